Context: an optimization exercise on an open-source flow, tuned for a short achievable clock period and few clock cycles per item. The choices shown serve that exercise and are no tape-out recipe.
In this exercise RTL edits were held to simulation tests only and were not proved equivalent to the original.
Order is by start time. A run may have started before the one above it ended, and the first run may already hold edits.
The series may have gaps, and a smaller design here may also do less where the tests do not look.
No activity file was given, so power comes from the tool's default toggle rates.

$ cat flow/config.mk
export PLATFORM = sky130hd
export DESIGN_NAME = icache_top
export DESIGN_NICKNAME = icache_top
export VERILOG_FILES = /design/flow/design.v
export SDC_FILE = /design/flow/constraint.sdc
export NUM_CORES = 4
export LEC_CHECK = 0
export CAP_MARGIN = 20
export CORE_MARGIN = 2
export CORE_UTILIZATION = 40
export SLEW_MARGIN = 20
$ cat flow/constraint.sdc
create_clock -name core_clock -period 6.0 [get_ports {clk}]
set_input_delay 1.2000 -clock core_clock [delete_from_list [all_inputs] [get_ports {clk}]]
set_output_delay 1.2000 -clock core_clock [all_outputs]
set_load 0.01 [all_outputs]
$ cat flow/design.v
package cache_pkg;
   typedef logic [(32 - ($clog2(8)) - ($clog2(4)) - ($clog2(32 / 8)))-1:0]      tag_t;
   typedef logic [($clog2(8))-1:0]    index_t;
   typedef logic [($clog2(4))-1:0] word_sel_t;  
   typedef logic [32-1:0]     word_t;
   typedef logic [(32 * 4)-1:0]     line_t;
   typedef struct packed {
      tag_t      tag;
      index_t    index;
      word_sel_t word_sel;
   } req_t;
   typedef struct packed {
      req_t        req;
      tag_t [1:0]  tags;
      logic [1:0]  valid;
      line_t [1:0] lines;
   } lookup_t;
   typedef struct packed {
      logic   write;
      logic   way;
      index_t index;
      tag_t   tag;
      line_t  line;
   } fill_t;
   typedef enum logic [1:0] {idle, fetch, wait_word, install} refill_state_t;
endpackage
`timescale 1ns/1ps
module sram_array #(
   parameter int width = 32,
   parameter int depth = 8
) (
   input  logic              clk,
   input  cache_pkg::index_t addr,
   input  logic [width-1:0]  wdata,
   input  logic              we,
   output logic [width-1:0]  rdata
);
   logic [width-1:0]  mem [depth];
   cache_pkg::index_t addr_q;
   always_ff @(posedge clk) begin
      if (we) begin
         mem[addr] <= wdata;
      end
      addr_q <= addr;  
   end
   assign rdata = mem[addr_q];
endmodule
`timescale 1ns/1ps
module cache_lookup (
   input  logic                    clk,
   input  logic                    reset,
   input  logic                    ce,
   input  logic [32-1:0] addr,
   input  logic                    busy,
   output logic                    ready,
   input  cache_pkg::fill_t        fill,
   output cache_pkg::index_t       array_addr,
   input  cache_pkg::tag_t [1:0]   tags,
   input  cache_pkg::line_t [1:0]  lines,
   output cache_pkg::lookup_t      lookup,
   output logic                    lookup_valid
);
   cache_pkg::req_t                         req_in;
   cache_pkg::req_t                         req_q;
   logic                         accept;
   logic [1:0][8-1:0]  valid_q;  
   assign req_in.tag      = addr[32-1 -: (32 - ($clog2(8)) - ($clog2(4)) - ($clog2(32 / 8)))];
   assign req_in.index    = addr[($clog2(32 / 8)) + ($clog2(4)) +: ($clog2(8))];
   assign req_in.word_sel = addr[($clog2(32 / 8)) +: ($clog2(4))];
   assign ready  = !lookup_valid && !busy;
   assign accept = ce && ready;
   assign array_addr = fill.write ? fill.index : req_in.index;
   always_ff @(posedge clk) begin
      if (reset) begin
         lookup_valid <= 1'b0;
         valid_q      <= '0;
      end else begin
         lookup_valid <= accept;
         if (fill.write) begin
            valid_q[fill.way][fill.index] <= 1'b1;
         end
      end
   end
   always_ff @(posedge clk) begin
      if (accept) begin
         req_q <= req_in;
      end
   end
   always_comb begin
      lookup.req   = req_q;
      lookup.tags  = tags;
      lookup.lines = lines;
      lookup.valid = {valid_q[1][req_q.index], valid_q[0][req_q.index]};
   end
endmodule
`timescale 1ns/1ps
module cache_hit_select (
   input  logic               clk,
   input  logic               reset,
   input  cache_pkg::lookup_t lookup,
   input  logic               lookup_valid,
   input  logic               fill_done,
   input  cache_pkg::word_t   fill_word,
   input  logic               rdata_ready,
   output cache_pkg::word_t   rdata,
   output logic               rdata_valid,
   output logic               busy,
   output logic               miss_start,
   output cache_pkg::req_t    miss_req,
   output logic               victim
);
   logic [1:0]             hit;
   logic                   hit_way;
   cache_pkg::line_t                  hit_line;
   cache_pkg::word_t                  hit_word;
   logic                   new_victim;
   logic                   miss_wait;  
   logic [8-1:0] lru;        
   always_comb begin
      for (int w = 0; w < 2; w++) begin
         hit[w] = lookup.valid[w] && (lookup.tags[w] == lookup.req.tag);
      end
   end
   assign hit_way  = hit[1];
   assign hit_line = lookup.lines[hit_way];
   assign hit_word = hit_line[lookup.req.word_sel * 32 +: 32];
   always_comb begin
      if (!lookup.valid[0]) begin
         new_victim = 1'b0;
      end else if (!lookup.valid[1]) begin
         new_victim = 1'b1;
      end else begin
         new_victim = lru[lookup.req.index];
      end
   end
   assign busy = rdata_valid || miss_wait;
   always_ff @(posedge clk) begin
      if (reset) begin
         rdata_valid <= 1'b0;
         miss_wait   <= 1'b0;
         miss_start  <= 1'b0;
         lru         <= '0;
      end else begin
         miss_start <= 1'b0;
         if (rdata_valid && rdata_ready) begin
            rdata_valid <= 1'b0;
         end
         if (lookup_valid) begin
            if (|hit) begin
               rdata_valid              <= 1'b1;
               lru[lookup.req.index]    <= ~hit_way;
            end else begin
               miss_start <= 1'b1;
               miss_wait  <= 1'b1;
            end
         end
         if (fill_done) begin
            rdata_valid         <= 1'b1;
            miss_wait           <= 1'b0;
            lru[miss_req.index] <= ~victim;  
         end
      end
   end
   always_ff @(posedge clk) begin
      if (lookup_valid && |hit) begin
         rdata <= hit_word;
      end else if (fill_done) begin
         rdata <= fill_word;
      end
      if (lookup_valid && !(|hit)) begin
         miss_req <= lookup.req;
         victim   <= new_victim;
      end
   end
endmodule
`timescale 1ns/1ps
module cache_refill (
   input  logic                     clk,
   input  logic                     reset,
   input  logic                     miss_start,
   input  cache_pkg::req_t          miss_req,
   input  logic                     victim,
   output logic [32-1:0] mem_addr,
   output logic                     mem_ce,
   input  cache_pkg::word_t         mem_rdata,
   input  logic                     mem_rdata_valid,
   output cache_pkg::fill_t         fill,
   output logic                     fill_done,
   output cache_pkg::word_t         fill_word
);
   cache_pkg::refill_state_t state;
   cache_pkg::word_sel_t     count;  
   cache_pkg::req_t          req_q;
   logic          way_q;
   cache_pkg::line_t         line_buf;
   logic          last_word;
   assign last_word = (count == cache_pkg::word_sel_t'(4 - 1));
   assign mem_ce   = (state == cache_pkg::fetch);
   assign mem_addr = {req_q.tag, req_q.index, count, {($clog2(32 / 8)){1'b0}}};
   always_ff @(posedge clk) begin
      if (reset) begin
         state     <= cache_pkg::idle;
         count     <= '0;
         fill_done <= 1'b0;
      end else begin
         fill_done <= 1'b0;
         case (state)
            cache_pkg::idle: begin
               if (miss_start) begin
                  count <= '0;
                  state <= cache_pkg::fetch;
               end
            end
            cache_pkg::fetch: state <= cache_pkg::wait_word;  
            cache_pkg::wait_word: begin
               if (mem_rdata_valid) begin
                  if (last_word) begin
                     state <= cache_pkg::install;
                  end else begin
                     count <= count + 1'b1;
                     state <= cache_pkg::fetch;
                  end
               end
            end
            cache_pkg::install: begin
               fill_done <= 1'b1;
               state     <= cache_pkg::idle;
            end
            default: state <= cache_pkg::idle;
         endcase
      end
   end
   always_ff @(posedge clk) begin
      if (state == cache_pkg::idle && miss_start) begin
         req_q <= miss_req;
         way_q <= victim;
      end
      if (state == cache_pkg::wait_word && mem_rdata_valid) begin
         line_buf[count * 32 +: 32] <= mem_rdata;
      end
   end
   always_comb begin
      fill.write = (state == cache_pkg::install);
      fill.way   = way_q;
      fill.index = req_q.index;
      fill.tag   = req_q.tag;
      fill.line  = line_buf;
   end
   assign fill_word = line_buf[req_q.word_sel * 32 +: 32];
endmodule
`timescale 1ns/1ps
module icache_top (
   input  logic                     clk,
   input  logic                     reset,
   input  logic                     ce,
   input  logic [32-1:0] addr,
   output logic                     ready,
   output cache_pkg::word_t         rdata,
   output logic                     rdata_valid,
   input  logic                     rdata_ready,
   output logic [32-1:0] mem_addr,
   output logic                     mem_ce,
   input  cache_pkg::word_t         mem_rdata,
   input  logic                     mem_rdata_valid
);
   logic        busy;
   logic        lookup_valid;
   logic        miss_start;
   logic        victim;
   logic        fill_done;
   cache_pkg::lookup_t     lookup;
   cache_pkg::req_t        miss_req;
   cache_pkg::fill_t       fill;
   cache_pkg::word_t       fill_word;
   cache_pkg::index_t      array_addr;
   cache_pkg::tag_t [1:0]  way_tags;
   cache_pkg::line_t [1:0] way_lines;
   cache_lookup lookup_i (
      .clk          (clk),
      .reset        (reset),
      .ce           (ce),
      .addr         (addr),
      .busy         (busy),
      .ready        (ready),
      .fill         (fill),
      .array_addr   (array_addr),
      .tags         (way_tags),
      .lines        (way_lines),
      .lookup       (lookup),
      .lookup_valid (lookup_valid)
   );
   cache_hit_select hit_select_i (
      .clk          (clk),
      .reset        (reset),
      .lookup       (lookup),
      .lookup_valid (lookup_valid),
      .fill_done    (fill_done),
      .fill_word    (fill_word),
      .rdata_ready  (rdata_ready),
      .rdata        (rdata),
      .rdata_valid  (rdata_valid),
      .busy         (busy),
      .miss_start   (miss_start),
      .miss_req     (miss_req),
      .victim       (victim)
   );
   cache_refill refill_i (
      .clk             (clk),
      .reset           (reset),
      .miss_start      (miss_start),
      .miss_req        (miss_req),
      .victim          (victim),
      .mem_addr        (mem_addr),
      .mem_ce          (mem_ce),
      .mem_rdata       (mem_rdata),
      .mem_rdata_valid (mem_rdata_valid),
      .fill            (fill),
      .fill_done       (fill_done),
      .fill_word       (fill_word)
   );
   for (genvar w = 0; w < 2; w++) begin : g_way
      logic way_we;
      assign way_we = fill.write && (fill.way == 1'(w));
      sram_array #(.width((32 - ($clog2(8)) - ($clog2(4)) - ($clog2(32 / 8)))), .depth(8)) tag_ram_i (
         .clk   (clk),
         .addr  (array_addr),
         .wdata (fill.tag),
         .we    (way_we),
         .rdata (way_tags[w])
      );
      sram_array #(.width((32 * 4)), .depth(8)) line_ram_i (
         .clk   (clk),
         .addr  (array_addr),
         .wdata (fill.line),
         .we    (way_we),
         .rdata (way_lines[w])
      );
   end
endmodule
$ cat flow/run.sh
#!/bin/bash
# synth_recipe.tcl (not shown) runs the flow's synth.tcl, then flattens the netlist and writes it again
# the make line also repeats each setting of config.mk as NAME=value (left out here)
make -C /OpenROAD-flow-scripts/flow DESIGN_CONFIG=/design/flow/config.mk WORK_HOME=/design/flow/orfs CLKGATE_MAP_FILE= SYNTH_SCRIPT=/design/flow/synth_recipe.tcl finish
==> summary.txt, run 1 <==
outcome=finished clean; #FFs+latches synth=2,736; Setup Fix Bufs, Post-CTS=0; Max Cap Viol=0; TritonCTS Buffers=289; Worst-Margin Slew=1120 ps; worst skew pair latency=920 ps; initial core utilization=0.403; delay-heaviest family, CP=simple AND/OR/NAND/NOR gates; Post-synth top flop=edfxtp_1; CTS H-tree depth=5; core box area=0.263 mm²; Hold Crit Class=flip-flop to flip-flop; PortBufs=131; yosys warns=5; CP bufs+invs=3; fmax=200 MHz; Via-to-Cell Ratio=5.72; fin util=0.458; final setup vio count=0; vias in the first global route=51.7k; Area Overhead vs Synth=13.6%; worst r2r path cells=13; Die H=519 µm; r2r endpoint=hit_select_i.lru[7]; GRT Overall Usage=0.193; most common cell after layout, fill and taps aside=edfxtp_1; cell leakage power=36.6 nW; final antenna-violating net count=0; Routed WL=263,000 µm; Min-Delay Path Depth=0; DRC Markers=0; Mapped Area=0.106 mm²; Die ar.=0.269 mm²; I/O pins=136; Post-Synthesis Cells=4,965; initial antenna violation count=25; vias=51.1k; GRT overflow=0; CTS Hold Bufs=0; pwr/cell area=320 mW/mm²; most frequent cells in the layout=edfxtp_1 (2,700), mux4_2 (628), mux2i_1 (304); fin crit share=0.832; distinct cell type count after synthesis=48; WP depth=13; Post-Place Setup Slack=991 ps; FFs w/ async S/R, synth=0; clock sinks=2,736; IR Drop Worst-Case VDD=0.286 mV; crit path to=hit_select_i.lru[7]; Slew Viols, Final=0; row count=188; Longest Clk Path Bufs=4; Starting DRT DRC Count=5,815; first-pass GRT wire length=376,000 µm; final net count=5,299; Final Critical Period=4990 ps; RSZ-0062 raised after global routing=no; Post-synth EDFFs=2,700; Crit Path Class=flip-flop to flip-flop; critical path's slowest cell=dfxtp_4; Root Buffer Master=clkbuf_16; Mean Syn Cell Area=21.3 µm²; first-pass iteration count of the detailed router=5; Final GP Congestion=0.747; cell chain of the critical path=buf_4, buf_4, mux4_2, mux2i_1, xnor2_1, nor4_1, nand4_1, nor4b_4, o21a_4, buf_12, and2_1, nand4_1, a31oi_1; endpoints failing hold=0; R2R setup slack=1010 ps; Worst slew margin=0.254; crit end category=flip-flop; largest net degree at the start of global routing=134; CP max FO=74; sequential fraction of the synthesis area=0.772; share of cells above drive strength 1=0.218; Die Wd=519 µm; startpoint types=flip-flop; DR WL/cell=29.5 µm; crit path DAT=5810 ps; CTS tree=done; Worst Skew=71.4 ps; CTS resizes=0; max incr delay on CP=740 ps; data required time of the worst path=6820 ps; Final WS setup=1010 ps; Post-DP HPWL=128,000 µm; Worst-path clk slew=60 ps
flip-flops by register name, indices dropped and copies added, names as in the netlist, 2 cells and up, named ones only:
register,flops
refill_i.line_buf,128
hit_select_i.miss_req,30
lookup_i.valid_q,16
lookup_i.req_q,30
refill_i.count,2
refill_i.req_q,30
hit_select_i.lru,8
g_way.tag_ram_i.mem,400
hit_select_i.rdata,32
g_way.line_ram_i.mem,2048
refill_i.state,2
layout make-up:
type                            count  area, µm²
Inverter                          140        531
Sequential cell                  2736      81800
Clock inverter                    126        902
Antenna cell                        6       15.0
Fill cell                       22000     143000
Multi-Input combinational cell   1800      22500
Tap cell                         3515       4400
Timing Repair Buffer              246       2630
Clock buffer                      351       7600
Yosys cell counts (25+ instances only):
cell	instances	area, µm²
edfxtp_1	2700	81100
mux4_2	628	14100
mux2i_1	304	3040
nand2_1	187	702
clkbuf_1	157	589
inv_1	140	526
o21ai_0	131	656
nor2_1	114	428
o22ai_1	66	413
buf_2	58	290
a221oi_1	43	377
a31oi_1	39	244
buf_4	37	278
mux2_2	37	417
dfxtp_1	36	721
o211ai_1	32	240
xor2_1	31	272
a21oi_1	28	140
buf_1	25	93.8
cells by family after synthesis:
family	after synthesis	share of synthesized area
simple gates	403	0.0167
buf+inv	430	0.0181
compound gates	356	0.0209
mux	969	0.166
fa+ha+maj	17	0.00201
xor+xnor	53	0.00438
other cells	1	0.0000354
flops	2736	0.772
per-stage QoR:
stage / area, µm² / std cells / hold slack (ps) / TNS, ps / power [W]
floorplan: 106000 / 4966 / 400 / -3009320 / 0.0220
global placement: 112000 / 8435 / 401 / 0 / 0.0224
detailed placement: 112000 / 8437 / 405 / 0 / 0.0225
CTS: 120000 / 8914 / 410 / 0 / 0.0388
global route: 120000 / 8915 / 422 / 0 / 0.0396
finish: 120000 / 8920 / 413 / 0 / 0.0385
power breakdown:
group	switching, W	total, W	internal [W]	leakage, nW
registers	0.0000989	0.0209	0.0208	22.7
logic	0.000626	0.00115	0.000524	9.75
clock network	0.00696	0.0165	0.00950	4.16
total	0.00769	0.0385	0.0308	36.6
metal layers:
metal / share of wire / wire length (µm) / global-route usage
met5: 0.00022 / 59 / 0
met3: 0.073 / 19300 / 0.0316
met1: 0.43 / 113000 / 0.279
met2: 0.48 / 125000 / 0.308
met4: 0.023 / 6000 / 0.0472
worst min path at each step:
stage                    endpoint  slack (ps)                       from
6_report       refill_i.req_q[19]         410  hit_select_i.miss_req[19]
5_1_grt        refill_i.req_q[16]         420  hit_select_i.miss_req[16]
4_1_cts        refill_i.req_q[19]         410  hit_select_i.miss_req[19]
3_5_place_dp   refill_i.req_q[17]         400  hit_select_i.miss_req[17]
3_3_place_gp   refill_i.req_q[20]         400  hit_select_i.miss_req[20]
2_1_floorplan   refill_i.req_q[0]         400   hit_select_i.miss_req[0]
Testbench counts, summed over its fixed seeds: cycles 121,535, items 20,000.
==> run 2: changes to the inputs <==
--- a/flow/design.v
+++ b/flow/design.v
@@ -263,77 +263,266 @@
    input  cache_pkg::word_t         mem_rdata,
    input  logic                     mem_rdata_valid
 );
-   logic        busy;
-   logic        lookup_valid;
-   logic        miss_start;
-   logic        victim;
-   logic        fill_done;
-   cache_pkg::lookup_t     lookup;
-   cache_pkg::req_t        miss_req;
-   cache_pkg::fill_t       fill;
-   cache_pkg::word_t       fill_word;
-   cache_pkg::index_t      array_addr;
-   cache_pkg::tag_t [1:0]  way_tags;
-   cache_pkg::line_t [1:0] way_lines;
-   cache_lookup lookup_i (
-      .clk          (clk),
-      .reset        (reset),
-      .ce           (ce),
-      .addr         (addr),
-      .busy         (busy),
-      .ready        (ready),
-      .fill         (fill),
-      .array_addr   (array_addr),
-      .tags         (way_tags),
-      .lines        (way_lines),
-      .lookup       (lookup),
-      .lookup_valid (lookup_valid)
-   );
-   cache_hit_select hit_select_i (
-      .clk          (clk),
-      .reset        (reset),
-      .lookup       (lookup),
-      .lookup_valid (lookup_valid),
-      .fill_done    (fill_done),
-      .fill_word    (fill_word),
-      .rdata_ready  (rdata_ready),
-      .rdata        (rdata),
-      .rdata_valid  (rdata_valid),
-      .busy         (busy),
-      .miss_start   (miss_start),
-      .miss_req     (miss_req),
-      .victim       (victim)
-   );
-   cache_refill refill_i (
-      .clk             (clk),
-      .reset           (reset),
-      .miss_start      (miss_start),
-      .miss_req        (miss_req),
-      .victim          (victim),
-      .mem_addr        (mem_addr),
-      .mem_ce          (mem_ce),
-      .mem_rdata       (mem_rdata),
-      .mem_rdata_valid (mem_rdata_valid),
-      .fill            (fill),
-      .fill_done       (fill_done),
-      .fill_word       (fill_word)
-   );
-   for (genvar w = 0; w < 2; w++) begin : g_way
-      logic way_we;
-      assign way_we = fill.write && (fill.way == 1'(w));
-      sram_array #(.width((32 - ($clog2(8)) - ($clog2(4)) - ($clog2(32 / 8)))), .depth(8)) tag_ram_i (
-         .clk   (clk),
-         .addr  (array_addr),
-         .wdata (fill.tag),
-         .we    (way_we),
-         .rdata (way_tags[w])
-      );
-      sram_array #(.width((32 * 4)), .depth(8)) line_ram_i (
-         .clk   (clk),
-         .addr  (array_addr),
-         .wdata (fill.line),
-         .we    (way_we),
-         .rdata (way_lines[w])
-      );
+   localparam int Q  = 32;             
+   localparam int QW = $clog2(Q + 1);
+   localparam int D  = 8;             
+   localparam int DW = $clog2(D);
+   logic [15:0][24:0]   tag_q;
+   logic [15:0]         valid_q;
+   logic [7:0]          lru_q;        
+   logic [63:0][31:0]   data_q;
+   logic [63:0]         pres_q;       
+   logic [15:0][DW-1:0] own_q;        
+   logic        r_v;
+   logic [29:0] r_a;                  
+   logic        ready_q;
+   logic        accept;
+   assign ready  = ready_q;
+   assign accept = ce && ready_q;
+   logic [24:0] r_tag;
+   logic [2:0]  r_set;
+   logic [1:0]  r_k;
+   assign r_tag = r_a[29:5];
+   assign r_set = r_a[4:2];
+   assign r_k   = r_a[1:0];
+   logic [D-1:0][27:0]   mq_line;     
+   logic [D-1:0]         mq_way;
+   logic [D-1:0][1:0]    mq_k0;       
+   logic [DW-1:0]        mq_head, mq_iss, mq_tail;
+   logic [DW:0]          mq_cnt;
+   logic [1:0]           iss_cnt;     
+   logic                 have_read_q;
+   logic [29:0]          nr_addr;
+   logic                 nr_way;
+   logic                 nr_last;
+   logic                 outst_q;
+   logic [DW-1:0]        out_seq;
+   logic [1:0]           out_k;
+   logic [3:0]           out_slot;
+   logic                 out_last;
+   logic                 arr_v;
+   logic [31:0]          arr_data;
+   logic [DW-1:0]        arr_seq;
+   logic [1:0]           arr_k;
+   logic [3:0]           arr_slot;
+   logic                 arr_last;
+   logic strobe;
+   assign strobe   = have_read_q && (!outst_q || mem_rdata_valid);
+   assign mem_ce   = strobe;
+   assign mem_addr = {nr_addr, 2'b00};
+   logic        h0, h1, hit, victim, lk_way;
+   logic [3:0]  hslot;
+   logic [31:0] hd;
+   logic        hp;
+   logic [DW-1:0] ho;
+   logic        miss;
+   always_comb begin
+      h0     = valid_q[{1'b0, r_set}] && (tag_q[{1'b0, r_set}] == r_tag);
+      h1     = valid_q[{1'b1, r_set}] && (tag_q[{1'b1, r_set}] == r_tag);
+      hit    = h0 || h1;
+      miss   = r_v && !hit;
+      if (!valid_q[{1'b0, r_set}])      victim = 1'b0;
+      else if (!valid_q[{1'b1, r_set}]) victim = 1'b1;
+      else                              victim = lru_q[r_set];
+      lk_way = hit ? h1 : victim;
+      hslot  = {h1, r_set};
+      hd     = data_q[{hslot, r_k}];
+      hp     = pres_q[{hslot, r_k}];
+      ho     = own_q[hslot];
+   end
+   logic          n_dv;
+   logic [31:0]   n_data;
+   logic [DW-1:0] n_seq;
+   logic          n_fwd;
+   always_comb begin
+      n_seq  = hit ? ho : mq_tail;
+      n_fwd  = arr_v && (arr_seq == ho) && (arr_k == r_k);
+      n_dv   = hit && (hp || n_fwd);
+      n_data = hp ? hd : arr_data;
+   end
+   logic [Q-1:0]          q_v;
+   logic [Q-1:0]          q_dv;
+   logic [Q-1:0][31:0]    q_data;
+   logic [Q-1:0][DW-1:0]  q_seq;
+   logic [Q-1:0][1:0]     q_k;
+   logic [QW-1:0]         q_cnt;
+   assign rdata_valid = q_v[0] && q_dv[0];
+   assign rdata       = q_data[0];
+   logic pop;
+   assign pop = rdata_valid && rdata_ready;
+   logic [Q-1:0]          c_dv;
+   logic [Q-1:0][31:0]    c_data;
+   always_comb begin
+      for (int i = 0; i < Q; i++) begin
+         if (q_v[i] && !q_dv[i] && arr_v && q_seq[i] == arr_seq && q_k[i] == arr_k) begin
+            c_dv[i]   = 1'b1;
+            c_data[i] = arr_data;
+         end else begin
+            c_dv[i]   = q_dv[i];
+            c_data[i] = q_data[i];
+         end
+      end
+   end
+   logic [Q-1:0]          a_v, a_dv, b_v, b_dv;
+   logic [Q-1:0][31:0]    a_data, b_data;
+   logic [Q-1:0][DW-1:0]  a_seq, b_seq;
+   logic [Q-1:0][1:0]     a_k, b_k;
+   always_comb begin
+      for (int i = 0; i < Q; i++) begin
+         if (r_v && q_cnt == QW'(i)) begin
+            a_v[i] = 1'b1; a_dv[i] = n_dv; a_data[i] = n_data; a_seq[i] = n_seq; a_k[i] = r_k;
+         end else begin
+            a_v[i] = q_v[i]; a_dv[i] = c_dv[i]; a_data[i] = c_data[i]; a_seq[i] = q_seq[i]; a_k[i] = q_k[i];
+         end
+         if (r_v && q_cnt == QW'(i + 1)) begin
+            b_v[i] = 1'b1; b_dv[i] = n_dv; b_data[i] = n_data; b_seq[i] = n_seq; b_k[i] = r_k;
+         end else if (i < Q - 1) begin
+            b_v[i] = q_v[i+1]; b_dv[i] = c_dv[i+1]; b_data[i] = c_data[i+1]; b_seq[i] = q_seq[i+1]; b_k[i] = q_k[i+1];
+         end else begin
+            b_v[i] = 1'b0; b_dv[i] = 1'b0; b_data[i] = c_data[i]; b_seq[i] = q_seq[i]; b_k[i] = q_k[i];
+         end
+      end
+   end
+   logic [QW-1:0] q_cnt_a, q_cnt_b;
+   assign q_cnt_a = q_cnt + QW'(r_v);
+   assign q_cnt_b = q_cnt + QW'(r_v) - QW'(1);
+   logic [DW:0] mq_cnt_n;
+   assign mq_cnt_n = mq_cnt + (DW+1)'(miss) - (DW+1)'(arr_v && arr_last);
+   always_ff @(posedge clk) begin
+      if (reset) begin
+         q_v   <= '0;
+         q_cnt <= '0;
+      end else if (pop) begin
+         q_v   <= b_v;
+         q_cnt <= q_cnt_b;
+      end else begin
+         q_v   <= a_v;
+         q_cnt <= q_cnt_a;
+      end
+   end
+   always_ff @(posedge clk) begin
+      if (pop) begin
+         q_dv   <= b_dv;
+         q_data <= b_data;
+         q_seq  <= b_seq;
+         q_k    <= b_k;
+      end else begin
+         q_dv   <= a_dv;
+         q_data <= a_data;
+         q_seq  <= a_seq;
+         q_k    <= a_k;
+      end
+   end
+   logic ready_a, ready_b;
+   always_comb begin
+      ready_a = (q_cnt_a + QW'(accept) <= QW'(Q - 1)) && (mq_cnt_n + (DW+1)'(accept) <= (DW+1)'(D - 2));
+      ready_b = (q_cnt_b + QW'(accept) <= QW'(Q - 1)) && (mq_cnt_n + (DW+1)'(accept) <= (DW+1)'(D - 2));
+   end
+   always_ff @(posedge clk) begin
+      if (reset) begin
+         r_v     <= 1'b0;
+         ready_q <= 1'b1;
+      end else begin
+         r_v     <= accept;
+         ready_q <= pop ? ready_b : ready_a;
+      end
+   end
+   always_ff @(posedge clk) begin
+      if (accept) begin
+         r_a <= addr[31:2];
+      end
+   end
+   always_ff @(posedge clk) begin
+      if (reset) begin
+         valid_q <= '0;
+         lru_q   <= '0;
+      end else if (r_v) begin
+         lru_q[r_set] <= !lk_way;
+         if (!hit) begin
+            valid_q[{victim, r_set}] <= 1'b1;
+         end
+      end
+   end
+   always_ff @(posedge clk) begin
+      if (arr_v && own_q[arr_slot] == arr_seq) begin
+         data_q[{arr_slot, arr_k}] <= arr_data;
+         pres_q[{arr_slot, arr_k}] <= 1'b1;
+      end
+      if (miss) begin
+         tag_q[{victim, r_set}]             <= r_tag;
+         own_q[{victim, r_set}]             <= mq_tail;
+         pres_q[{victim, r_set, 2'b00} +: 4] <= 4'b0000;
+      end
+   end
+   always_ff @(posedge clk) begin
+      if (miss) begin
+         mq_line[mq_tail] <= {r_tag, r_set};
+         mq_way[mq_tail]  <= victim;
+         mq_k0[mq_tail]   <= r_k;
+      end
+   end
+   logic [DW-1:0] iss_s;
+   logic [1:0]    cnt_s;
+   logic [DW-1:0] tail_n;
+   assign iss_s  = (iss_cnt == 2'd3) ? mq_iss + 1'b1 : mq_iss;
+   assign cnt_s  = iss_cnt + 1'b1;
+   assign tail_n = miss ? mq_tail + 1'b1 : mq_tail;
+   logic [30:0] ln_0, ln_s;
+   always_comb begin
+      if (miss && mq_iss == mq_tail) ln_0 = {r_tag, r_set, victim, r_k};
+      else                           ln_0 = {mq_line[mq_iss], mq_way[mq_iss], mq_k0[mq_iss]};
+      if (miss && iss_s == mq_tail)  ln_s = {r_tag, r_set, victim, r_k};
+      else                           ln_s = {mq_line[iss_s], mq_way[iss_s], mq_k0[iss_s]};
+   end
+   logic [29:0] nra_0, nra_s;
+   assign nra_0 = {ln_0[30:3], ln_0[1:0] + iss_cnt};
+   assign nra_s = {ln_s[30:3], ln_s[1:0] + cnt_s};
+   always_ff @(posedge clk) begin
+      if (reset) begin
+         mq_head     <= '0;
+         mq_iss      <= '0;
+         mq_tail     <= '0;
+         mq_cnt      <= '0;
+         iss_cnt     <= '0;
+         have_read_q <= 1'b0;
+         outst_q     <= 1'b0;
+         arr_v       <= 1'b0;
+      end else begin
+         mq_tail <= tail_n;
+         mq_cnt  <= mq_cnt_n;
+         if (arr_v && arr_last) mq_head <= mq_head + 1'b1;
+         arr_v <= mem_rdata_valid;
+         if (strobe) begin
+            mq_iss      <= iss_s;
+            iss_cnt     <= cnt_s;
+            have_read_q <= iss_s != tail_n;
+            outst_q     <= 1'b1;
+         end else begin
+            have_read_q <= mq_iss != tail_n;
+            if (mem_rdata_valid) outst_q <= 1'b0;
+         end
+      end
+   end
+   always_ff @(posedge clk) begin
+      if (strobe) begin
+         nr_addr  <= nra_s;
+         nr_way   <= ln_s[2];
+         nr_last  <= cnt_s == 2'd3;
+         out_seq  <= mq_iss;
+         out_k    <= nr_addr[1:0];
+         out_slot <= {nr_way, nr_addr[4:2]};
+         out_last <= nr_last;
+      end else begin
+         nr_addr  <= nra_0;
+         nr_way   <= ln_0[2];
+         nr_last  <= iss_cnt == 2'd3;
+      end
+      if (mem_rdata_valid) begin
+         arr_data <= mem_rdata;
+         arr_seq  <= out_seq;
+         arr_k    <= out_k;
+         arr_slot <= out_slot;
+         arr_last <= out_last;
+      end
    end
 endmodule
==> run 2 against run 1 <==
Compared with the run above:
- setup slack worse by 580 ps
- design area increased by 100%
- register-to-register slack got worse by 580 ps
- final cell count rose to 2.7 times the previous value
- clock power grew 72%
- power increased by 120%
- combinational power rose to 17 times the previous value
- global-route usage increased by 3.0 points
- sequential power increased by 77%
- critical path depth shrank 2
==> summary.txt, run 2 <==
clock group share of total power=0.336; data required time of the worst path=6630 ps; most common cell in the netlist=mux2_2; clock sinks=4,217; Area Overhead vs Synth=11.9%; Crit Path Class=flip-flop to flip-flop; FFs w/ async S/R, synth=0; row count=270; layout filler cell count=48.1k; Final GP Congestion=0.952; Synth top area share=0.396; Mean Syn Cell Area=13.1 µm²; vias=140k; worst hold endpoint=out_last; Min-Delay Path Depth=0; crit path DAT=6200 ps; R2R setup slack=430 ps; startpoint types=flip-flop; CTS H-tree depth=5; Worst-path clk slew=60 ps; placed cells=22.9k; IR Drop Worst-Case VDD=0.262 mV; fin cells=23.7k; critical path's slowest cell=buf_12; CP max FO=177; Worst R2R Start=r_a[2]; I/O pins=136; vias in the first global route=137k; Worst-Margin Slew=1200 ps; cell leakage power=86.5 nW; r2r endpoint=tag_q[78]; most common cell after layout, fill and taps aside=mux2_2; Post-synth top cells=mux2_2 (3,097), edfxtp_1 (2,869), nand2_1 (1,612); max incr delay on CP=690 ps; Slew Viols, Final=0; Final Critical Period=5570 ps; GRT Overall Usage=0.223; Via-to-Cell Ratio=5.92; Post-synth top flop=edfxtp_1; Mapped Area=0.217 mm²; DR WL/cell=26.7 µm; worst skew pair latency=1080 ps; register area=0.113 mm²; Routed WL=633,000 µm; Pint=0.0595 W; DRC Markers=0; CP bufs+invs=5; distinct cell type count after synthesis=89; delay-heaviest family, CP=buffers and inverters; sequential share of power=0.439; Post-Synthesis Cells=16.6k; Final WS setup=430 ps; CTS tree=done; most area-consuming cells after synthesis=edfxtp_1 (40%), mux2_2 (16%), dfxtp_1 (12%), mux4_2 (9.4%), mux2i_1 (5.8%); Die Wd=741 µm; Hold Startpoint=nr_last; sequential fraction of the synthesis area=0.520; Worst Skew=77.4 ps; share of cells above drive strength 1=0.336; Post-synth EDFFs=2,869; initial core utilization=0.402; Worst slew margin=0.195; Largest register FFs=2,048; Hold WS=412 ps; Hold Crit Class=flip-flop to flip-flop; Top Registers=data_q (2048), q_data (1024), tag_q (400); Biggest register=data_q; first-pass iteration count of the detailed router=9; final antenna-violating net count=0; PortBufs=131; TritonCTS Buffers=462; Die H=741 µm; multi-input logic area=0.0982 mm²; Longest Clk Path Bufs=4; fin crit share=0.928; crit end category=flip-flop; cell mode on critical path=buf_12; sw power=0.0248 W; cell chain of the critical path=buf_12, mux4_2, mux2i_1, a211o_1, a2111oi_4, and4_4, buf_12, nor3b_4, buf_4, buf_12, buf_12; Post-Place Setup Slack=520 ps; final setup vio count=0; RSZ-0062 raised after global routing=no; core box area=0.541 mm²; GRT overflow=0; initial antenna violation count=27; outcome=finished clean; Combinational Power Share=0.225; final net count=16.2k; Synth area leader=edfxtp_1; Post-DP HPWL=383,000 µm; most frequent cells in the layout=mux2_2 (3,097), edfxtp_1 (2,869), nand2_1 (1,593); CTS Hold Bufs=0; CTS resizes=0; Root Buffer Master=clkbuf_16; Starting DRT DRC Count=14.1k; pwr/cell area=347 mW/mm²; Die ar.=0.549 mm²; endpoints failing hold=0; yosys warns=1; first-pass GRT wire length=938,000 µm; #FFs+latches synth=4,217; Sw Share=0.294; fmax=180 MHz; Max Cap Viol=0; Setup Fix Bufs, Post-CTS=0; worst r2r path cells=11; largest net degree at the start of global routing=178; Fin Setup TNS=0 ps
-- run 2: cell count changes after synthesis, sizes merged, moves of 192 or more --
cell / change
buf: +192
a22o: +442
nor2: +366
nand2: +1425
mux4: +278
dfxtp: +1312
clkbuf: +1252
mux2i: +985
o21ai: +1104
mux2: +3061
-- run 2: logic make-up after synthesis --
family	synth area share
DFF	0.520
xor gates and xnor gates	0.00975
other	0.0000173
and+or+nand+nor	0.0520
muxes	0.314
adders and majority gates	0.00273
AOI/OAI and AO/OA	0.0677
buffers and inverters	0.0332
-- run 2: cell type report --
type,count,area share
Antenna cell,9,0.0000926
Multi-Input combinational cell,10600,0.404
Inverter,51,0.000818
Clock inverter,214,0.00840
Tap cell,7208,0.0371
Sequential cell,4217,0.465
Timing Repair Buffer,776,0.0322
Clock buffer,630,0.0526
-- run 2: worst register-to-register path, delay by kind of cell, from the launching register on --
family | cells | cell delay [ps]
mux | 2 | 1250
flops | 1 | 520
simple gates | 2 | 470
buf+inv | 5 | 2340
compound gates | 2 | 310
-- run 2: worst max path at each step --
stage	from	endpoint	slack, ps	cells after the start
2_1_floorplan	arr_slot[0]	pres_q[25]	-46680	11
3_3_place_gp	r_a[2]	tag_q[345]	500	11
3_5_place_dp	r_a[2]	tag_q[349]	520	11
4_1_cts	r_a[2]	tag_q[334]	500	11
5_1_grt	r_a[2]	q_seq[29]	250	14
6_report	r_a[2]	tag_q[78]	430	11
-- run 2: power by group through the flow --
stage                     sequential (W)  clock (W)  combinational [W]
final                             0.0370     0.0283             0.0190
after global routing              0.0374     0.0300             0.0202
after CTS                         0.0370     0.0289             0.0189
after detailed placement          0.0376          0             0.0188
after global placement            0.0375          0             0.0185
after floorplan                   0.0390          0             0.0126
-- run 2: metal layers --
| layer | up-vias | routed length (µm) | track usage |
|---|---|---|---|
| li1 | 62400 | - | - |
| met3 | 985 | 42500 | 0.0351 |
| met4 | 2 | 20400 | 0.0661 |
| met2 | 4711 | 294000 | 0.361 |
| met5 | - | 13 | 0 |
| met1 | 72100 | 276000 | 0.309 |
-- run 2: stage by stage --
step,total power [W],util,instance area (µm²)
4_1_cts,0.0847,0.450,243000
5_1_grt,0.0876,0.450,243000
2_1_floorplan,0.0515,-,217000
3_5_place_dp,0.0564,0.422,228000
3_3_place_gp,0.0560,0.422,228000
6_report,0.0843,0.450,243000
Testbench counts for the RTL of run 2, summed over its fixed seeds: cycles 38,570, items 20,000.
==> run 3: changes to the inputs <==
--- a/flow/design.v
+++ b/flow/design.v
@@ -263,9 +263,10 @@
    input  cache_pkg::word_t         mem_rdata,
    input  logic                     mem_rdata_valid
 );
-   localparam int Q  = 32;             
+   localparam int Q  = 32;            
    localparam int QW = $clog2(Q + 1);
-   localparam int D  = 8;             
+   localparam int KW = $clog2(Q + 2);
+   localparam int D  = 16;            
    localparam int DW = $clog2(D);
    logic [15:0][24:0]   tag_q;
    logic [15:0]         valid_q;
@@ -273,23 +274,10 @@
    logic [63:0][31:0]   data_q;
    logic [63:0]         pres_q;       
    logic [15:0][DW-1:0] own_q;        
-   logic        r_v;
-   logic [29:0] r_a;                  
-   logic        ready_q;
-   logic        accept;
-   assign ready  = ready_q;
-   assign accept = ce && ready_q;
-   logic [24:0] r_tag;
-   logic [2:0]  r_set;
-   logic [1:0]  r_k;
-   assign r_tag = r_a[29:5];
-   assign r_set = r_a[4:2];
-   assign r_k   = r_a[1:0];
    logic [D-1:0][27:0]   mq_line;     
    logic [D-1:0]         mq_way;
    logic [D-1:0][1:0]    mq_k0;       
-   logic [DW-1:0]        mq_head, mq_iss, mq_tail;
-   logic [DW:0]          mq_cnt;
+   logic [DW-1:0]        mq_iss, mq_tail;
    logic [1:0]           iss_cnt;     
    logic                 have_read_q;
    logic [29:0]          nr_addr;
@@ -306,39 +294,177 @@
    logic [1:0]           arr_k;
    logic [3:0]           arr_slot;
    logic                 arr_last;
+   logic                 arr_ok;      
+   logic [63:0]          arr_oh;      
+   logic                 arr_wr;
+   assign arr_wr = arr_v && arr_ok;
+   logic st_now, st_wait;
    logic strobe;
-   assign strobe   = have_read_q && (!outst_q || mem_rdata_valid);
+   assign strobe   = st_now || (st_wait && mem_rdata_valid);
    assign mem_ce   = strobe;
    assign mem_addr = {nr_addr, 2'b00};
-   logic        h0, h1, hit, victim, lk_way;
-   logic [3:0]  hslot;
+   logic ready_q;
+   logic accept;
+   assign ready  = ready_q;
+   assign accept = ce && ready_q;
+   logic        a_v;
+   logic [29:0] a_a;                  
+   logic [7:0]  a_soh;                
+   logic [31:0] a_woh;                
+   always_ff @(posedge clk) begin
+      if (reset) a_v <= 1'b0;
+      else       a_v <= accept;
+   end
+   always_ff @(posedge clk) begin
+      a_a   <= addr[31:2];
+      a_soh <= 8'b1 << addr[6:4];
+      a_woh <= 32'b1 << addr[6:2];
+   end
+   logic        c_v;
+   logic [29:0] c_a;
+   logic [7:0]  c_soh;
+   logic [1:0]  c_m, c_vld, c_p;
+   logic        c_lru;
+   logic [1:0][31:0]   c_d;
+   logic [1:0][DW-1:0] c_o;
+   logic [24:0] c_tag;
+   logic [2:0]  c_set;
+   logic [1:0]  c_k;
+   assign c_tag = c_a[29:5];
+   assign c_set = c_a[4:2];
+   assign c_k   = c_a[1:0];
+   logic        h0, h1, hit, miss, victim, lk_way, hp;
    logic [31:0] hd;
-   logic        hp;
    logic [DW-1:0] ho;
-   logic        miss;
    always_comb begin
-      h0     = valid_q[{1'b0, r_set}] && (tag_q[{1'b0, r_set}] == r_tag);
-      h1     = valid_q[{1'b1, r_set}] && (tag_q[{1'b1, r_set}] == r_tag);
+      h0     = c_vld[0] && c_m[0];
+      h1     = c_vld[1] && c_m[1];
       hit    = h0 || h1;
-      miss   = r_v && !hit;
-      if (!valid_q[{1'b0, r_set}])      victim = 1'b0;
-      else if (!valid_q[{1'b1, r_set}]) victim = 1'b1;
-      else                              victim = lru_q[r_set];
+      miss   = c_v && !hit;
+      if (!c_vld[0])      victim = 1'b0;
+      else if (!c_vld[1]) victim = 1'b1;
+      else                victim = c_lru;
       lk_way = hit ? h1 : victim;
-      hslot  = {h1, r_set};
-      hd     = data_q[{hslot, r_k}];
-      hp     = pres_q[{hslot, r_k}];
-      ho     = own_q[hslot];
+      hp     = h1 ? c_p[1] : c_p[0];
+      hd     = h1 ? c_d[1] : c_d[0];
+      ho     = h1 ? c_o[1] : c_o[0];
+   end
+   logic [24:0] a_tag;
+   logic [2:0]  a_set;
+   logic [1:0]  a_k;
+   assign a_tag = a_a[29:5];
+   assign a_set = a_a[4:2];
+   assign a_k   = a_a[1:0];
+   logic [1:0][24:0]   rt;
+   logic [1:0]         rv, rp;
+   logic [1:0][31:0]   rd;
+   logic [1:0][DW-1:0] ro;
+   logic               rl;
+   always_comb begin
+      for (int w = 0; w < 2; w++) begin
+         rt[w] = '0;
+         ro[w] = '0;
+         rd[w] = '0;
+         for (int s = 0; s < 8; s++) begin
+            rt[w] = rt[w] | (tag_q[w*8 + s] & {25{a_soh[s]}});
+            ro[w] = ro[w] | (own_q[w*8 + s] & {DW{a_soh[s]}});
+         end
+         for (int i = 0; i < 32; i++) begin
+            rd[w] = rd[w] | (data_q[w*32 + i] & {32{a_woh[i]}});
+         end
+         rv[w] = |(valid_q[w*8 +: 8] & a_soh);
+         rp[w] = |(pres_q[w*32 +: 32] & a_woh);
+      end
+      rl = |(lru_q & a_soh);
+   end
+   logic same_set, same_tag;
+   logic [1:0] b_alloc, b_arr;
+   logic [1:0] b_m, b_vld, b_p;
+   logic       b_lru;
+   logic [1:0][31:0]   b_d;
+   logic [1:0][DW-1:0] b_o;
+   always_comb begin
+      same_set = c_v && |(c_soh & a_soh);
+      same_tag = (c_tag == a_tag);
+      for (int w = 0; w < 2; w++) begin
+         b_alloc[w] = miss && same_set && (victim == 1'(w));
+         b_arr[w]   = arr_wr && (arr_slot == {1'(w), a_set}) && (arr_k == a_k);
+         b_m[w]     = b_alloc[w] ? same_tag : (rt[w] == a_tag);
+         b_vld[w]   = b_alloc[w] || rv[w];
+         b_p[w]     = !b_alloc[w] && (b_arr[w] || rp[w]);
+         b_d[w]     = b_arr[w] ? arr_data : rd[w];
+         b_o[w]     = b_alloc[w] ? mq_tail : ro[w];
+      end
+      b_lru = same_set ? !lk_way : rl;
+   end
+   always_ff @(posedge clk) begin
+      if (reset) c_v <= 1'b0;
+      else       c_v <= a_v;
+   end
+   always_ff @(posedge clk) begin
+      c_a   <= a_a;
+      c_soh <= a_soh;
+      c_m   <= b_m;
+      c_vld <= b_vld;
+      c_p   <= b_p;
+      c_lru <= b_lru;
+      c_d   <= b_d;
+      c_o   <= b_o;
+   end
+   logic [15:0] alloc_oh;             
+   assign alloc_oh = {c_soh & {8{miss && victim}}, c_soh & {8{miss && !victim}}};
+   always_ff @(posedge clk) begin
+      if (reset) begin
+         valid_q <= '0;
+         lru_q   <= '0;
+      end else begin
+         for (int s = 0; s < 8; s++) begin
+            if (c_v && c_soh[s]) lru_q[s] <= !lk_way;
+         end
+         valid_q <= valid_q | alloc_oh;
+      end
+   end
+   always_ff @(posedge clk) begin
+      for (int i = 0; i < 64; i++) begin
+         if (arr_wr && arr_oh[i]) begin
+            data_q[i] <= arr_data;
+         end
+         if (alloc_oh[i / 4]) begin
+            pres_q[i] <= 1'b0;
+         end else if (arr_wr && arr_oh[i]) begin
+            pres_q[i] <= 1'b1;
+         end
+      end
+      for (int j = 0; j < 16; j++) begin
+         if (alloc_oh[j]) begin
+            tag_q[j] <= c_tag;
+            own_q[j] <= mq_tail;
+         end
+      end
    end
-   logic          n_dv;
+   logic          n_v, n_dv;
    logic [31:0]   n_data;
    logic [DW-1:0] n_seq;
-   logic          n_fwd;
+   logic [1:0]    n_k;
+   always_ff @(posedge clk) begin
+      if (reset) n_v <= 1'b0;
+      else       n_v <= c_v;
+   end
+   always_ff @(posedge clk) begin
+      n_seq  <= hit ? ho : mq_tail;
+      n_k    <= c_k;
+      n_dv   <= hit && (hp || (arr_v && arr_seq == ho && arr_k == c_k));
+      n_data <= hp ? hd : arr_data;
+   end
+   logic        e_dv;
+   logic [31:0] e_data;
    always_comb begin
-      n_seq  = hit ? ho : mq_tail;
-      n_fwd  = arr_v && (arr_seq == ho) && (arr_k == r_k);
-      n_dv   = hit && (hp || n_fwd);
-      n_data = hp ? hd : arr_data;
+      e_dv   = n_dv;
+      e_data = n_data;
+      if (!n_dv && arr_v && n_seq == arr_seq && n_k == arr_k) begin
+         e_dv   = 1'b1;
+         e_data = arr_data;
+      end
    end
    logic [Q-1:0]          q_v;
    logic [Q-1:0]          q_dv;
@@ -346,160 +472,193 @@
    logic [Q-1:0][DW-1:0]  q_seq;
    logic [Q-1:0][1:0]     q_k;
    logic [QW-1:0]         q_cnt;
-   assign rdata_valid = q_v[0] && q_dv[0];
+   logic                  rv0;        
+   assign rdata_valid = rv0;
    assign rdata       = q_data[0];
    logic pop;
-   assign pop = rdata_valid && rdata_ready;
-   logic [Q-1:0]          c_dv;
-   logic [Q-1:0][31:0]    c_data;
+   assign pop = rv0 && rdata_ready;
+   logic [Q-1:0]          c_dvq;
+   logic [Q-1:0][31:0]    c_dataq;
    always_comb begin
       for (int i = 0; i < Q; i++) begin
-         if (q_v[i] && !q_dv[i] && arr_v && q_seq[i] == arr_seq && q_k[i] == arr_k) begin
-            c_dv[i]   = 1'b1;
-            c_data[i] = arr_data;
+         if (!q_dv[i] && arr_v && q_seq[i] == arr_seq && q_k[i] == arr_k) begin
+            c_dvq[i]   = 1'b1;
+            c_dataq[i] = arr_data;
          end else begin
-            c_dv[i]   = q_dv[i];
-            c_data[i] = q_data[i];
+            c_dvq[i]   = q_dv[i];
+            c_dataq[i] = q_data[i];
          end
       end
    end
-   logic [Q-1:0]          a_v, a_dv, b_v, b_dv;
-   logic [Q-1:0][31:0]    a_data, b_data;
-   logic [Q-1:0][DW-1:0]  a_seq, b_seq;
-   logic [Q-1:0][1:0]     a_k, b_k;
+   logic [Q-1:0]          qa_v, qa_dv, qb_v, qb_dv;
+   logic [Q-1:0][31:0]    qa_data, qb_data;
+   logic [Q-1:0][DW-1:0]  qa_seq, qb_seq;
+   logic [Q-1:0][1:0]     qa_k, qb_k;
    always_comb begin
       for (int i = 0; i < Q; i++) begin
-         if (r_v && q_cnt == QW'(i)) begin
-            a_v[i] = 1'b1; a_dv[i] = n_dv; a_data[i] = n_data; a_seq[i] = n_seq; a_k[i] = r_k;
+         if (n_v && q_cnt == QW'(i)) begin
+            qa_v[i] = 1'b1; qa_dv[i] = e_dv; qa_data[i] = e_data; qa_seq[i] = n_seq; qa_k[i] = n_k;
          end else begin
-            a_v[i] = q_v[i]; a_dv[i] = c_dv[i]; a_data[i] = c_data[i]; a_seq[i] = q_seq[i]; a_k[i] = q_k[i];
+            qa_v[i] = q_v[i]; qa_dv[i] = c_dvq[i]; qa_data[i] = c_dataq[i]; qa_seq[i] = q_seq[i]; qa_k[i] = q_k[i];
          end
-         if (r_v && q_cnt == QW'(i + 1)) begin
-            b_v[i] = 1'b1; b_dv[i] = n_dv; b_data[i] = n_data; b_seq[i] = n_seq; b_k[i] = r_k;
+         if (n_v && q_cnt == QW'(i + 1)) begin
+            qb_v[i] = 1'b1; qb_dv[i] = e_dv; qb_data[i] = e_data; qb_seq[i] = n_seq; qb_k[i] = n_k;
          end else if (i < Q - 1) begin
-            b_v[i] = q_v[i+1]; b_dv[i] = c_dv[i+1]; b_data[i] = c_data[i+1]; b_seq[i] = q_seq[i+1]; b_k[i] = q_k[i+1];
+            qb_v[i] = q_v[i+1]; qb_dv[i] = c_dvq[i+1]; qb_data[i] = c_dataq[i+1]; qb_seq[i] = q_seq[i+1]; qb_k[i] = q_k[i+1];
          end else begin
-            b_v[i] = 1'b0; b_dv[i] = 1'b0; b_data[i] = c_data[i]; b_seq[i] = q_seq[i]; b_k[i] = q_k[i];
+            qb_v[i] = 1'b0; qb_dv[i] = 1'b0; qb_data[i] = c_dataq[i]; qb_seq[i] = q_seq[i]; qb_k[i] = q_k[i];
          end
       end
    end
-   logic [QW-1:0] q_cnt_a, q_cnt_b;
-   assign q_cnt_a = q_cnt + QW'(r_v);
-   assign q_cnt_b = q_cnt + QW'(r_v) - QW'(1);
-   logic [DW:0] mq_cnt_n;
-   assign mq_cnt_n = mq_cnt + (DW+1)'(miss) - (DW+1)'(arr_v && arr_last);
    always_ff @(posedge clk) begin
       if (reset) begin
          q_v   <= '0;
          q_cnt <= '0;
+         rv0   <= 1'b0;
       end else if (pop) begin
-         q_v   <= b_v;
-         q_cnt <= q_cnt_b;
+         q_v   <= qb_v;
+         q_cnt <= q_cnt + QW'(n_v) - QW'(1);
+         rv0   <= qb_v[0] && qb_dv[0];
       end else begin
-         q_v   <= a_v;
-         q_cnt <= q_cnt_a;
+         q_v   <= qa_v;
+         q_cnt <= q_cnt + QW'(n_v);
+         rv0   <= qa_v[0] && qa_dv[0];
       end
    end
    always_ff @(posedge clk) begin
       if (pop) begin
-         q_dv   <= b_dv;
-         q_data <= b_data;
-         q_seq  <= b_seq;
-         q_k    <= b_k;
+         q_dv   <= qb_dv;
+         q_data <= qb_data;
+         q_seq  <= qb_seq;
+         q_k    <= qb_k;
       end else begin
-         q_dv   <= a_dv;
-         q_data <= a_data;
-         q_seq  <= a_seq;
-         q_k    <= a_k;
+         q_dv   <= qa_dv;
+         q_data <= qa_data;
+         q_seq  <= qa_seq;
+         q_k    <= qa_k;
       end
    end
-   logic ready_a, ready_b;
+   logic [KW-1:0] k_cnt;
+   logic [DW:0]   p_cnt;
+   logic          fin, c_hit;
+   assign fin   = arr_v && arr_last;
+   assign c_hit = c_v && hit;
+   logic k_lo, k_mid, k_hi;           
+   always_comb begin
+      k_lo  = (k_cnt <= KW'(Q - 2));
+      k_mid = (k_cnt <= KW'(Q - 1));
+      k_hi  = (k_cnt <= KW'(Q));
+   end
+   logic p_m1, p_0, p_1, p_2;         
    always_comb begin
-      ready_a = (q_cnt_a + QW'(accept) <= QW'(Q - 1)) && (mq_cnt_n + (DW+1)'(accept) <= (DW+1)'(D - 2));
-      ready_b = (q_cnt_b + QW'(accept) <= QW'(Q - 1)) && (mq_cnt_n + (DW+1)'(accept) <= (DW+1)'(D - 2));
+      p_m1 = (p_cnt <= (DW+1)'(D - 3));
+      p_0  = (p_cnt <= (DW+1)'(D - 2));
+      p_1  = (p_cnt <= (DW+1)'(D - 1));
+      p_2  = (p_cnt <= (DW+1)'(D));
+   end
+   logic p_ok_acc, p_ok_idle, k_ok;
+   always_comb begin
+      case ({c_hit, fin})
+         2'b00:   p_ok_acc = p_m1;
+         2'b11:   p_ok_acc = p_1;
+         default: p_ok_acc = p_0;
+      endcase
+      case ({c_hit, fin})
+         2'b00:   p_ok_idle = p_0;
+         2'b11:   p_ok_idle = p_2;
+         default: p_ok_idle = p_1;
+      endcase
+      case ({accept, pop})
+         2'b10:   k_ok = k_lo;
+         2'b01:   k_ok = k_hi;
+         default: k_ok = k_mid;
+      endcase
    end
    always_ff @(posedge clk) begin
       if (reset) begin
-         r_v     <= 1'b0;
          ready_q <= 1'b1;
+         k_cnt   <= '0;
+         p_cnt   <= '0;
       end else begin
-         r_v     <= accept;
-         ready_q <= pop ? ready_b : ready_a;
-      end
-   end
-   always_ff @(posedge clk) begin
-      if (accept) begin
-         r_a <= addr[31:2];
+         ready_q <= k_ok && (accept ? p_ok_acc : p_ok_idle);
+         k_cnt   <= k_cnt + KW'(accept) - KW'(pop);
+         p_cnt   <= p_cnt + (DW+1)'(accept) - (DW+1)'(c_hit) - (DW+1)'(fin);
       end
    end
+   logic [D-1:0] tail_oh;             
    always_ff @(posedge clk) begin
-      if (reset) begin
-         valid_q <= '0;
-         lru_q   <= '0;
-      end else if (r_v) begin
-         lru_q[r_set] <= !lk_way;
-         if (!hit) begin
-            valid_q[{victim, r_set}] <= 1'b1;
+      for (int j = 0; j < D; j++) begin
+         if (miss && tail_oh[j]) begin
+            mq_line[j] <= {c_tag, c_set};
+            mq_way[j]  <= victim;
+            mq_k0[j]   <= c_k;
          end
       end
    end
-   always_ff @(posedge clk) begin
-      if (arr_v && own_q[arr_slot] == arr_seq) begin
-         data_q[{arr_slot, arr_k}] <= arr_data;
-         pres_q[{arr_slot, arr_k}] <= 1'b1;
-      end
-      if (miss) begin
-         tag_q[{victim, r_set}]             <= r_tag;
-         own_q[{victim, r_set}]             <= mq_tail;
-         pres_q[{victim, r_set, 2'b00} +: 4] <= 4'b0000;
-      end
-   end
-   always_ff @(posedge clk) begin
-      if (miss) begin
-         mq_line[mq_tail] <= {r_tag, r_set};
-         mq_way[mq_tail]  <= victim;
-         mq_k0[mq_tail]   <= r_k;
-      end
-   end
    logic [DW-1:0] iss_s;
    logic [1:0]    cnt_s;
    logic [DW-1:0] tail_n;
    assign iss_s  = (iss_cnt == 2'd3) ? mq_iss + 1'b1 : mq_iss;
    assign cnt_s  = iss_cnt + 1'b1;
    assign tail_n = miss ? mq_tail + 1'b1 : mq_tail;
+   logic [D-1:0] iss_oh, iss1_oh;     
+   logic [30:0]  ln_cur, ln_nxt, ln_new;
+   always_comb begin
+      ln_cur = '0;
+      ln_nxt = '0;
+      for (int j = 0; j < D; j++) begin
+         ln_cur = ln_cur | ({mq_line[j], mq_way[j], mq_k0[j]} & {31{iss_oh[j]}});
+         ln_nxt = ln_nxt | ({mq_line[j], mq_way[j], mq_k0[j]} & {31{iss1_oh[j]}});
+      end
+      ln_new = {c_tag, c_set, victim, c_k};
+   end
    logic [30:0] ln_0, ln_s;
    always_comb begin
-      if (miss && mq_iss == mq_tail) ln_0 = {r_tag, r_set, victim, r_k};
-      else                           ln_0 = {mq_line[mq_iss], mq_way[mq_iss], mq_k0[mq_iss]};
-      if (miss && iss_s == mq_tail)  ln_s = {r_tag, r_set, victim, r_k};
-      else                           ln_s = {mq_line[iss_s], mq_way[iss_s], mq_k0[iss_s]};
+      ln_0 = (miss && mq_iss == mq_tail) ? ln_new : ln_cur;
+      if (iss_cnt == 2'd3) ln_s = (miss && mq_iss + 1'b1 == mq_tail) ? ln_new : ln_nxt;
+      else                 ln_s = ln_0;
+   end
+   logic hr_n, os_n;
+   always_comb begin
+      if (strobe) begin
+         hr_n = iss_s != tail_n;
+         os_n = 1'b1;
+      end else begin
+         hr_n = mq_iss != tail_n;
+         os_n = outst_q && !mem_rdata_valid;
+      end
    end
    logic [29:0] nra_0, nra_s;
    assign nra_0 = {ln_0[30:3], ln_0[1:0] + iss_cnt};
    assign nra_s = {ln_s[30:3], ln_s[1:0] + cnt_s};
    always_ff @(posedge clk) begin
       if (reset) begin
-         mq_head     <= '0;
          mq_iss      <= '0;
          mq_tail     <= '0;
-         mq_cnt      <= '0;
+         tail_oh     <= D'(1);
+         iss_oh      <= D'(1);
+         iss1_oh     <= D'(2);
          iss_cnt     <= '0;
          have_read_q <= 1'b0;
          outst_q     <= 1'b0;
+         st_now      <= 1'b0;
+         st_wait     <= 1'b0;
          arr_v       <= 1'b0;
       end else begin
          mq_tail <= tail_n;
-         mq_cnt  <= mq_cnt_n;
-         if (arr_v && arr_last) mq_head <= mq_head + 1'b1;
-         arr_v <= mem_rdata_valid;
+         if (miss) tail_oh <= {tail_oh[D-2:0], tail_oh[D-1]};
+         arr_v   <= mem_rdata_valid;
+         have_read_q <= hr_n;
+         outst_q     <= os_n;
+         st_now      <= hr_n && !os_n;
+         st_wait     <= hr_n && os_n;
          if (strobe) begin
             mq_iss      <= iss_s;
+            if (iss_cnt == 2'd3) begin
+               iss_oh  <= iss1_oh;
+               iss1_oh <= {iss1_oh[D-2:0], iss1_oh[D-1]};
+            end
             iss_cnt     <= cnt_s;
-            have_read_q <= iss_s != tail_n;
-            outst_q     <= 1'b1;
-         end else begin
-            have_read_q <= mq_iss != tail_n;
-            if (mem_rdata_valid) outst_q <= 1'b0;
          end
       end
    end
@@ -523,6 +682,8 @@
          arr_k    <= out_k;
          arr_slot <= out_slot;
          arr_last <= out_last;
+         arr_oh   <= 64'b1 << {out_slot, out_k};
+         arr_ok   <= (own_q[out_slot] == out_seq) && !(miss && {victim, c_set} == out_slot);
       end
    end
 endmodule
--- a/flow/config.mk
+++ b/flow/config.mk
@@ -5,7 +5,11 @@
 export SDC_FILE = /design/flow/constraint.sdc
 export NUM_CORES = 4
 export LEC_CHECK = 0
+export ABC_CLOCK_PERIOD_IN_PS = 2800
 export CAP_MARGIN = 20
 export CORE_MARGIN = 2
-export CORE_UTILIZATION = 40
+export CORE_UTILIZATION = 60
+export CTS_CLUSTER_SIZE = 30
+export SETUP_SLACK_MARGIN = 3.2
 export SLEW_MARGIN = 20
+export TNS_END_PERCENT = 100
==> run 3 against run 2 <==
Compared with the run above:
- final cell count is 16% lower
- hold slack worse by 18 ps
- largest cell class unchanged
- highest routed layer unchanged
- global-route usage is 16 points higher
- non-clock buffer count is 44 lower
==> summary.txt, run 3 <==
outcome=finished clean; Post-synth top cells=edfxtp_1 (3,171), dfxtp_1 (1,650), nand2_1 (1,196); Mean Syn Cell Area=13.0 µm²; CP max FO=1; DR WL/cell=35.8 µm; share of cells above drive strength 1=0.236; Final GP Congestion=0.855; endpoints failing hold=0; fin crit share=0.518; Area Overhead vs Synth=15.9%; Top Registers=data_q (2048), q_data (1024), mq_line (448); startpoint types=flip-flop; Post-synth top flop=edfxtp_1; cell chain of the critical path=buf_2; sequential fraction of the synthesis area=0.653; TritonCTS Buffers=479; worst skew pair latency=1030 ps; Post-DP HPWL=353,000 µm; Slew Viols, Final=0; CTS tree=done; Worst Skew=78.1 ps; Post-Synthesis Cells=15.1k; first-pass GRT wire length=917,000 µm; initial core utilization=0.602; Biggest register=data_q; Longest Clk Path Bufs=4; most frequent cells in the layout=edfxtp_1 (3,171), dfxtp_1 (1,562), mux2i_1 (1,074); Die ar.=0.332 mm²; clock sinks=4,821; #FFs+latches synth=4,821; most common cell in the netlist=edfxtp_1; most area-consuming cells after synthesis=edfxtp_1 (49%), dfxtp_1 (17%), mux2i_1 (5.5%), mux2_2 (5.5%), a22oi_1 (3.6%); crit path DAT=1910 ps; met2 WL=314,000 µm; Max Cap Viol=0; GRT overflow=0; Worst-Margin Slew=1450 ps; GRT Overall Usage=0.380; most common cell after layout, fill and taps aside=edfxtp_1; CP bufs+invs=1; Final Cell Area=0.227 mm²; Starting DRT DRC Count=21.1k; final antenna-violating net count=0; row count=210; Synth area leader=edfxtp_1; Post-synth EDFFs=3,171; final setup vio count=0; Routed WL=712,000 µm; PortBufs=131; core box area=0.326 mm²; Final Critical Period=3110 ps; vias in the first global route=129k; cell leakage power=86.8 nW; critical path's slowest cell=edfxtp_1; I/O pins=136; distinct cell type count after synthesis=63; IR Drop Worst-Case VDD=0.298 mV; Crit Path Class=flip-flop to output port; Die H=576 µm; CTS H-tree depth=5; RSZ-0062 raised after global routing=yes; Worst slew margin=0.0301; final net count=15.2k; Top Layer Used=met5; Largest register FFs=2,048; first-pass iteration count of the detailed router=7; crit end category=output port; FFs w/ async S/R, synth=0; Worst-path clk slew=60 ps; fmax=322 MHz; DRC Markers=0; Root Buffer Master=clkbuf_16; CTS Hold Bufs=0; met3 wire length=91,400 µm; data required time of the worst path=4800 ps; vias=140k; Fin Setup TNS=0 ps; Hold Crit Class=flip-flop to flip-flop; Via-to-Cell Ratio=7.05; largest net degree at the start of global routing=158; Post-DP Area=0.202 mm²; delay-heaviest family, CP=flip-flops; pwr/cell area=347 mW/mm²; Synth top area share=0.485; max incr delay on CP=680 ps; yosys warns=1; Die Wd=576 µm; Mapped Area=0.196 mm²; initial antenna violation count=35; wire length on met1=267,000 µm
run 3: cell types whose count changed in the layout (fill, tap and decap cells not counted), sizes merged, moves of 211 or more:
cell / change
a221oi: +437
nand4: +320
mux4: -887
nand2: -413
mux2i: -211
edfxtp: +302
dfxtp: +302
mux2: -1999
a22oi: +914
o21ai: -218
nor2: +532
run 3: kinds of logic (layout without fill, tap and decap cells):
logic type	after synthesis	after routing	synth area share
AOI/OAI and AO/OA	3446	3446	0.120
xor gates and xnor gates	329	329	0.0147
adders and majority gates	37	37	0.00245
buffers and inverters	1360	1682	0.0282
DFF	4821	4821	0.653
muxes	2080	2196	0.114
other	1	11	0.0000191
and+or+nand+nor	3017	3032	0.0672
run 3: power breakdown:
group          leakage [nW]  internal (W)  switching (W)
clock                  7.66        0.0170         0.0129
combinational          36.8       0.00378        0.00610
sequential             42.3        0.0377        0.00135
total                  86.8        0.0585         0.0204
run 3: final timing paths:
path                                  from         end  slack [ps]  cells past startpoint
worst max-delay path            q_data[14]   rdata[14]        2890                      1
worst min-delay path                a_a[0]      c_a[0]         390                      0
worst min register to register      a_a[0]      c_a[0]         390                      0
worst max register to register  arr_seq[3]  q_data[21]        2980                     11
run 3: cell type report:
cell class	count	area (µm²)
Sequential cell	4821	128000
Timing Repair Buffer	732	7840
Multi-Input combinational cell	9042	69900
Inverter	56	239
Tap cell	4346	5440
Clock inverter	207	1900
Antenna cell	9	22.5
Fill cell	22600	98900
Clock buffer	687	13700
run 3: metal layers:
layer	global-route usage	vias up
li1	-	57800
met1	0.514	70500
met2	0.598	10000
met3	0.0688	2061
met4	0.178	18
met5	0	-
run 3: repair_timing:
action | 4_1_cts | 5_1_grt
cloned | 23 | 131
pin swaps | 28 | 367
setup endpoints to repair | 1517 | 1066
resized for setup | 415 | 1546
setup buffers | 69 | 94
run 3: metrics by stage:
step	hold WS (ps)	power, W	util	std cells	setup WS [ps]
after floorplan	329	0.0442	-	15100	2980
after global placement	359	0.0463	0.619	18700	1510
after detailed placement	379	0.0467	0.619	18700	1560
after CTS	392	0.0761	0.672	19700	2910
after global routing	400	0.0807	0.697	19900	2940
final	394	0.0789	0.697	19900	2890
Testbench counts for the RTL of run 3, summed over its fixed seeds: cycles 38,646, items 20,000.
==> run 4: changes to the inputs <==
--- a/flow/design.v
+++ b/flow/design.v
@@ -263,8 +263,7 @@
    input  cache_pkg::word_t         mem_rdata,
    input  logic                     mem_rdata_valid
 );
-   localparam int Q  = 32;            
-   localparam int QW = $clog2(Q + 1);
+   localparam int Q  = 48;            
    localparam int KW = $clog2(Q + 2);
    localparam int D  = 16;            
    localparam int DW = $clog2(D);
@@ -471,7 +470,6 @@
    logic [Q-1:0][31:0]    q_data;
    logic [Q-1:0][DW-1:0]  q_seq;
    logic [Q-1:0][1:0]     q_k;
-   logic [QW-1:0]         q_cnt;
    logic                  rv0;        
    assign rdata_valid = rv0;
    assign rdata       = q_data[0];
@@ -496,12 +494,12 @@
    logic [Q-1:0][1:0]     qa_k, qb_k;
    always_comb begin
       for (int i = 0; i < Q; i++) begin
-         if (n_v && q_cnt == QW'(i)) begin
+         if (n_v && (i == 0 || q_v[(i + Q - 1) % Q]) && !q_v[i]) begin
             qa_v[i] = 1'b1; qa_dv[i] = e_dv; qa_data[i] = e_data; qa_seq[i] = n_seq; qa_k[i] = n_k;
          end else begin
             qa_v[i] = q_v[i]; qa_dv[i] = c_dvq[i]; qa_data[i] = c_dataq[i]; qa_seq[i] = q_seq[i]; qa_k[i] = q_k[i];
          end
-         if (n_v && q_cnt == QW'(i + 1)) begin
+         if (n_v && q_v[i] && (i == Q - 1 || !q_v[(i + 1) % Q])) begin
             qb_v[i] = 1'b1; qb_dv[i] = e_dv; qb_data[i] = e_data; qb_seq[i] = n_seq; qb_k[i] = n_k;
          end else if (i < Q - 1) begin
             qb_v[i] = q_v[i+1]; qb_dv[i] = c_dvq[i+1]; qb_data[i] = c_dataq[i+1]; qb_seq[i] = q_seq[i+1]; qb_k[i] = q_k[i+1];
@@ -513,15 +511,12 @@
    always_ff @(posedge clk) begin
       if (reset) begin
          q_v   <= '0;
-         q_cnt <= '0;
          rv0   <= 1'b0;
       end else if (pop) begin
          q_v   <= qb_v;
-         q_cnt <= q_cnt + QW'(n_v) - QW'(1);
          rv0   <= qb_v[0] && qb_dv[0];
       end else begin
          q_v   <= qa_v;
-         q_cnt <= q_cnt + QW'(n_v);
          rv0   <= qa_v[0] && qa_dv[0];
       end
    end
--- a/flow/config.mk
+++ b/flow/config.mk
@@ -8,8 +8,7 @@
 export ABC_CLOCK_PERIOD_IN_PS = 2800
 export CAP_MARGIN = 20
 export CORE_MARGIN = 2
-export CORE_UTILIZATION = 60
-export CTS_CLUSTER_SIZE = 30
+export CORE_UTILIZATION = 50
 export SETUP_SLACK_MARGIN = 3.2
 export SLEW_MARGIN = 20
 export TNS_END_PERCENT = 100
==> run 4 against run 3 <==
Compared with the run above:
- the layout now fails its checks (capacitance limit, slew limit)
- power rose by 23%
- clock skew fell by 15 ps
- register-to-register slack got worse by 120 ps
- hold slack got worse by 28 ps
- maximum frequency fell by 6.5%
- non-clock buffer count rose by 312
==> summary.txt, run 4 <==
outcome=finished with violations; Layout Check Fails=capacitance limit, slew limit; most frequent cells in the layout=edfxtp_1 (3,171), dfxtp_1 (2,183), mux2i_1 (1,538); I/O pins=136; Post-Synthesis Cells=18.9k; fin crit share=0.554; Post-synth top flop=edfxtp_1; Worst-Margin Slew=1710 ps; Area Overhead vs Synth=22.5%; Final Critical Period=3320 ps; max incr delay on CP=780 ps; Worst-path clk slew=70 ps; final setup vio count=0; Mapped Area=0.230 mm²; XOR/XNOR Fraction of Synth Area=0.0159; CTS tree=done; first-pass GRT wire length=1,170,000 µm; Synth area leader=edfxtp_1; most common cell after layout, fill and taps aside=edfxtp_1; DR WL/cell=36.2 µm; IR Drop Worst-Case VDD=0.332 mV; vias=172k; Via-to-Cell Ratio=6.70; CTS H-tree depth=6; final antenna-violating net count=0; FFs w/ async S/R, synth=0; TritonCTS Buffers=584; crit end category=output port; CTS Hold Bufs=0; Compound-Gate Fraction of Synth Area=0.118; crit path DAT=2120 ps; Synth top area share=0.414; clock sinks=5,455; Post-DP Area=0.236 mm²; pwr/cell area=345 mW/mm²; Mean Syn Cell Area=12.2 µm²; register area=0.141 mm²; critical path's slowest cell=edfxtp_1; Largest register FFs=2,048; most area-consuming cells after synthesis=edfxtp_1 (41%), dfxtp_1 (20%), mux2_2 (7.1%), mux2i_1 (6.8%), a22oi_1 (3.1%); Biggest register=data_q; DRC Markers=0; layout filler cell count=35.3k; Hold Startpoint=a_a[0]; area share of and/or/nand/nor cells after synthesis=0.0755; CP max FO=6; Post-DP HPWL=411,000 µm; sequential fraction of the synthesis area=0.613; cell leakage power=113 nW; Hold Crit Class=flip-flop to flip-flop; yosys warns=1; distinct cell type count after synthesis=60; Slew Viols, Final=552; startpoint types=flip-flop; delay-heaviest family, CP=flip-flops; GRT Overall Usage=0.348; largest net degree at the start of global routing=148; fraction of synthesized area in multiplexers=0.143; Post-synth top cells=edfxtp_1 (3,171), dfxtp_1 (2,284), nor2_1 (1,828); initial core utilization=0.501; RSZ-0062 raised after global routing=yes; fin util=0.614; row count=249; worst skew pair latency=1110 ps; Worst R2R Start=arr_seq[1]; Post-synth EDFFs=3,171; Starting DRT DRC Count=24.1k; core box area=0.459 mm²; CP bufs+invs=1; Die H=682 µm; Hold WS=366 ps; Worst Skew=63.1 ps; Crit Path Class=flip-flop to output port; CP startpoint=q_data[25]; initial antenna violation count=46; share of cells above drive strength 1=0.310; Max Cap Viol=3; Final GP Congestion=0.823; first-pass iteration count of the detailed router=6; final net count=19.1k; #FFs+latches synth=5,455; post-synthesis adder-cell area fraction=0.00199; endpoints failing hold=0; cell chain of the critical path=buf_2; PortBufs=131; most common cell in the netlist=edfxtp_1; multi-input logic area=0.101 mm²; Routed WL=929,000 µm; Final Cell Area=0.282 mm²; Top Registers=data_q (2048), q_data (1536), mq_line (448); vias in the first global route=154k; Die ar.=0.465 mm²; Worst slew margin=-0.138; Longest Clk Path Bufs=4; data required time of the worst path=4800 ps; Root Buffer Master=clkbuf_16; fmax=301 MHz; GRT overflow=0; Die Wd=682 µm; Fin Setup TNS=0 ps; largest family of logic cells by synthesized area=multiplexers
## run 4: cell count changes after synthesis, sizes merged, moves of 70 or more
| cell | change |
|---|---|
| o21ai | -75 |
| mux2 | +502 |
| buf | +71 |
| xor2 | +70 |
| a21oi | +619 |
| nor2 | +826 |
| o22ai | +97 |
| dfxtp | +634 |
| clkbuf | +330 |
| mux2i | +495 |
## run 4: layout make-up
cell class / count / area share
Sequential cell: 5455 / 0.501
Multi-Input combinational cell: 11900 / 0.358
Clock buffer: 849 / 0.0594
Timing Repair Buffer: 1044 / 0.0467
Tap cell: 6149 / 0.0273
Clock inverter: 211 / 0.00643
Inverter: 52 / 0.000808
Antenna cell: 43 / 0.000382
Timing Repair inverter: 4 / 0.000111
## run 4: repair_timing
item | in CTS | in global routing
gates cloned | 137 | 158
setup buffers | 119 | 222
setup endpoints to repair | 2472 | 1609
pin swaps | 164 | 651
resized for setup | 1599 | 4014
hold endpoints to repair | 0 | 0
## run 4: power breakdown
| part | leakage (nW) | total (W) | switching (W) | internal (W) |
|---|---|---|---|---|
| clock | 9.08 | 0.0357 | 0.0154 | 0.0203 |
| combinational | 56.6 | 0.0164 | 0.0101 | 0.00623 |
| sequential | 47.5 | 0.0450 | 0.00230 | 0.0427 |
| total | 113 | 0.0971 | 0.0279 | 0.0692 |
## run 4: cell families after synthesis
group | count (synthesis)
flip-flops | 5455
other | 1
XOR/XNOR | 418
buffers and inverters | 1757
adder cells (fa/ha/maj) | 35
multiplexers | 3076
AO/OA/AOI/OAI | 4116
AND/OR/NAND/NOR | 4011
## run 4: worst paths after layout
kind                                      to  slack, ps  cells past startpoint
worst max register to register  q_data[1215]       2860                     13
worst min-delay path                  c_a[0]        370                      0
worst max-delay path               rdata[25]       2680                      1
worst min register to register        c_a[0]        370                      0
## run 4: per-stage QoR
step                std cells  total power [W]  worst slack, ps
floorplan               18900           0.0517             2990
global placement        23900           0.0546             1730
detailed placement      23900           0.0549             1750
CTS                     25200           0.0926             2710
global route            25600           0.0991             2760
finish                  25700           0.0971             2680
## run 4: per-layer routing
layer  global-route usage  up-vias  wire (µm)
met5                    0        -        222
met4                0.158       26      67700
met3               0.0698     2728     109000
met2                0.550    10900     405000
met1                0.463    87000     347000
li1                     -    71300          -
Testbench counts for the RTL of run 4, summed over its fixed seeds: cycles 37,847, items 20,000.
==> run 5: changes to the inputs <==
--- a/flow/design.v
+++ b/flow/design.v
@@ -263,7 +263,7 @@
    input  cache_pkg::word_t         mem_rdata,
    input  logic                     mem_rdata_valid
 );
-   localparam int Q  = 48;            
+   localparam int Q  = 32;            
    localparam int KW = $clog2(Q + 2);
    localparam int D  = 16;            
    localparam int DW = $clog2(D);
@@ -521,14 +521,16 @@
       end
    end
    always_ff @(posedge clk) begin
+      for (int i = 0; i < Q; i++) begin
+         q_data[i] <= pop ? qb_data[i] : qa_data[i];
+      end
+      if (reset) q_data[0] <= '0;
       if (pop) begin
          q_dv   <= qb_dv;
-         q_data <= qb_data;
          q_seq  <= qb_seq;
          q_k    <= qb_k;
       end else begin
          q_dv   <= qa_dv;
-         q_data <= qa_data;
          q_seq  <= qa_seq;
          q_k    <= qa_k;
       end
--- a/flow/config.mk
+++ b/flow/config.mk
@@ -8,7 +8,7 @@
 export ABC_CLOCK_PERIOD_IN_PS = 2800
 export CAP_MARGIN = 20
 export CORE_MARGIN = 2
-export CORE_UTILIZATION = 50
+export CORE_UTILIZATION = 60
 export SETUP_SLACK_MARGIN = 3.2
 export SLEW_MARGIN = 20
 export TNS_END_PERCENT = 100
==> run 5 against run 4 <==
Compared with the run above:
- the layout still fails its checks (capacitance limit, slew limit)
- utilization rose by 9.5 points
- clock power is 14% lower
- register-to-register slack gained 100 ps
- hold slack about the same
- die area fell by 28%
- maximum frequency up 9.3%
- critical endpoint is now q_data[777]
- largest power group unchanged
- clock-buffer cell count down 178
- first-iteration DRC count shrank 14%
- power down 15%
- synthesized cell count fell by 19%
==> summary.txt, run 5 <==
Die ar.=0.333 mm²; Top Registers=data_q (2048), q_data (1024), mq_line (448); Max Cap Viol=1; first-pass iteration count of the detailed router=6; CTS tree=done; outcome=finished with violations; Hold Crit Class=flip-flop to flip-flop; final antenna-violating net count=0; initial core utilization=0.603; placed cells=18.9k; Slew Viols, Final=21; Sw Share=0.259; Post-synth top flop=edfxtp_1; Routed WL=708,000 µm; Worst-path clk slew=60 ps; Worst slew margin=-0.0479; Die Wd=577 µm; crit end category=flip-flop; most common cell in the netlist=edfxtp_1; Layout Check Fails=capacitance limit, slew limit; yosys warns=1; Starting DRT DRC Count=20.7k; Final Power=0.0828 W; most common cell after layout, fill and taps aside=edfxtp_1; Final Critical Period=3040 ps; TritonCTS Buffers=478; row count=210; Synth top area share=0.478; cell leakage power=87.8 nW; crit path DAT=3920 ps; clock sinks=4,815; Crit Path Class=flip-flop to flip-flop; Root Buffer Master=clkbuf_16; Area Overhead vs Synth=17.5%; sequential share of power=0.481; largest net degree at the start of global routing=181; Biggest register=data_q; fmax=329 MHz; vias=142k; worst skew pair latency=1040 ps; RSZ-0062 raised after global routing=yes; Post-synth EDFFs=3,139; startpoint types=flip-flop; first-pass GRT wire length=926,000 µm; Fin Setup TNS=0 ps; most frequent cells in the layout=edfxtp_1 (3,139), dfxtp_1 (1,568), nand2_1 (1,003); vias in the first global route=132k; Final WS setup=2960 ps; Combinational Power Share=0.147; CTS H-tree depth=5; multi-input logic area=0.0734 mm²; Synth area leader=edfxtp_1; fin cells=20.2k; final setup vio count=0; CTS Hold Bufs=0; Worst-Margin Slew=1570 ps; endpoints failing hold=0; Final GP Congestion=0.840; data required time of the worst path=6880 ps; distinct cell type count after synthesis=69; register area=0.128 mm²; Post-Synthesis Cells=15.4k; Mapped Area=0.197 mm²; Mean Syn Cell Area=12.8 µm²; Die H=577 µm; Post-Place Setup Slack=1690 ps; clock group share of total power=0.372; fin crit share=0.506; GRT Overall Usage=0.382; Largest register FFs=2,048; GRT overflow=0; Pint=0.0613 W; DR WL/cell=35.1 µm; DRC Markers=0; CP max FO=7; worst r2r path cells=12; sequential fraction of the synthesis area=0.648; final net count=15.5k; Post-synth top cells=edfxtp_1 (3,139), dfxtp_1 (1,676), nand2_1 (1,502); layout filler cell count=22.1k; PortBufs=131; sw power=0.0215 W; core box area=0.327 mm²; IR Drop Worst-Case VDD=0.365 mV; share of cells above drive strength 1=0.270; most area-consuming cells after synthesis=edfxtp_1 (48%), dfxtp_1 (17%), mux2_2 (5.7%), mux2i_1 (4.2%), a22oi_1 (3.7%); I/O pins=136; pwr/cell area=357 mW/mm²; FFs w/ async S/R, synth=0; initial antenna violation count=27; Min-Delay Path Depth=0; Via-to-Cell Ratio=7.06; Post-DP HPWL=338,000 µm; #FFs+latches synth=4,815; Longest Clk Path Bufs=4; Worst Skew=66.7 ps
==> run 5: power groups by stage <==
stage          clock network [W]  logic, W  registers (W)
3_3_place_gp                   0   0.00804         0.0400
5_1_grt                   0.0322    0.0128         0.0399
2_1_floorplan                  0   0.00636         0.0398
4_1_cts                   0.0308   0.00908         0.0395
3_5_place_dp                   0   0.00840         0.0401
6_report                  0.0308    0.0122         0.0398
==> run 5: final timing paths <==
check,from,endpoint,slack [ps]
max,arr_seq[2],q_data[777],2960
min,a_a[0],c_a[0],370
max reg2reg,arr_seq[2],q_data[777],2960
min reg2reg,a_a[0],c_a[0],370
==> run 5: logic make-up after synthesis <==
logic type / Yosys count / share of synthesized area
compound gates: 3449 / 0.121
other cells: 1 / 0.0000190
fa+ha+maj: 34 / 0.00225
simple gates: 3456 / 0.0785
xor+xnor: 321 / 0.0143
mux: 1888 / 0.104
buf+inv: 1391 / 0.0319
flops: 4815 / 0.648
==> run 5: metal layers <==
layer  GRT usage  wire length [µm]  part of all wire
met1       0.504            259000              0.37
met2       0.620            323000              0.46
met4       0.168             40500             0.057
met5           0               105           0.00015
met3      0.0726             86100              0.12
==> run 5: critical path, cell delays in order, from the launching register on <==
cell,delay [ps]
edfxtp_1,430
buf_12,170
xor2_2,180
nor3_2,240
nand4_4,210
buf_8,220
buf_16,180
buf_16,170
mux2_4,410
buf_6,180
nand2_1,90
o21ai_2,100
mux2_2,310
==> run 5: through the flow <==
stage / utilization / instance area (µm²) / hold slack (ps)
after floorplan: - / 197000 / 329
after global placement: 0.616 / 202000 / 363
after detailed placement: 0.616 / 202000 / 359
after CTS: 0.673 / 220000 / 367
after global routing: 0.709 / 232000 / 373
final: 0.709 / 232000 / 367
==> run 5: area by class of cell <==
class	instances	area share
timing repair inverter	1	0.0000216
tap	4346	0.0234
inverter	56	0.00122
clock buffer	671	0.0590
sequential	4815	0.552
antenna	12	0.000129
clock inverter	222	0.0104
timing repair buffer	767	0.0367
multi-input combinational	9274	0.317
==> run 5: repair_timing <==
item / in CTS / in global routing
gates resized for setup: 526 / 2269
cloned: 44 / 124
endpoints found under the setup margin: 1531 / 1174
setup buffers: 71 / 145
pin swaps: 20 / 407
Testbench counts for the RTL of run 5, summed over its fixed seeds: cycles 38,646, items 20,000.

re-timing with driven ports:
No port has a modelled driver above. Below, the same layouts with a new extraction and two added sets of constraints. Step 1: set_driving_cell puts a clkbuf_16 on clk and a buf_2 on each other input, an assumption about the parent block. Step 2, shift: input delay + t, output delay - t, t = (earliest + latest rising clock arrival at the registers) / 2. This alone moves slack from input paths to output paths. a / b / c = no drivers / after step 1 / after step 2; a / b = the first two.
run	t (ns)	slack for setup (ns)	slew at the worst register clock pin (ns)
run 1	0.972	1.009 / 1.009 / 1.009	0.07 / 0.07
run 2	1.154	0.430 / 0.430 / 0.430	0.07 / 0.07
run 3	1.109	2.894 / 2.779 / 2.271	0.07 / 0.07
run 4	1.206	2.679 / 2.554 / 2.063	0.07 / 0.07
run 5	1.135	2.962 / 2.841 / 2.116	0.07 / 0.07
For run 5, which loses most, drivers alone change the setup slack by -0.121 ns; drivers and shift together by -0.846 ns.
